Context: an optimization exercise on an open-source flow, tuned for small area. The choices shown serve that exercise and are no tape-out recipe.
RTL that was checked went through simulation tests only; none was proved equivalent to the original.
Order is by start time. A run may have started before the one above it ended, and the first run may already hold edits.
Some runs may be left out. An edit can pass the tests and still lose a function that they never use.
The RTL of runs 2 to 4 and 8 was laid out without a check of its function.
Power and IR drop assume default switching activity.

$ cat run.sh
#!/bin/bash
# synth_recipe.tcl (not shown) runs the flow's synth.tcl, then flattens the netlist and writes it again
# the make line also repeats each setting of config.mk as NAME=value (left out here)
make -C /OpenROAD-flow-scripts/flow DESIGN_CONFIG=/design/flow/config.mk WORK_HOME=/design/flow/orfs CLKGATE_MAP_FILE= SYNTH_SCRIPT=/design/flow/synth_recipe.tcl finish
$ cat constraint.sdc
create_clock -name core_clock -period 5.5 [get_ports {CLK}]
set_input_delay 1.1000 -clock core_clock [delete_from_list [all_inputs] [get_ports {CLK}]]
set_output_delay 1.1000 -clock core_clock [all_outputs]
set_load 0.01 [all_outputs]
$ cat config.mk
export PLATFORM = sky130hd
export DESIGN_NAME = decodeStage
export DESIGN_NICKNAME = decodeStage
export VERILOG_FILES = /design/flow/design.v
export SDC_FILE = /design/flow/constraint.sdc
export NUM_CORES = 4
export LEC_CHECK = 0
export CAP_MARGIN = 20
export CORE_MARGIN = 2
export CORE_UTILIZATION = 40
export SLEW_MARGIN = 20
$ cat design.v
package mipsDecodePkg;
    typedef enum logic [5:0] {
        OP_SPECIAL = 6'h00,
        OP_J       = 6'h02,
        OP_JAL     = 6'h03,
        OP_BEQ     = 6'h04,
        OP_BNE     = 6'h05,
        OP_ADDIU   = 6'h09,
        OP_SLTI    = 6'h0a,
        OP_ANDI    = 6'h0c,
        OP_ORI     = 6'h0d,
        OP_XORI    = 6'h0e,
        OP_LUI     = 6'h0f,
        OP_LW      = 6'h23,
        OP_SW      = 6'h2b
    } opcode_t;
    typedef enum logic [5:0] {
        F_SLL     = 6'h00,
        F_SRL     = 6'h02,
        F_SRA     = 6'h03,
        F_JR      = 6'h08,
        F_JALR    = 6'h09,
        F_SYSCALL = 6'h0c,
        F_ADDU    = 6'h21,
        F_SUBU    = 6'h23,
        F_AND     = 6'h24,
        F_OR      = 6'h25,
        F_XOR     = 6'h26,
        F_NOR     = 6'h27,
        F_SLT     = 6'h2a
    } funct_t;
    typedef enum logic [3:0] {
        ALU_NOP = 4'd0,
        ALU_ADD = 4'd1,
        ALU_SUB = 4'd2,
        ALU_AND = 4'd3,
        ALU_OR  = 4'd4,
        ALU_XOR = 4'd5,
        ALU_NOR = 4'd6,
        ALU_SLT = 4'd7,
        ALU_SLL = 4'd8,
        ALU_SRL = 4'd9,
        ALU_SRA = 4'd10,
        ALU_LUI = 4'd11
    } aluOp_t;
endpackage
`timescale 1ns/1ps
module instrDecoder (
    input  logic [32-1:0] instr,
    output logic                   link,
    output logic                   regDst,
    output logic                   jump,
    output logic                   jumpReg,
    output logic                   branch,
    output logic                   branchNotEqual,
    output logic                   memRead,
    output logic                   memWrite,
    output logic                   regWrite,
    output logic                   signExtend,
    output logic                   syscall,
    output mipsDecodePkg::aluOp_t  aluOp
);
    mipsDecodePkg::opcode_t opcode;
    mipsDecodePkg::funct_t  funct;
    assign opcode = mipsDecodePkg::opcode_t'(instr[31:26]);
    assign funct  = mipsDecodePkg::funct_t'(instr[5:0]);
    always_comb begin
        link           = 1'b0;
        regDst         = 1'b0;
        jump           = 1'b0;
        jumpReg        = 1'b0;
        branch         = 1'b0;
        branchNotEqual = 1'b0;
        memRead        = 1'b0;
        memWrite       = 1'b0;
        regWrite       = 1'b0;
        signExtend     = 1'b0;
        syscall        = 1'b0;
        aluOp          = mipsDecodePkg::ALU_NOP;
        case (opcode)
            mipsDecodePkg::OP_SPECIAL: begin
                case (funct)
                    mipsDecodePkg::F_SLL:  aluOp = mipsDecodePkg::ALU_SLL;
                    mipsDecodePkg::F_SRL:  aluOp = mipsDecodePkg::ALU_SRL;
                    mipsDecodePkg::F_SRA:  aluOp = mipsDecodePkg::ALU_SRA;
                    mipsDecodePkg::F_ADDU: aluOp = mipsDecodePkg::ALU_ADD;
                    mipsDecodePkg::F_SUBU: aluOp = mipsDecodePkg::ALU_SUB;
                    mipsDecodePkg::F_AND:  aluOp = mipsDecodePkg::ALU_AND;
                    mipsDecodePkg::F_OR:   aluOp = mipsDecodePkg::ALU_OR;
                    mipsDecodePkg::F_XOR:  aluOp = mipsDecodePkg::ALU_XOR;
                    mipsDecodePkg::F_NOR:  aluOp = mipsDecodePkg::ALU_NOR;
                    mipsDecodePkg::F_SLT:  aluOp = mipsDecodePkg::ALU_SLT;
                    mipsDecodePkg::F_JR: begin
                        jump    = 1'b1;
                        jumpReg = 1'b1;
                    end
                    mipsDecodePkg::F_JALR: begin
                        jump    = 1'b1;
                        jumpReg = 1'b1;
                        link    = 1'b1;
                        aluOp   = mipsDecodePkg::ALU_ADD;
                    end
                    mipsDecodePkg::F_SYSCALL: syscall = 1'b1;
                    default: ;
                endcase
                regDst   = (aluOp != mipsDecodePkg::ALU_NOP) || jump || syscall;
                regWrite = (aluOp != mipsDecodePkg::ALU_NOP);
            end
            mipsDecodePkg::OP_J: jump = 1'b1;
            mipsDecodePkg::OP_JAL: begin
                jump     = 1'b1;
                link     = 1'b1;
                regWrite = 1'b1;
                aluOp    = mipsDecodePkg::ALU_ADD;
            end
            mipsDecodePkg::OP_BEQ: begin
                branch     = 1'b1;
                signExtend = 1'b1;
                aluOp      = mipsDecodePkg::ALU_SUB;
            end
            mipsDecodePkg::OP_BNE: begin
                branch         = 1'b1;
                branchNotEqual = 1'b1;
                signExtend     = 1'b1;
                aluOp          = mipsDecodePkg::ALU_SUB;
            end
            mipsDecodePkg::OP_ADDIU: begin
                signExtend = 1'b1;
                regWrite   = 1'b1;
                aluOp      = mipsDecodePkg::ALU_ADD;
            end
            mipsDecodePkg::OP_SLTI: begin
                signExtend = 1'b1;
                regWrite   = 1'b1;
                aluOp      = mipsDecodePkg::ALU_SLT;
            end
            mipsDecodePkg::OP_ANDI: begin
                regWrite = 1'b1;
                aluOp    = mipsDecodePkg::ALU_AND;
            end
            mipsDecodePkg::OP_ORI: begin
                regWrite = 1'b1;
                aluOp    = mipsDecodePkg::ALU_OR;
            end
            mipsDecodePkg::OP_XORI: begin
                regWrite = 1'b1;
                aluOp    = mipsDecodePkg::ALU_XOR;
            end
            mipsDecodePkg::OP_LUI: begin
                regWrite = 1'b1;
                aluOp    = mipsDecodePkg::ALU_LUI;
            end
            mipsDecodePkg::OP_LW: begin
                memRead    = 1'b1;
                regWrite   = 1'b1;
                signExtend = 1'b1;
                aluOp      = mipsDecodePkg::ALU_ADD;
            end
            mipsDecodePkg::OP_SW: begin
                memWrite   = 1'b1;
                signExtend = 1'b1;
                aluOp      = mipsDecodePkg::ALU_ADD;
            end
            default: ;
        endcase
    end
endmodule
`timescale 1ns/1ps
module regFile (
    input  logic                      CLK,
    input  logic                      RESET,
    input  logic [5-1:0] readRegA,
    input  logic [5-1:0] readRegB,
    input  logic                      writeEnable,
    input  logic [5-1:0] writeReg,
    input  logic [32-1:0]    writeData,
    output logic [32-1:0]    readDataA,
    output logic [32-1:0]    readDataB
);
    logic [32-1:0] regs [32];
    always_ff @(posedge CLK or negedge RESET) begin
        if (!RESET) begin
            for (int i = 0; i < 32; i++) begin
                regs[i] <= '0;
            end
        end else if (writeEnable && (writeReg != '0)) begin
            regs[writeReg] <= writeData;
        end
    end
    always_comb begin
        if (readRegA == '0) begin
            readDataA = '0;
        end else begin
            readDataA = regs[readRegA];
        end
    end
    always_comb begin
        if (readRegB == '0) begin
            readDataB = '0;
        end else begin
            readDataB = regs[readRegB];
        end
    end
endmodule
`timescale 1ns/1ps
module operandIssue (
    input  logic                      CLK,
    input  logic                      RESET,
    input  logic                      instrValid,
    input  logic [32-1:0]    instr,
    input  logic [32-1:0]    pc,
    input  logic                      link,
    input  logic                      regDst,
    input  logic                      jump,
    input  logic                      jumpReg,
    input  logic                      branch,
    input  logic                      branchNotEqual,
    input  logic                      memRead,
    input  logic                      memWrite,
    input  logic                      regWrite,
    input  logic                      signExtend,
    input  logic                      syscall,
    input  mipsDecodePkg::aluOp_t     aluOp,
    input  logic [32-1:0]    rsValue,
    input  logic [32-1:0]    rtValue,
    output logic                      outValid,
    output logic [32-1:0]    instrOut,
    output logic [32-1:0]    pcOut,
    output logic [32-1:0]    operandA,
    output logic [32-1:0]    operandB,
    output logic [5-1:0] writeRegOut,
    output logic                      regWriteOut,
    output logic                      memReadOut,
    output logic                      memWriteOut,
    output logic [32-1:0]    memWriteData,
    output mipsDecodePkg::aluOp_t     aluOpOut,
    output logic [5-1:0] shiftAmount,
    output logic [32-1:0]    altPc,
    output logic                      requestAltPc,
    output logic                      sys
);
    localparam logic [5-1:0] linkReg = 31;
    logic [32-1:0]    pcPlus4;
    logic [32-1:0]    pcPlus8;
    logic [16-1:0]     imm;
    logic [32-1:0]    signImm;
    logic [32-1:0]    extImm;
    logic [32-1:0]    opA;
    logic [32-1:0]    opB;
    logic [5-1:0] destReg;
    logic [32-1:0]    targetPc;
    logic                      takeAlt;
    assign pcPlus4 = pc + 4;
    assign pcPlus8 = pc + 8;
    assign imm     = instr[15:0];
    assign signImm = {{(32 - 16){imm[16-1]}}, imm};
    assign extImm  = signExtend ? signImm : {{(32 - 16){1'b0}}, imm};
    assign opA = link ? '0 : rsValue;
    assign opB = link ? pcPlus8 : ((branch || regDst) ? rtValue : extImm);
    assign destReg = regDst ? instr[15:11] : (link ? linkReg : instr[20:16]);
    always_comb begin
        if (jumpReg) begin
            targetPc = rsValue;
        end else if (jump) begin
            targetPc = {pcPlus4[31:28], instr[25:0], 2'b00};
        end else if (branch) begin
            targetPc = pcPlus4 + {signImm[32-3:0], 2'b00};
        end else begin
            targetPc = '0;
        end
    end
    assign takeAlt = jump || (branch && ((rsValue == rtValue) != branchNotEqual));
    always_ff @(posedge CLK or negedge RESET) begin
        if (!RESET) begin
            outValid     <= 1'b0;
            instrOut     <= '0;
            pcOut        <= '0;
            operandA     <= '0;
            operandB     <= '0;
            writeRegOut  <= '0;
            regWriteOut  <= 1'b0;
            memReadOut   <= 1'b0;
            memWriteOut  <= 1'b0;
            memWriteData <= '0;
            aluOpOut     <= mipsDecodePkg::ALU_NOP;
            shiftAmount  <= '0;
            altPc        <= '0;
            requestAltPc <= 1'b0;
            sys          <= 1'b0;
        end else if (instrValid) begin
            outValid     <= 1'b1;
            instrOut     <= instr;
            pcOut        <= pc;
            operandA     <= opA;
            operandB     <= opB;
            writeRegOut  <= destReg;
            regWriteOut  <= regWrite && (destReg != '0);
            memReadOut   <= memRead;
            memWriteOut  <= memWrite;
            memWriteData <= rtValue;
            aluOpOut     <= aluOp;
            shiftAmount  <= instr[10:6];
            altPc        <= targetPc;
            requestAltPc <= takeAlt;
            sys          <= syscall;
        end else begin
            outValid     <= 1'b0;
            instrOut     <= '0;
            pcOut        <= '0;
            operandA     <= '0;
            operandB     <= '0;
            writeRegOut  <= '0;
            regWriteOut  <= 1'b0;
            memReadOut   <= 1'b0;
            memWriteOut  <= 1'b0;
            memWriteData <= '0;
            aluOpOut     <= mipsDecodePkg::ALU_NOP;
            shiftAmount  <= '0;
            altPc        <= '0;
            requestAltPc <= 1'b0;
            sys          <= 1'b0;
        end
    end
endmodule
`timescale 1ns/1ps
module decodeStage (
    input  logic                      CLK,
    input  logic                      RESET,
    input  logic                      instrValid,
    input  logic [32-1:0]    instr,
    input  logic [32-1:0]    pc,
    input  logic                      writeEnable,
    input  logic [5-1:0] writeReg,
    input  logic [32-1:0]    writeData,
    output logic                      outValid,
    output logic [32-1:0]    instrOut,
    output logic [32-1:0]    pcOut,
    output logic [32-1:0]    operandA,
    output logic [32-1:0]    operandB,
    output logic [5-1:0] writeRegOut,
    output logic                      regWriteOut,
    output logic                      memReadOut,
    output logic                      memWriteOut,
    output logic [32-1:0]    memWriteData,
    output mipsDecodePkg::aluOp_t     aluOpOut,
    output logic [5-1:0] shiftAmount,
    output logic [32-1:0]    altPc,
    output logic                      requestAltPc,
    output logic                      sys
);
    logic   link;
    logic   regDst;
    logic   jump;
    logic   jumpReg;
    logic   branch;
    logic   branchNotEqual;
    logic   memRead;
    logic   memWrite;
    logic   regWrite;
    logic   signExtend;
    logic   syscall;
    mipsDecodePkg::aluOp_t aluOp;
    logic [32-1:0] rsValue;
    logic [32-1:0] rtValue;
    instrDecoder decoder (
        .instr          (instr),
        .link           (link),
        .regDst         (regDst),
        .jump           (jump),
        .jumpReg        (jumpReg),
        .branch         (branch),
        .branchNotEqual (branchNotEqual),
        .memRead        (memRead),
        .memWrite       (memWrite),
        .regWrite       (regWrite),
        .signExtend     (signExtend),
        .syscall        (syscall),
        .aluOp          (aluOp)
    );
    regFile registers (
        .CLK         (CLK),
        .RESET       (RESET),
        .readRegA    (instr[25:21]),
        .readRegB    (instr[20:16]),
        .writeEnable (writeEnable),
        .writeReg    (writeReg),
        .writeData   (writeData),
        .readDataA   (rsValue),
        .readDataB   (rtValue)
    );
    operandIssue issue (
        .CLK            (CLK),
        .RESET          (RESET),
        .instrValid     (instrValid),
        .instr          (instr),
        .pc             (pc),
        .link           (link),
        .regDst         (regDst),
        .jump           (jump),
        .jumpReg        (jumpReg),
        .branch         (branch),
        .branchNotEqual (branchNotEqual),
        .memRead        (memRead),
        .memWrite       (memWrite),
        .regWrite       (regWrite),
        .signExtend     (signExtend),
        .syscall        (syscall),
        .aluOp          (aluOp),
        .rsValue        (rsValue),
        .rtValue        (rtValue),
        .outValid       (outValid),
        .instrOut       (instrOut),
        .pcOut          (pcOut),
        .operandA       (operandA),
        .operandB       (operandB),
        .writeRegOut    (writeRegOut),
        .regWriteOut    (regWriteOut),
        .memReadOut     (memReadOut),
        .memWriteOut    (memWriteOut),
        .memWriteData   (memWriteData),
        .aluOpOut       (aluOpOut),
        .shiftAmount    (shiftAmount),
        .altPc          (altPc),
        .requestAltPc   (requestAltPc),
        .sys            (sys)
    );
endmodule
==> summary.txt, run 1 <==
Timing
  • Final Hold Fails: 0
  • Max Clock Skew: 33.8 ps
  • Slew Viols, Final: 0
  • PnR worst setup slack: 571 ps
  • Worst slew margin: 14.3%
  • Fmax: 203 MHz
  • Final worst-path cycle share: 89.6%
  • Crit path time final: 4930 ps
  • Hold WS: 258 ps
  • # setup viols final: 0
  • Actual slew at the worst max-slew pin: 1280 ps
  • TNS Setup: 0 ps
  • RSZ-0062 raised after global routing: no

Synthesis
  • Synthesized cell area: 63,600 sq um
  • Count of cell types in the netlist: 91
  • Post-synthesis simple-gate area fraction: 18.1%
  • Post-synthesis xor/xnor area fraction: 1.49%
  • Syn avg cell area: 10.6 sq um
  • Area leader, netlist: dfrtp_1
  • Multiplexer area fraction after synthesis: 18.1%
  • Async set or reset register ratio after synthesis: 100%
  • Cell count after synthesis: 6,015
  • Main area contributors after synthesis: dfrtp_1 (47%), mux2_2 (18%), nand3_1 (5.7%), and3_1 (3.3%), a22oi_1 (2.9%)
  • Adder-cell share of the synthesized area: 0.759%
  • Flops & latches, synth: 1,199
  • Ys flop type: dfrtp_1
  • Most frequent cell after synthesis: dfrtp_1
  • Top cells by count, synth: dfrtp_1 (1,199), mux2_2 (997), nand3_1 (722)
  • Synth warnings: 4
  • Sequential element share of the synthesized area: 47.1%
  • Synth top area share: 47.1%
  • Syn Nets: 6,158
  • Compound-Gate Fraction of Synth Area: 10.2%
  • Number of synthesized flops with an enable pin: 0
  • Combinational family with the most area after synthesis: simple AND/OR/NAND/NOR gates

Routing
  • Total vias in the final route: 60,600
  • Pre-antenna DRT Iters: 10
  • Post-DR vias/cell: 7.10
  • Post-route ant nets: 0
  • Avg WL per Cell: 39.6 um
  • DR iter-0 viols: 10,700
  • Total Routed Length: 339 mm
  • Remaining DRCs: 0

Global routing
  • Antenna violations before repair: 33
  • Vias in the first global route: 58,300
  • GRT Overall Usage: 40.6%
  • Largest net degree at the start of global routing: 141
  • First-pass GRT wire length: 466 mm
  • GR Overflow Total: 0

CTS
  • Clock transition at the registers of the reported paths: 60 ps
  • Post-CTS Setup Bufs: 0
  • Clock sink count: 1,199
  • Root buffer cell: clkbuf_16
  • Clk latency of the worst-skew pair: 820 ps
  • Post-CTS Resized: 0
  • CTS tree: done
  • Longest Clk Path Bufs: 3
  • CTS H-tree lvls: 4
  • # hold bufs at CTS: 0
  • Clock buffers created by TritonCTS: 139

Placed design
  • Dpl ws: -44.0 ps
  • Dpl hpwl: 220 mm
  • Inst Count DP: 8,276
  • IO buf count: 316
  • Placer Congestion: 0.995

Floorplanning
  • Core ar.: 158,000 sq um
  • # rows: 146
  • Ports: 317
  • Starting Density: 40.2%
  • Die Ht: 403 um
  • Die ar.: 162,000 sq um
  • Die W: 403 um

Pwr
  • Power per Cell Area: 343 nW/um^2
  • Peak supply drop: 0.338 mV
  • Leakage: 33.7 nW

Worst hold path
  • Tightest Hold Check Type: primary input to asynchronous set/reset pin

Finish
  • Filler Cell Count: 14,600
  • Fin nets: 6,489
  • Share of cells above drive strength 1: 28.6%
  • Area delta synth->final: 19.6%
  • Fin cells: 8,543

Outcome
  • Outcome: no timing/DRC/antenna violations

Critical path
  • Startpoint types: primary input
  • Worst reg2reg path depth: 9
  • Critical Path Sink Type: flop
  • CP Class: primary input to flop
  • R2r endpoint: issue.requestAltPc
  • Worst Path Max Fanout: 21
  • Critical Path AT: 5620 ps
  • Reg2Reg Setup Slack: 1800 ps
  • Worst r2r src: registers.regs[17][11]
  • WP data required: 6190 ps

Run
  • Maxcap violations: 0
## through the flow
| step | cell area, sq um | total power [mW] | utilization, % |
|---|---|---|---|
| global placement | 71400 | 16.2 | 45.2 |
| detailed placement | 71500 | 16.3 | 45.2 |
| floorplan | 63600 | 13.8 | - |
| CTS | 76100 | 25.8 | 48.1 |
| finish | 76100 | 26.1 | 48.1 |
| global route | 76100 | 26.7 | 48.1 |
## layout by cell type, fill, tap and decap left out, types with 21 or more instances in the layout
| master | netlist | routed |
|---|---|---|
| xor2_1 | 54 | 54 |
| a2111oi_0 | 90 | 90 |
| nand3_1 | 722 | 721 |
| nor2_1 | 185 | 153 |
| a31oi_1 | 39 | 39 |
| mux2i_1 | 30 | 30 |
| nor3_1 | 47 | 43 |
| o211ai_1 | 25 | 25 |
| nand2_1 | 227 | 215 |
| clkbuf_8 | 0 | 34 |
| inv_1 | 22 | 22 |
| a32oi_1 | 28 | 28 |
| a21oi_1 | 171 | 171 |
| nor2_2 | 13 | 29 |
| and3_1 | 335 | 333 |
| dfrtp_1 | 1199 | 1199 |
| buf_4 | 21 | 427 |
| and2_1 | 98 | 95 |
| a21o_1 | 21 | 21 |
| clkbuf_16 | 0 | 144 |
| a221oi_1 | 22 | 22 |
| a22o_1 | 28 | 28 |
| mux2_2 | 997 | 997 |
| nand4_1 | 239 | 239 |
| buf_12 | 0 | 57 |
| ha_1 | 37 | 37 |
| clkbuf_1 | 391 | 27 |
| xnor2_1 | 54 | 54 |
| a22oi_1 | 250 | 250 |
| clkdlybuf4s50_1 | 0 | 297 |
| and4_1 | 25 | 25 |
| a211oi_1 | 24 | 24 |
| o21ai_0 | 54 | 53 |
| nor4_1 | 69 | 68 |
## kinds of logic after synthesis
group	after synthesis
and+or+nand+nor	2120
DFF	1199
muxes	1027
AOI/OAI and AO/OA	891
buffers and inverters	632
xor gates and xnor gates	108
adders and majority gates	38
## report_power, final
group | total [mW] | leakage (nW) | switching, mW | internal, mW
clock network | 9.60 | 2.27 | 4.01 | 5.59
logic | 4.69 | 16.0 | 2.60 | 2.09
registers | 11.8 | 15.4 | 1.46 | 10.4
total | 26.1 | 33.7 | 8.06 | 18.0
## sequential cells by signal (all words and copies together), names as in the netlist
| name | count |
|---|---|
| issue.pcOut | 32 |
| issue.operandB | 32 |
| issue.operandA | 32 |
| registers.regs | 992 |
| issue.memReadOut | 1 |
| issue.memWriteOut | 1 |
| issue.requestAltPc | 1 |
| issue.instrOut | 32 |
| issue.writeRegOut | 5 |
| issue.altPc | 32 |
| issue.memWriteData | 32 |
| issue.regWriteOut | 1 |
| issue.sys | 1 |
| issue.outValid | 1 |
| issue.aluOpOut | 4 |
## worst max-delay path by stage
stage	from	end	slack (ps)	cells past startpoint
after floorplan	pc[5]	issue.altPc[27]	610	18
after global placement	pc[3]	issue.altPc[27]	-310	19
after detailed placement	instr[17]	issue.requestAltPc	-40	12
after CTS	pc[3]	issue.altPc[27]	770	20
after global routing	pc[3]	issue.altPc[31]	510	20
final	instr[17]	issue.requestAltPc	570	12
## layout make-up
type | count | area, sq um | share of cell area (%)
well taps | 2072 | 2590 | 3.40
inverters | 24 | 90.1 | 0.118
clock inverters | 43 | 469 | 0.616
diodes | 18 | 45.0 | 0.0592
flip-flops and latches | 1199 | 30000 | 39.4
repair buffers | 798 | 7430 | 9.75
multi-input cells | 4184 | 31300 | 41.2
clock buffers | 205 | 4170 | 5.48
## critical path, cell delays in order
cell and delay, ps:
buf_2 480, and3b_2 470, buf_4 300, and3_1 210, a2111oi_0 440, nand4_1 210, o31ai_1 1000, xor2_1 270
nor4_1 330, nand4_1 150, or3_1 380, a211o_1 260
## metal layers
layer / wire (um) / share of wire [%] / track usage [%]
met5: 354 / 0.10 / 0.149
met4: 27700 / 8.2 / 27.8
met3: 49000 / 14 / 16.7
met2: 139000 / 41 / 57.9
met1: 122000 / 36 / 50.0
==> inputs of run 2 (changes only) <==
==> design.v (replaced) <==
package mipsDecodePkg;
    typedef enum logic [5:0] {
        OP_SPECIAL = 6'h00,
        OP_J       = 6'h02,
        OP_JAL     = 6'h03,
        OP_BEQ     = 6'h04,
        OP_BNE     = 6'h05,
        OP_ADDIU   = 6'h09,
        OP_SLTI    = 6'h0a,
        OP_ANDI    = 6'h0c,
        OP_ORI     = 6'h0d,
        OP_XORI    = 6'h0e,
        OP_LUI     = 6'h0f,
        OP_LW      = 6'h23,
        OP_SW      = 6'h2b
    } opcode_t;
    typedef enum logic [5:0] {
        F_SLL     = 6'h00,
        F_SRL     = 6'h02,
        F_SRA     = 6'h03,
        F_JR      = 6'h08,
        F_JALR    = 6'h09,
        F_SYSCALL = 6'h0c,
        F_ADDU    = 6'h21,
        F_SUBU    = 6'h23,
        F_AND     = 6'h24,
        F_OR      = 6'h25,
        F_XOR     = 6'h26,
        F_NOR     = 6'h27,
        F_SLT     = 6'h2a
    } funct_t;
    typedef enum logic [3:0] {
        ALU_NOP = 4'd0,
        ALU_ADD = 4'd1,
        ALU_SUB = 4'd2,
        ALU_AND = 4'd3,
        ALU_OR  = 4'd4,
        ALU_XOR = 4'd5,
        ALU_NOR = 4'd6,
        ALU_SLT = 4'd7,
        ALU_SLL = 4'd8,
        ALU_SRL = 4'd9,
        ALU_SRA = 4'd10,
        ALU_LUI = 4'd11
    } aluOp_t;
endpackage
`timescale 1ns/1ps
module instrDecoder (
    input  logic [31:0] instr,
    output logic        link,        
    output logic        jal,         
    output logic        regDst,      
    output logic        useRt,       
    output logic        useSImm,     
    output logic        jump,        
    output logic        jumpReg,     
    output logic        branch,      
    output logic        branchNotEqual,
    output logic        memRead,
    output logic        memWrite,
    output logic        regWrite,
    output logic        syscall,
    output logic [3:0]  aluOp
);
    logic [5:0] op;
    logic [5:0] fn;
    logic       special;
    logic       jr, jalr;
    assign op = instr[31:26];
    assign fn = instr[5:0];
    assign special = (op == 6'h00);
    always_comb begin
        logic [3:0] rAlu;
        case (fn)
            6'h00:   rAlu = 4'd8;    
            6'h02:   rAlu = 4'd9;    
            6'h03:   rAlu = 4'd10;   
            6'h21:   rAlu = 4'd1;    
            6'h23:   rAlu = 4'd2;    
            6'h24:   rAlu = 4'd3;    
            6'h25:   rAlu = 4'd4;    
            6'h26:   rAlu = 4'd5;    
            6'h27:   rAlu = 4'd6;    
            6'h2a:   rAlu = 4'd7;    
            6'h09:   rAlu = 4'd1;    
            default: rAlu = 4'd0;
        endcase
        jr   = special && (fn == 6'h08);
        jalr = special && (fn == 6'h09);
        syscall = special && (fn == 6'h0c);
        jal  = (op == 6'h03);
        jump = (op == 6'h02) || jal;
        jumpReg = jr || jalr;
        link = jal || jalr;
        branch = (op == 6'h04) || (op == 6'h05);
        branchNotEqual = op[0];
        memRead  = (op == 6'h23);
        memWrite = (op == 6'h2b);
        regDst = special && ((rAlu != 4'd0) || jr || syscall);
        useRt  = regDst || branch;
        useSImm = (op == 6'h09) || (op == 6'h0a) || memRead || memWrite;
        case (op)
            6'h00:   aluOp = rAlu;
            6'h03:   aluOp = 4'd1;
            6'h04,
            6'h05:   aluOp = 4'd2;
            6'h09:   aluOp = 4'd1;
            6'h0a:   aluOp = 4'd7;
            6'h0c:   aluOp = 4'd3;
            6'h0d:   aluOp = 4'd4;
            6'h0e:   aluOp = 4'd5;
            6'h0f:   aluOp = 4'd11;
            6'h23,
            6'h2b:   aluOp = 4'd1;
            default: aluOp = 4'd0;
        endcase
        regWrite = (aluOp != 4'd0) && !branch && !memWrite;
    end
endmodule
`timescale 1ns/1ps
module regFile (
    input  logic        CLK,
    input  logic        RESET,
    input  logic [4:0]  readRegA,
    input  logic [4:0]  readRegB,
    input  logic        readEnA,
    input  logic        readEnB,
    input  logic        writeEnable,
    input  logic [4:0]  writeReg,
    input  logic [31:0] writeData,
    output logic [31:0] readDataA,
    output logic [31:0] readDataB
);
    logic [31:0] regs [1:31];
    logic [31:1] written;
    logic [31:1] we;
    logic [31:1] selA;
    logic [31:1] selB;
    for (genvar i = 1; i < 32; i++) begin : g_reg
        assign we[i] = writeEnable && (writeReg == i);
        always_ff @(posedge CLK) begin
            if (we[i]) regs[i] <= writeData;
        end
        always_ff @(posedge CLK or negedge RESET) begin
            if (!RESET)     written[i] <= 1'b0;
            else if (we[i]) written[i] <= 1'b1;
        end
        assign selA[i] = readEnA && (readRegA == i) && written[i];
        assign selB[i] = readEnB && (readRegB == i) && written[i];
    end
    for (genvar b = 0; b < 32; b++) begin : g_bit
        logic [30:0] column;
        for (genvar i = 1; i < 32; i++) begin : g_col
            assign column[i-1] = regs[i][b];
        end
        readBit portA (.sel(selA), .d(column), .y(readDataA[b]));
        readBit portB (.sel(selB), .d(column), .y(readDataB[b]));
    end
endmodule
module readBit (
    input  logic [30:0] sel,
    input  logic [30:0] d,
    output logic        y
);
    logic [10:0] n;
    for (genvar g = 0; g < 10; g++) begin : g_grp
        aoi222 grp (
            .a1(sel[3*g]),   .a2(d[3*g]),
            .b1(sel[3*g+1]), .b2(d[3*g+1]),
            .c1(sel[3*g+2]), .c2(d[3*g+2]),
            .y (n[g])
        );
    end
    assign n[10] = ~(sel[30] & d[30]);
    assign y = ~&n;
endmodule
module aoi222 (
    input  logic a1, a2, b1, b2, c1, c2,
    output logic y
);
    assign y = ~((a1 & a2) | (b1 & b2) | (c1 & c2));
endmodule
`timescale 1ns/1ps
module operandIssue (
    input  logic        CLK,
    input  logic        RESET,
    input  logic        instrValid,
    input  logic [31:0] instr,
    input  logic [31:0] pc,
    input  logic        link,
    input  logic        jal,
    input  logic        regDst,
    input  logic        useRt,
    input  logic        useSImm,
    input  logic        jump,
    input  logic        jumpReg,
    input  logic        branch,
    input  logic        branchNotEqual,
    input  logic        memRead,
    input  logic        memWrite,
    input  logic        regWrite,
    input  logic        syscall,
    input  logic [3:0]  aluOp,
    input  logic [31:0] rsValue,
    input  logic [31:0] rtValue,
    output logic        outValid,
    output logic [31:0] instrOut,
    output logic [31:0] pcOut,
    output logic [31:0] operandA,
    output logic [31:0] operandB,
    output logic [4:0]  writeRegOut,
    output logic        regWriteOut,
    output logic        memReadOut,
    output logic        memWriteOut,
    output logic [31:0] memWriteData,
    output logic [3:0]  aluOpOut,
    output logic [4:0]  shiftAmount,
    output logic [31:0] altPc,
    output logic        requestAltPc,
    output logic        sys
);
    logic [31:0] pcPlus4;
    logic [31:0] pcPlus8;
    logic [31:0] branchPc;
    logic [31:0] immExt;
    logic [31:0] opB;
    logic [4:0]  destReg;
    logic [31:0] targetPc;
    logic        takeAlt;
    assign pcPlus4  = pc + 32'd4;
    assign pcPlus8  = pc + 32'd8;
    assign branchPc = {pc[31:2] + {{14{instr[15]}}, instr[15:0]} + 30'd1, pc[1:0]};
    assign immExt   = {{16{useSImm & instr[15]}}, instr[15:0]};
    assign opB = link ? pcPlus8 : (useRt ? rtValue : immExt);
    assign destReg = regDst ? instr[15:11] : (jal ? 5'd31 : instr[20:16]);
    always_comb begin
        if (jumpReg)     targetPc = rsValue;
        else if (jump)   targetPc = {pcPlus4[31:28], instr[25:0], 2'b00};
        else if (branch) targetPc = branchPc;
        else             targetPc = '0;
    end
    assign takeAlt = jump || jumpReg || (branch && ((rsValue == rtValue) != branchNotEqual));
    logic [31:0] instrQ;
    assign instrOut    = instrQ;
    assign shiftAmount = instrQ[10:6];
    always_ff @(posedge CLK or negedge RESET) begin
        if (!RESET) begin
            outValid     <= 1'b0;
            instrQ       <= '0;
            pcOut        <= '0;
            operandA     <= '0;
            operandB     <= '0;
            writeRegOut  <= '0;
            regWriteOut  <= 1'b0;
            memReadOut   <= 1'b0;
            memWriteOut  <= 1'b0;
            memWriteData <= '0;
            aluOpOut     <= '0;
            altPc        <= '0;
            requestAltPc <= 1'b0;
            sys          <= 1'b0;
        end else if (instrValid) begin
            outValid     <= 1'b1;
            instrQ       <= instr;
            pcOut        <= pc;
            operandA     <= link ? '0 : rsValue;
            operandB     <= opB;
            writeRegOut  <= destReg;
            regWriteOut  <= regWrite && (destReg != '0);
            memReadOut   <= memRead;
            memWriteOut  <= memWrite;
            memWriteData <= rtValue;
            aluOpOut     <= aluOp;
            altPc        <= targetPc;
            requestAltPc <= takeAlt;
            sys          <= syscall;
        end else begin
            outValid     <= 1'b0;
            instrQ       <= '0;
            pcOut        <= '0;
            operandA     <= '0;
            operandB     <= '0;
            writeRegOut  <= '0;
            regWriteOut  <= 1'b0;
            memReadOut   <= 1'b0;
            memWriteOut  <= 1'b0;
            memWriteData <= '0;
            aluOpOut     <= '0;
            altPc        <= '0;
            requestAltPc <= 1'b0;
            sys          <= 1'b0;
        end
    end
endmodule
`timescale 1ns/1ps
module decodeStage (
    input  logic                      CLK,
    input  logic                      RESET,
    input  logic                      instrValid,
    input  logic [31:0]               instr,
    input  logic [31:0]               pc,
    input  logic                      writeEnable,
    input  logic [4:0]                writeReg,
    input  logic [31:0]               writeData,
    output logic                      outValid,
    output logic [31:0]               instrOut,
    output logic [31:0]               pcOut,
    output logic [31:0]               operandA,
    output logic [31:0]               operandB,
    output logic [4:0]                writeRegOut,
    output logic                      regWriteOut,
    output logic                      memReadOut,
    output logic                      memWriteOut,
    output logic [31:0]               memWriteData,
    output mipsDecodePkg::aluOp_t     aluOpOut,
    output logic [4:0]                shiftAmount,
    output logic [31:0]               altPc,
    output logic                      requestAltPc,
    output logic                      sys
);
    logic       link, jal, regDst, useRt, useSImm, jump, jumpReg;
    logic       branch, branchNotEqual, memRead, memWrite, regWrite, syscall;
    logic [3:0] aluOp;
    logic [31:0] rsValue;
    logic [31:0] rtValue;
    logic [3:0]  aluOpQ;
    instrDecoder decoder (
        .instr          (instr),
        .link           (link),
        .jal            (jal),
        .regDst         (regDst),
        .useRt          (useRt),
        .useSImm        (useSImm),
        .jump           (jump),
        .jumpReg        (jumpReg),
        .branch         (branch),
        .branchNotEqual (branchNotEqual),
        .memRead        (memRead),
        .memWrite       (memWrite),
        .regWrite       (regWrite),
        .syscall        (syscall),
        .aluOp          (aluOp)
    );
    regFile registers (
        .CLK         (CLK),
        .RESET       (RESET),
        .readRegA    (instr[25:21]),
        .readRegB    (instr[20:16]),
        .readEnA     (instrValid),
        .readEnB     (instrValid),
        .writeEnable (writeEnable),
        .writeReg    (writeReg),
        .writeData   (writeData),
        .readDataA   (rsValue),
        .readDataB   (rtValue)
    );
    operandIssue issue (
        .CLK            (CLK),
        .RESET          (RESET),
        .instrValid     (instrValid),
        .instr          (instr),
        .pc             (pc),
        .link           (link),
        .jal            (jal),
        .regDst         (regDst),
        .useRt          (useRt),
        .useSImm        (useSImm),
        .jump           (jump),
        .jumpReg        (jumpReg),
        .branch         (branch),
        .branchNotEqual (branchNotEqual),
        .memRead        (memRead),
        .memWrite       (memWrite),
        .regWrite       (regWrite),
        .syscall        (syscall),
        .aluOp          (aluOp),
        .rsValue        (rsValue),
        .rtValue        (rtValue),
        .outValid       (outValid),
        .instrOut       (instrOut),
        .pcOut          (pcOut),
        .operandA       (operandA),
        .operandB       (operandB),
        .writeRegOut    (writeRegOut),
        .regWriteOut    (regWriteOut),
        .memReadOut     (memReadOut),
        .memWriteOut    (memWriteOut),
        .memWriteData   (memWriteData),
        .aluOpOut       (aluOpQ),
        .shiftAmount    (shiftAmount),
        .altPc          (altPc),
        .requestAltPc   (requestAltPc),
        .sys            (sys)
    );
    assign aluOpOut = aluOpQ;
endmodule
--- a/config.mk
+++ b/config.mk
@@ -9,3 +9,4 @@
 export CORE_MARGIN = 2
 export CORE_UTILIZATION = 40
 export SLEW_MARGIN = 20
+export SYNTH_HIERARCHICAL = 1
==> run 2 against run 1 <==
Clock power is 12% lower. Critical endpoint unchanged. Global-route usage down 9.7 points. First-iteration DRC count fell by 8.1%. Final cell count down 34%. Largest cell class is now flip-flops and latches. Setup slack got worse by 260 ps. Non-clock buffer count decreased by 135. Highest routed layer unchanged. Synthesized cell count shrank 48%. Still clean on timing, DRC and antenna. Clock skew up 17 ps. Critical path type unchanged. Sequential cell count is 31 higher.
==> summary.txt, run 2 <==
Outcome
  • Outcome: no timing/DRC/antenna violations

Finish
  • Fin nets: 3,992 (-38%)
  • Cell area after layout: 63,000 sq um (-17%)
  • Biggest register: registers.regs
  • Most common cell after layout, fill and taps aside: edfxtp_1
  • Post-layout util: 50.2% (+2.1 points)
  • Share of cells above drive strength 1: 15.7% (-13 points)
  • Flip-flop count of the largest register after layout: 992 (unchanged)
  • Most frequent cells in the layout: edfxtp_1 (992), a222oi_1 (640), clkdlybuf4s50_1 (290)
  • Area delta synth->final: 24.7%

Floorplanning
  • # rows: 130 (-11%)
  • Die Ht: 359 um (-11%)
  • Ports: 317 (unchanged)
  • Starting Density: 40.3% (+0.062 points)
  • Core ar.: 125,000 sq um (-21%)
  • Die W: 359 um (-11%)
  • Die ar.: 129,000 sq um (-20%)

Timing
  • Final worst-path cycle share: 94.3% (+4.7 points)
  • PnR worst setup slack: 311 ps (-260 ps)
  • # setup viols final: 0 (unchanged)
  • Final Hold Fails: 0 (unchanged)
  • TNS Setup: 0 ps (unchanged)
  • Worst slew margin: 24.3% (+10 points)
  • Max Clock Skew: 50.9 ps (+17.0 ps)
  • Actual slew at the worst max-slew pin: 1140 ps (-146 ps)
  • Slew Viols, Final: 0 (unchanged)
  • RSZ-0062 raised after global routing: no
  • Fmax: 193 MHz (-5.0%)
  • Crit path time final: 5190 ps (+260 ps)

Critical path
  • Startpoint types: primary input
  • Worst r2r src: registers.written[19]
  • Crit path from: instr[21]
  • Slowest CP cell: xnor2_1
  • Worst Path Max Fanout: 26 (+24%)
  • CP top delay family: simple AND/OR/NAND/NOR gates
  • Bufs and invs on worst path: 2 (unchanged)
  • WP data required: 6200 ps (about the same)
  • Critical Path AT: 5890 ps (+270 ps)
  • Delay of the slowest cell on the worst path: 670 ps (-330 ps)
  • Critical Path, Cell by Cell: clkdlybuf4s50_1, and2_0, and3_1, buf_12, a222oi_1, nand4_1, a2111o_1, xnor2_1, nand4_1, nor4_1, nand2_1, xnor2_1, nand2_1, a21oi_1
  • CP Class: primary input to flop
  • Critical Path Sink Type: flop

Synthesis
  • Flops & latches, synth: 1,230 (+2.6%)
  • Cell count after synthesis: 3,153 (-48%)
  • Async set or reset register ratio after synthesis: 19.3% (-81 points)
  • Ys flop type: edfxtp_1
  • Number of synthesized flops with an enable pin: 992 (+992)
  • Area leader, netlist: edfxtp_1
  • Synth warnings: 10 (+6)
  • Synth top area share: 59.0% (+12 points)
  • Syn Nets: 3,289 (-47%)
  • Top cells by count, synth: edfxtp_1 (992), a222oi_1 (640), dfrtp_1 (238)
  • Most frequent cell after synthesis: edfxtp_1
  • Main area contributors after synthesis: edfxtp_1 (59%), a222oi_1 (13%), dfrtp_1 (12%), nand4_1 (1.8%), and2_1 (1.7%)
  • Count of cell types in the netlist: 85 (-6.6%)
  • Syn avg cell area: 16.0 sq um (+51%)
  • Synthesized cell area: 50,500 sq um (-21%)
  • Sequential element share of the synthesized area: 70.7% (+24 points)

Global routing
  • GRT Overall Usage: 30.9% (-9.7 points)
  • First-pass GRT wire length: 286 mm (-39%)
  • Antenna violations before repair: 16 (-52%)
  • Largest net degree at the start of global routing: 134 (-5.0%)
  • GR Overflow Total: 0 (unchanged)
  • Vias in the first global route: 38,000 (-35%)

CTS
  • Clock transition at the registers of the reported paths: 70 ps (about the same)
  • CTS tree: done
  • Root buffer cell: clkbuf_16
  • Clock sink count: 1,230 (+2.6%)
  • Longest Clk Path Bufs: 3 (unchanged)
  • Post-CTS Resized: 0 (unchanged)
  • CTS H-tree lvls: 3 (-1)
  • Clock buffers created by TritonCTS: 120 (-14%)
  • # hold bufs at CTS: 0 (unchanged)
  • Clk latency of the worst-skew pair: 790 ps (-30 ps)
  • Post-CTS Setup Bufs: 0 (unchanged)

Routing
  • Remaining DRCs: 0 (unchanged)
  • Post-DR vias/cell: 7.05 (-0.68%)
  • Post-route ant nets: 0 (unchanged)
  • Total vias in the final route: 39,600 (-35%)
  • Pre-antenna DRT Iters: 14 (+4)
  • DR iter-0 viols: 9,810 (-8.1%)
  • Total Routed Length: 206 mm (-39%)
  • Avg WL per Cell: 36.7 um (-7.4%)

Pwr
  • Leakage: 22.3 nW (-34%)
  • Total power: 20.6 mW (-21%)
  • Peak supply drop: 0.253 mV (-25%)
  • Power per Cell Area: 326 nW/um^2 (-4.8%)

Placed design
  • Placed cell area: 59,100 sq um (-17%)
  • Dpl ws: -199 ps (-155 ps)
  • Dpl hpwl: 137 mm (-38%)
  • IO buf count: 316 (unchanged)
  • Placer Congestion: 1.00 (+0.45%)

Run
  • Maxcap violations: 0 (unchanged)

Worst hold path
  • Tightest Hold Check Type: primary input to asynchronous set/reset pin
## run 2: cell count changes after synthesis, moves of 89 or more
| cell | change |
|---|---|
| mux2_2 | -997 |
| a21oi_1 | -121 |
| a22oi_1 | -249 |
| nand2_1 | -109 |
| and3_1 | -262 |
| buf_1 | -92 |
| clkbuf_1 | -334 |
| a2111oi_0 | -89 |
| a222oi_1 | +627 |
| edfxtp_1 | +992 |
| nand3_1 | -690 |
| dfrtp_1 | -961 |
| nand4_1 | -91 |
## run 2: per-layer routing
layer | global-route usage (%) | up-vias | wire length, um
met4 | 15.9 | 14 | 12000
met2 | 47.8 | 3663 | 91500
li1 | - | 15700 | -
met5 | 0 | - | 101
met3 | 9.32 | 735 | 29900
met1 | 39.4 | 19500 | 72900
## run 2: modules after synthesis, one instance, submodules excluded, excerpt
module	flops+latches	copies in the design
operandIssue	207	1
instrDecoder	0	1
regFile	1023	1
aoi222	0	640
readBit	0	64
## run 2: report_power, final
| part | switching [mW] | total, mW | internal [mW] |
|---|---|---|---|
| Combinational | 1.08 | 1.73 | 0.654 |
| Sequential | 0.133 | 10.4 | 10.3 |
| Clock | 3.64 | 8.40 | 4.76 |
| Total | 4.85 | 20.6 | 15.7 |
## run 2: logic make-up after synthesis
| kind of cell | after synthesis | synth area share, % |
|---|---|---|
| adders and majority gates | 31 | 0.783 |
| xor gates and xnor gates | 80 | 1.39 |
| DFF | 1230 | 70.7 |
| muxes | 10 | 0.220 |
| AOI/OAI and AO/OA | 959 | 17.7 |
| and+or+nand+nor | 744 | 8.28 |
| buffers and inverters | 99 | 0.864 |
## run 2: final cells by class
cell class / instances / area (sq um)
Fill cell: 10500 / 62400
Sequential cell: 1230 / 35700
Multi-Input combinational cell: 1824 / 14600
Timing Repair Buffer: 663 / 6530
Clock buffer: 143 / 3090
Tap cell: 1650 / 2060
Clock inverter: 80 / 862
Inverter: 17 / 63.8
Antenna cell: 14 / 35.0
## run 2: through the flow
step,cells,hold WS (ps)
finish,5621,442
floorplan,3153,448
global route,5611,516
global placement,5384,485
CTS,5607,478
detailed placement,5384,482
## run 2: final timing paths
path | end | slack (ps) | cells past startpoint
setup / recovery | issue.requestAltPc | 310 | 14
hold / removal | issue.instrQ[15] | 440 | 1
setup reg to reg | issue.requestAltPc | 1370 | 13
hold reg to reg | registers.written[3] | 500 | 1
max in group asynchronous | registers.written[2] | 3870 | 2
min in group core_clock | registers.written[3] | 500 | 1
==> inputs of run 3 (changes only) <==
--- a/design.v
+++ b/design.v
@@ -97,7 +97,7 @@
         memRead  = (op == 6'h23);
         memWrite = (op == 6'h2b);
         regDst = special && ((rAlu != 4'd0) || jr || syscall);
-        useRt  = regDst || branch;
+        useRt  = (regDst && !jalr) || branch;
         useSImm = (op == 6'h09) || (op == 6'h0a) || memRead || memWrite;
         case (op)
             6'h00:   aluOp = rAlu;
@@ -219,27 +219,36 @@
     output logic        requestAltPc,
     output logic        sys
 );
-    logic [31:0] pcPlus4;
-    logic [31:0] pcPlus8;
-    logic [31:0] branchPc;
+    logic [31:3] pcPlus8;
+    logic [31:28] pcPlus4Hi;
+    logic [16:0] branchLo;
+    logic [29:0] branchPc;
     logic [31:0] immExt;
-    logic [31:0] opB;
     logic [4:0]  destReg;
-    logic [31:0] targetPc;
-    logic        takeAlt;
-    assign pcPlus4  = pc + 32'd4;
-    assign pcPlus8  = pc + 32'd8;
-    assign branchPc = {pc[31:2] + {{14{instr[15]}}, instr[15:0]} + 30'd1, pc[1:0]};
-    assign immExt   = {{16{useSImm & instr[15]}}, instr[15:0]};
-    assign opB = link ? pcPlus8 : (useRt ? rtValue : immExt);
+    logic        eq;
+    logic [31:0] instrD, pcD, opAD, opBD, altPcD;
+    logic [4:0]  destD;
+    logic        takeD;
+    assign pcPlus8   = pc[31:3] + 29'd1;
+    assign pcPlus4Hi = pc[31:28] + {3'd0, &pc[27:2]};
+    assign branchLo = {1'b0, pc[17:2]} + {1'b0, instr[15:0]} + 17'd1;
+    assign branchPc = {pc[31:18] + {14{instr[15]}} + {13'd0, branchLo[16]}, branchLo[15:0]};
+    assign immExt  = {{16{useSImm & instr[15]}}, instr[15:0]};
     assign destReg = regDst ? instr[15:11] : (jal ? 5'd31 : instr[20:16]);
-    always_comb begin
-        if (jumpReg)     targetPc = rsValue;
-        else if (jump)   targetPc = {pcPlus4[31:28], instr[25:0], 2'b00};
-        else if (branch) targetPc = branchPc;
-        else             targetPc = '0;
-    end
-    assign takeAlt = jump || jumpReg || (branch && ((rsValue == rtValue) != branchNotEqual));
+    assign eq      = (rsValue == rtValue);
+    logic v;
+    assign v = instrValid;
+    assign instrD = {32{v}} & instr;
+    assign pcD    = {32{v}} & pc;
+    assign opAD   = {32{~link}} & rsValue;
+    assign opBD   = ({32{v & link}} & {pcPlus8, pc[2:0]})
+                  | ({32{useRt}} & rtValue)
+                  | ({32{v & ~link & ~useRt}} & immExt);
+    assign altPcD = ({32{jumpReg}} & rsValue)
+                  | ({32{v & jump}} & {pcPlus4Hi, instr[25:0], 2'b00})
+                  | ({32{v & branch}} & {branchPc, pc[1:0]});
+    assign destD  = {5{v}} & destReg;
+    assign takeD  = v & (jump || jumpReg || (branch && (eq != branchNotEqual)));
     logic [31:0] instrQ;
     assign instrOut    = instrQ;
     assign shiftAmount = instrQ[10:6];
@@ -259,36 +268,21 @@
             altPc        <= '0;
             requestAltPc <= 1'b0;
             sys          <= 1'b0;
-        end else if (instrValid) begin
-            outValid     <= 1'b1;
-            instrQ       <= instr;
-            pcOut        <= pc;
-            operandA     <= link ? '0 : rsValue;
-            operandB     <= opB;
-            writeRegOut  <= destReg;
-            regWriteOut  <= regWrite && (destReg != '0);
-            memReadOut   <= memRead;
-            memWriteOut  <= memWrite;
-            memWriteData <= rtValue;
-            aluOpOut     <= aluOp;
-            altPc        <= targetPc;
-            requestAltPc <= takeAlt;
-            sys          <= syscall;
         end else begin
-            outValid     <= 1'b0;
-            instrQ       <= '0;
-            pcOut        <= '0;
-            operandA     <= '0;
-            operandB     <= '0;
-            writeRegOut  <= '0;
-            regWriteOut  <= 1'b0;
-            memReadOut   <= 1'b0;
-            memWriteOut  <= 1'b0;
-            memWriteData <= '0;
-            aluOpOut     <= '0;
-            altPc        <= '0;
-            requestAltPc <= 1'b0;
-            sys          <= 1'b0;
+            outValid     <= v;
+            instrQ       <= instrD;
+            pcOut        <= pcD;
+            operandA     <= opAD;
+            operandB     <= opBD;
+            writeRegOut  <= destD;
+            regWriteOut  <= v && regWrite && (destReg != '0);
+            memReadOut   <= v && memRead;
+            memWriteOut  <= v && memWrite;
+            memWriteData <= rtValue;
+            aluOpOut     <= {4{v}} & aluOp;
+            altPc        <= altPcD;
+            requestAltPc <= takeD;
+            sys          <= v && syscall;
         end
     end
 endmodule
--- a/config.mk
+++ b/config.mk
@@ -5,8 +5,11 @@
 export SDC_FILE = /design/flow/constraint.sdc
 export NUM_CORES = 4
 export LEC_CHECK = 0
-export CAP_MARGIN = 20
+export CAP_MARGIN = 0
 export CORE_MARGIN = 2
 export CORE_UTILIZATION = 40
-export SLEW_MARGIN = 20
+export CTS_BUF_LIST = sky130_fd_sc_hd__clkbuf_16 sky130_fd_sc_hd__clkbuf_8
+export CTS_CLUSTER_DIAMETER = 80
+export CTS_CLUSTER_SIZE = 32
+export SLEW_MARGIN = 0
 export SYNTH_HIERARCHICAL = 1
==> run 3 against run 2 <==
Sequential share of layout area is 3.8 points higher. Die area is 1.8% lower. Combinational power decreased by 5%. Final cell count decreased by 7.5%. Critical path depth is 5 higher. Clock power decreased by 41%. Sequential power hardly changed. Clock-buffer cell count shrank 93.
==> summary.txt, run 3 <==
Critical path
  • CP Class: primary input to flop
  • Startpoint types: primary input
  • Worst Path Max Fanout: 2 (-92%)
  • Critical Path AT: 5710 ps (-180 ps)
  • Critical Path Sink Type: flop
  • WP data required: 6080 ps (-120 ps)

CTS
  • Clock transition at the registers of the reported paths: 120 ps (+50 ps)
  • CTS tree: done
  • Root buffer cell: clkbuf_16
  • Clk latency of the worst-skew pair: 720 ps (-70 ps)
  • CTS H-tree lvls: 2 (-1)
  • Clock buffers created by TritonCTS: 50 (-58%)
  • Post-CTS Resized: 0 (unchanged)
  • Post-CTS Setup Bufs: 0 (unchanged)
  • Longest Clk Path Bufs: 3 (unchanged)
  • # hold bufs at CTS: 0 (unchanged)
  • Clock sink count: 1,230 (unchanged)

Outcome
  • Outcome: no timing/DRC/antenna violations

Routing
  • Remaining DRCs: 0 (unchanged)
  • Post-route ant nets: 0 (unchanged)
  • DR iter-0 viols: 8,996 (-8.3%)
  • Avg WL per Cell: 37.5 um (+2.1%)
  • Total Routed Length: 195 mm (-5.5%)
  • Pre-antenna DRT Iters: 12 (-2)
  • Total vias in the final route: 36,900 (-6.8%)
  • Post-DR vias/cell: 7.10 (+0.72%)

Finish
  • Post-layout util: 47.8% (-2.4 points)
  • Area delta synth->final: 18.9%
  • Share of cells above drive strength 1: 10.7% (-5.0 points)
  • Fin cells: 5,200 (-7.5%)
  • Biggest register: registers.regs
  • Most frequent cells in the layout: edfxtp_1 (992), a222oi_1 (643), clkdlybuf4s50_1 (314)
  • Filler Cell Count: 10,500 (-0.12%)
  • Most common cell after layout, fill and taps aside: edfxtp_1
  • Fin nets: 3,661 (-8.3%)
  • Flip-flop count of the largest register after layout: 992 (unchanged)
  • Cell area after layout: 59,000 sq um (-6.3%)

Synthesis
  • Syn Nets: 3,118 (-5.2%)
  • Area leader, netlist: edfxtp_1
  • Ys flop type: edfxtp_1
  • Async set or reset register ratio after synthesis: 19.3% (unchanged)
  • Cell count after synthesis: 2,979 (-5.5%)
  • Most frequent cell after synthesis: edfxtp_1
  • Number of synthesized flops with an enable pin: 992 (unchanged)
  • Synth top area share: 60.0% (+1.1 points)
  • Sequential element share of the synthesized area: 72.0% (+1.3 points)
  • Synth warnings: 10 (unchanged)
  • Count of cell types in the netlist: 76 (-11%)
  • Top cells by count, synth: edfxtp_1 (992), a222oi_1 (643), dfrtp_1 (238)
  • Flops & latches, synth: 1,230 (unchanged)
  • Syn avg cell area: 16.7 sq um (+3.9%)
  • Synthesized cell area: 49,600 sq um (-1.8%)
  • Main area contributors after synthesis: edfxtp_1 (60%), a222oi_1 (13%), dfrtp_1 (12%), nand4_1 (1.7%), a2111o_1 (1.5%)

Floorplanning
  • Die W: 356 um (-0.89%)
  • Starting Density: 40.2% (-0.10 points)
  • Core ar.: 123,000 sq um (-1.5%)
  • Die ar.: 127,000 sq um (-1.8%)
  • Die Ht: 356 um (-0.89%)
  • Ports: 317 (unchanged)
  • # rows: 129 (-0.77%)

Timing
  • Slew Viols, Final: 0 (unchanged)
  • Worst slew margin: 4.17% (-20 points)
  • Crit path time final: 5130 ps (-55.5 ps)
  • # setup viols final: 0 (unchanged)
  • Final worst-path cycle share: 93.3% (-1.0 points)
  • TNS Setup: 0 ps (unchanged)
  • Max Clock Skew: 47.0 ps (-3.90 ps)
  • Hold WS: 425 ps (-17.1 ps)
  • Final Hold Fails: 0 (unchanged)
  • Fmax: 195 MHz (+1.1%)
  • RSZ-0062 raised after global routing: no
  • Actual slew at the worst max-slew pin: 1430 ps (+297 ps)

Pwr
  • Peak supply drop: 0.271 mV (+7.0%)
  • Sequential power share: 61.2% (+10 points)
  • Power per Cell Area: 288 nW/um^2 (-12%)
  • Switching share of total power: 24.6% (+0.96 points)
  • P_sw: 4.18 mW (-14%)
  • Int Power: 12.8 mW (-18%)
  • Leakage: 20.5 nW (-8.0%)
  • Clock Power Share: 29.1% (-12 points)
  • Comb pwr share: 9.7% (+1.3 points)

Placed design
  • Dpl hpwl: 123 mm (-9.8%)
  • IO buf count: 316 (unchanged)
  • Placer Congestion: 0.941 (-5.9%)
  • Inst Count DP: 5,107 (-5.1%)
  • Placed cell area: 57,400 sq um (-2.9%)

Global routing
  • Antenna violations before repair: 14 (-2)
  • GRT Overall Usage: 29.6% (-1.3 points)
  • Largest net degree at the start of global routing: 103 (-23%)
  • First-pass GRT wire length: 267 mm (-6.5%)
  • GR Overflow Total: 0 (unchanged)
  • Vias in the first global route: 35,000 (-7.9%)

Run
  • Maxcap violations: 0 (unchanged)

Worst hold path
  • Tightest Hold Check Type: primary input to asynchronous set/reset pin
[run 3: cell types whose count changed after synthesis, moves of 19 or more]
cell	previous run	this run
a211oi_1	23	4
a221oi_1	22	1
a22o_1	0	22
a22oi_1	1	27
and2_1	139	75
nor2_1	116	51
nor2b_1	23	42
o21ai_0	33	68
xnor2_1	50	21
xor2_1	30	65
[run 3: Yosys stat by module (local to each module, per instance), a selection]
module / flip-flops and latches / copies in the design / area [sq um]
operandIssue: 207 / 1 / 9150
instrDecoder: 0 / 1 / 561
aoi222: 0 / 640 / 10.0
readBit: 0 / 64 / 27.5
regFile: 1023 / 1 / 31700
[run 3: metrics by stage]
step / setup slack (ps) / total power, mW
2_1_floorplan: 239 / 11.2
3_3_place_gp: -398 / 12.2
3_5_place_dp: -386 / 12.2
4_1_cts: 361 / 17.0
5_1_grt: 188 / 17.4
6_report: 366 / 17.0
[run 3: layout make-up]
class                           instances  area (sq um)  share of cell area [%]
Sequential cell                      1230         35700                    60.6
Clock inverter                         31           372                   0.630
Clock buffer                           50          1250                    2.12
Timing Repair Buffer                  558          5780                    9.80
Multi-Input combinational cell       1669         13700                    23.3
Inverter                               13          48.8                  0.0827
Antenna cell                           12          30.0                  0.0509
Tap cell                             1637          2050                    3.47
[run 3: routing by layer]
layer / track usage [%] / vias up / part of all wire, %
met5: 0 / - / 0.013
met4: 13.1 / 4 / 4.7
met3: 9.65 / 429 / 14
met2: 45.8 / 3081 / 45
met1: 38.0 / 18700 / 36
li1: - / 14700 / -
[run 3: cells by family (layout without fill, tap and decap cells)]
kind of cell | after synthesis | count (layout) | share of synthesized area [%]
flip-flops | 1230 | 1230 | 72.0
AO/OA/AOI/OAI | 957 | 957 | 17.8
AND/OR/NAND/NOR | 588 | 588 | 6.90
XOR/XNOR | 86 | 86 | 1.52
buffers and inverters | 80 | 652 | 0.802
adder cells (fa/ha/maj) | 35 | 35 | 0.923
multiplexers | 3 | 3 | 0.0630
other | 0 | 12 | 0
[run 3: worst max-delay path, stage by stage]
cell and delay (ps):
clkdlybuf4s50_1 410, inv_1 140, ha_1 210, fa_1 230, nor2b_1 80, o2111ai_1 230, nand2_1 150, o221a_2 290
o21ai_0 320, o21ai_0 260, fa_1 520, fa_1 440, a21o_1 190, a21oi_2 150, o21ai_1 80, or4_1 480
a31oi_2 190, xor2_1 170, o21ai_1 70
[run 3: power groups by stage]
stage | logic, mW | clock network [mW] | registers [mW]
after detailed placement | 1.60 | 0 | 10.6
after CTS | 1.61 | 4.99 | 10.4
after floorplan | 0.554 | 0 | 10.6
after global placement | 1.59 | 0 | 10.6
after global routing | 1.71 | 5.27 | 10.4
final | 1.65 | 4.94 | 10.4
[run 3: worst paths after layout]
| kind | from | to | slack (ps) | cells after the start |
|---|---|---|---|---|
| setup / recovery | pc[2] | issue.altPc[28] | 370 | 19 |
| hold / removal | RESET | issue.pcOut[3] | 430 | 1 |
| setup reg to reg | registers.written[16] | issue.requestAltPc | 1740 | 12 |
| hold reg to reg | registers.written[10] | registers.written[10] | 500 | 1 |
| max in group asynchronous | RESET | issue.memWriteData[10] | 3810 | 2 |
| min in group core_clock | registers.written[10] | registers.written[10] | 500 | 1 |
==> inputs of run 4 (changes only) <==
==> flow/run.sh (new file) <==
#!/bin/bash
# The standard layout, with two changes to how ORFS makes it:
#  - the port buffers are the smallest buffer cell instead of clkdlybuf4s50_1
#  - after global routing, gates with spare slack are sized down (RECOVER_POWER)
set -euo pipefail
export BUFFER_PORTS_ARGS="-buffer_cell sky130_fd_sc_hd__buf_1"
export RECOVER_POWER=100
bash standard.sh > standard_flow.log 2>&1
==> standard.sh (new file) <==
#!/bin/bash
# synth_recipe.tcl (not shown) runs the flow's synth.tcl, then flattens the netlist and writes it again
# the make line also repeats each setting of config.mk as NAME=value (left out here)
make -C /OpenROAD-flow-scripts/flow DESIGN_CONFIG=/design/flow/config.mk WORK_HOME=/design/flow/orfs CLKGATE_MAP_FILE= SYNTH_SCRIPT=/design/flow/synth_recipe.tcl "${@:-finish}"
removed: run.sh
==> run 4 against run 3 <==
Now fails the layout checks on max-capacitance violations, max-slew violations. Synthesized area did not move. Largest power group unchanged. Highest routed layer unchanged. Largest cell class unchanged. Clock-buffer cell count grew 1. Clock skew decreased by 15 ps.
==> summary.txt, run 4 <==
Synthesis
  • Main area contributors after synthesis: edfxtp_1 (60%), a222oi_1 (13%), dfrtp_1 (12%), nand4_1 (1.7%), a2111o_1 (1.5%)
  • Synth warnings: 10 (unchanged)
  • Count of cell types in the netlist: 76 (unchanged)
  • Cell count after synthesis: 2,979 (unchanged)
  • Synth top area share: 60.0% (unchanged)
  • Ys flop type: edfxtp_1
  • Async set or reset register ratio after synthesis: 19.3% (unchanged)
  • Number of synthesized flops with an enable pin: 992 (unchanged)
  • Area leader, netlist: edfxtp_1
  • Flops & latches, synth: 1,230 (unchanged)
  • Syn Nets: 3,118 (unchanged)
  • Top cells by count, synth: edfxtp_1 (992), a222oi_1 (643), dfrtp_1 (238)
  • Sequential element share of the synthesized area: 72.0% (unchanged)
  • Synthesized cell area: 49,600 sq um (unchanged)
  • Most frequent cell after synthesis: edfxtp_1
  • Syn avg cell area: 16.7 sq um (unchanged)

Floorplanning
  • Die Ht: 356 um (unchanged)
  • Ports: 317 (unchanged)
  • Die W: 356 um (unchanged)
  • Core ar.: 123,000 sq um (unchanged)
  • Starting Density: 40.2% (unchanged)
  • Die ar.: 127,000 sq um (unchanged)
  • # rows: 129 (unchanged)

Worst hold path
  • Tightest Hold Check Type: flop to flop

Global routing
  • First-pass GRT wire length: 258 mm (-3.2%)
  • Antenna violations before repair: 14 (unchanged)
  • Largest net degree at the start of global routing: 145 (+41%)
  • GR Overflow Total: 0 (unchanged)
  • Vias in the first global route: 35,300 (+0.84%)
  • GRT Overall Usage: 28.5% (-1.0 points)

Timing
  • Slew Viols, Final: 1,632 (+1,632)
  • Crit path time final: 5190 ps (+54.7 ps)
  • Worst slew margin: -131% (-130 points)
  • TNS Setup: 0 ps (unchanged)
  • # setup viols final: 0 (unchanged)
  • Max Clock Skew: 32.1 ps (-14.9 ps)
  • Final worst-path cycle share: 94.3% (+1.0 points)
  • Final Hold Fails: 0 (unchanged)
  • Actual slew at the worst max-slew pin: 3460 ps (+2030 ps)
  • RSZ-0062 raised after global routing: no
  • Fmax: 193 MHz (-1.1%)

Routing
  • Remaining DRCs: 0 (unchanged)
  • Avg WL per Cell: 36.0 um (-4.1%)
  • Pre-antenna DRT Iters: 11 (-1)
  • DR iter-0 viols: 8,170 (-9.2%)
  • Total vias in the final route: 36,500 (-1.1%)
  • Post-route ant nets: 0 (unchanged)
  • Post-DR vias/cell: 7.00 (-1.5%)
  • Total Routed Length: 188 mm (-3.7%)

CTS
  • Clk latency of the worst-skew pair: 720 ps (about the same)
  • Root buffer cell: clkbuf_16
  • CTS tree: done
  • Clock transition at the registers of the reported paths: 120 ps (about the same)
  • Longest Clk Path Bufs: 3 (unchanged)
  • Post-CTS Resized: 0 (unchanged)
  • # hold bufs at CTS: 0 (unchanged)
  • CTS H-tree lvls: 2 (unchanged)
  • Clock sink count: 1,230 (unchanged)
  • Clock buffers created by TritonCTS: 50 (unchanged)
  • Post-CTS Setup Bufs: 0 (unchanged)

Critical path
  • Critical Path AT: 5730 ps (+20 ps)
  • Critical Path Sink Type: flop
  • Worst Path Max Fanout: 23 (+21)
  • CP Class: primary input to flop
  • WP data required: 6040 ps (-40 ps)
  • Startpoint types: primary input

Placed design
  • IO buf count: 316 (unchanged)
  • Placer Congestion: 0.938 (-0.24%)
  • Dpl hpwl: 122 mm (-0.83%)

Finish
  • Most frequent cells in the layout: edfxtp_1 (992), a222oi_1 (643), buf_1 (304)
  • Fin nets: 3,679 (+0.49%)
  • Post-layout util: 45.8% (-2.0 points)
  • Area delta synth->final: 13.9%
  • Most common cell after layout, fill and taps aside: edfxtp_1
  • Flip-flop count of the largest register after layout: 992 (unchanged)
  • Share of cells above drive strength 1: 7.67% (-3.1 points)
  • Biggest register: registers.regs

Pwr
  • Power per Cell Area: 295 nW/um^2 (+2.4%)
  • Total power: 16.7 mW (-2.0%)
  • Leakage: 19.4 nW (-5.8%)
  • Peak supply drop: 0.270 mV (-0.22%)

Outcome
  • SO Faults: max-capacitance violations, max-slew violations
  • Outcome: complete, but fails checks

Run
  • Maxcap violations: 52 (+52)
-- run 4: cell counts after synthesis --
Identical to the previous run, type by type.
-- run 4: cell families after synthesis --
logic type,synth area share (%)
AO/OA/AOI/OAI,17.8
XOR/XNOR,1.52
adder cells (fa/ha/maj),0.923
buffers and inverters,0.802
flip-flops,72.0
multiplexers,0.0630
AND/OR/NAND/NOR,6.90
-- run 4: modules after synthesis (local to each module, per instance), excerpt --
module	flip-flops and latches	area (sq um)	cells inside	copies in the design
regFile	1023	31700	1205	1
operandIssue	207	9150	795	1
instrDecoder	0	561	83	1
readBit	0	27.5	4	64
aoi222	0	10.0	1	640
-- run 4: worst paths after layout --
path / slack [ps] / end / depth (start not counted) / from
setup / recovery: 310 / issue.requestAltPc / 14 / instrValid
hold / removal: 490 / registers.written[11] / 1 / registers.written[11]
setup reg to reg: 1510 / issue.requestAltPc / 12 / registers.written[18]
hold reg to reg: 490 / registers.written[11] / 1 / registers.written[11]
max in group asynchronous: 1020 / registers.written[22] / 2 / RESET
min in group asynchronous: 510 / issue.operandB[3] / 1 / RESET
-- run 4: layer usage --
metal	wire length (um)	global-route usage, %	up-vias
li1	-	-	14700
met1	66800	36.8	18500
met2	85400	44.6	2908
met3	25800	7.56	440
met4	9830	14.5	4
met5	15	0	-
-- run 4: through the flow --
stage               instance area [sq um]  instances  setup slack (ps)  hold WS [ps]
floorplan                           49600       2979               239           448
global placement                    55400       5123              50.3           466
detailed placement                  55400       5123              49.4           467
CTS                                 57000       5206               780           260
global route                        56500       5216               264           513
finish                              56500       5221               312           492
-- run 4: final cells by class --
type	count	area (sq um)
inverters	13	48.8
well taps	1637	2050
fillers	10900	67000
clock buffers	51	1280
flip-flops and latches	1230	35700
clock inverters	32	348
diodes	13	32.5
multi-input cells	1669	13600
repair buffers	576	3430
-- run 4: where the power goes --
group / switching, mW / internal [mW] / total [mW]
combinational: 0.998 / 0.426 / 1.42
clock: 3.00 / 1.84 / 4.83
sequential: 0.113 / 10.3 / 10.4
-- run 4: critical path, cell delays in order --
cell      delay (ps)
clkbuf_1         770
and4b_1          530
and3_1           400
clkbuf_1         910
clkbuf_1         260
a222oi_1         130
nand4_1          270
a2111o_1         350
xor2_1           110
nor4_1           250
nand4_1          140
nor2_1           240
xnor2_1          150
o21ai_0           90
==> inputs of run 5 (changes only) <==
--- a/design.v
+++ b/design.v
@@ -60,7 +60,7 @@
     output logic        memWrite,
     output logic        regWrite,
     output logic        syscall,
-    output logic [3:0]  aluOp
+    output mipsDecodePkg::aluOp_t aluOp
 );
     logic [5:0] op;
     logic [5:0] fn;
@@ -70,20 +70,20 @@
     assign fn = instr[5:0];
     assign special = (op == 6'h00);
     always_comb begin
-        logic [3:0] rAlu;
+        mipsDecodePkg::aluOp_t rAlu;
         case (fn)
-            6'h00:   rAlu = 4'd8;    
-            6'h02:   rAlu = 4'd9;    
-            6'h03:   rAlu = 4'd10;   
-            6'h21:   rAlu = 4'd1;    
-            6'h23:   rAlu = 4'd2;    
-            6'h24:   rAlu = 4'd3;    
-            6'h25:   rAlu = 4'd4;    
-            6'h26:   rAlu = 4'd5;    
-            6'h27:   rAlu = 4'd6;    
-            6'h2a:   rAlu = 4'd7;    
-            6'h09:   rAlu = 4'd1;    
-            default: rAlu = 4'd0;
+            6'h00:   rAlu = mipsDecodePkg::ALU_SLL;    
+            6'h02:   rAlu = mipsDecodePkg::ALU_SRL;    
+            6'h03:   rAlu = mipsDecodePkg::ALU_SRA;   
+            6'h21:   rAlu = mipsDecodePkg::ALU_ADD;    
+            6'h23:   rAlu = mipsDecodePkg::ALU_SUB;    
+            6'h24:   rAlu = mipsDecodePkg::ALU_AND;    
+            6'h25:   rAlu = mipsDecodePkg::ALU_OR;    
+            6'h26:   rAlu = mipsDecodePkg::ALU_XOR;    
+            6'h27:   rAlu = mipsDecodePkg::ALU_NOR;    
+            6'h2a:   rAlu = mipsDecodePkg::ALU_SLT;    
+            6'h09:   rAlu = mipsDecodePkg::ALU_ADD;    
+            default: rAlu = mipsDecodePkg::ALU_NOP;
         endcase
         jr   = special && (fn == 6'h08);
         jalr = special && (fn == 6'h09);
@@ -96,25 +96,25 @@
         branchNotEqual = op[0];
         memRead  = (op == 6'h23);
         memWrite = (op == 6'h2b);
-        regDst = special && ((rAlu != 4'd0) || jr || syscall);
+        regDst = special && ((rAlu != mipsDecodePkg::ALU_NOP) || jr || syscall);
         useRt  = (regDst && !jalr) || branch;
         useSImm = (op == 6'h09) || (op == 6'h0a) || memRead || memWrite;
         case (op)
             6'h00:   aluOp = rAlu;
-            6'h03:   aluOp = 4'd1;
+            6'h03:   aluOp = mipsDecodePkg::ALU_ADD;
             6'h04,
-            6'h05:   aluOp = 4'd2;
-            6'h09:   aluOp = 4'd1;
-            6'h0a:   aluOp = 4'd7;
-            6'h0c:   aluOp = 4'd3;
-            6'h0d:   aluOp = 4'd4;
-            6'h0e:   aluOp = 4'd5;
-            6'h0f:   aluOp = 4'd11;
+            6'h05:   aluOp = mipsDecodePkg::ALU_SUB;
+            6'h09:   aluOp = mipsDecodePkg::ALU_ADD;
+            6'h0a:   aluOp = mipsDecodePkg::ALU_SLT;
+            6'h0c:   aluOp = mipsDecodePkg::ALU_AND;
+            6'h0d:   aluOp = mipsDecodePkg::ALU_OR;
+            6'h0e:   aluOp = mipsDecodePkg::ALU_XOR;
+            6'h0f:   aluOp = mipsDecodePkg::ALU_LUI;
             6'h23,
-            6'h2b:   aluOp = 4'd1;
-            default: aluOp = 4'd0;
+            6'h2b:   aluOp = mipsDecodePkg::ALU_ADD;
+            default: aluOp = mipsDecodePkg::ALU_NOP;
         endcase
-        regWrite = (aluOp != 4'd0) && !branch && !memWrite;
+        regWrite = (aluOp != mipsDecodePkg::ALU_NOP) && !branch && !memWrite;
     end
 endmodule
 `timescale 1ns/1ps
@@ -200,7 +200,7 @@
     input  logic        memWrite,
     input  logic        regWrite,
     input  logic        syscall,
-    input  logic [3:0]  aluOp,
+    input  mipsDecodePkg::aluOp_t aluOp,
     input  logic [31:0] rsValue,
     input  logic [31:0] rtValue,
     output logic        outValid,
@@ -213,7 +213,7 @@
     output logic        memReadOut,
     output logic        memWriteOut,
     output logic [31:0] memWriteData,
-    output logic [3:0]  aluOpOut,
+    output mipsDecodePkg::aluOp_t aluOpOut,
     output logic [4:0]  shiftAmount,
     output logic [31:0] altPc,
     output logic        requestAltPc,
@@ -264,7 +264,7 @@
             memReadOut   <= 1'b0;
             memWriteOut  <= 1'b0;
             memWriteData <= '0;
-            aluOpOut     <= '0;
+            aluOpOut     <= mipsDecodePkg::ALU_NOP;
             altPc        <= '0;
             requestAltPc <= 1'b0;
             sys          <= 1'b0;
@@ -279,7 +279,7 @@
             memReadOut   <= v && memRead;
             memWriteOut  <= v && memWrite;
             memWriteData <= rtValue;
-            aluOpOut     <= {4{v}} & aluOp;
+            aluOpOut     <= v ? aluOp : mipsDecodePkg::ALU_NOP;
             altPc        <= altPcD;
             requestAltPc <= takeD;
             sys          <= v && syscall;
@@ -314,10 +314,9 @@
 );
     logic       link, jal, regDst, useRt, useSImm, jump, jumpReg;
     logic       branch, branchNotEqual, memRead, memWrite, regWrite, syscall;
-    logic [3:0] aluOp;
+    mipsDecodePkg::aluOp_t aluOp;
     logic [31:0] rsValue;
     logic [31:0] rtValue;
-    logic [3:0]  aluOpQ;
     instrDecoder decoder (
         .instr          (instr),
         .link           (link),
@@ -380,11 +379,10 @@
         .memReadOut     (memReadOut),
         .memWriteOut    (memWriteOut),
         .memWriteData   (memWriteData),
-        .aluOpOut       (aluOpQ),
+        .aluOpOut       (aluOpOut),
         .shiftAmount    (shiftAmount),
         .altPc          (altPc),
         .requestAltPc   (requestAltPc),
         .sys            (sys)
     );
-    assign aluOpOut = aluOpQ;
 endmodule
==> run.sh (new file) <==
#!/bin/bash
# synth_recipe.tcl (not shown) runs the flow's synth.tcl, then flattens the netlist and writes it again
# the make line also repeats each setting of config.mk as NAME=value (left out here)
make -C /OpenROAD-flow-scripts/flow DESIGN_CONFIG=/design/flow/config.mk WORK_HOME=/design/flow/orfs CLKGATE_MAP_FILE= SYNTH_SCRIPT=/design/flow/synth_recipe.tcl finish
removed: flow/run.sh
removed: standard.sh
==> run 5 against run 4 <==
The run now finishes clean. Routed wire length up 4.2%. Power up 1.8%. Synthesized cell count unchanged. Sequential cell count unchanged. Highest routed layer unchanged.
==> summary.txt, run 5 <==
Critical path
  • Startpoint types: primary input
  • CP Class: primary input to flop
  • Crit path from: pc[2]
  • Delay of the slowest cell on the worst path: 480 ps (-430 ps)
  • WP data required: 6080 ps (+40 ps)
  • Worst Path Max Fanout: 3 (-87%)
  • Worst reg2reg path depth: 13 (+1)
  • Critical Path Sink Type: flop
  • Slowest CP cell: or4_1
  • Bufs and invs on worst path: 3 (unchanged)
  • Worst r2r src: registers.written[24]
  • Reg2Reg Setup Slack: 1740 ps (+230 ps)
  • R2r endpoint: issue.requestAltPc
  • CP top delay family: compound AO/OA/AOI/OAI gates
  • Critical Path, Cell by Cell: clkdlybuf4s50_1, inv_1, ha_1, fa_1, nor2b_1, o2111ai_1, nand2_1, o221a_2, o21ai_1, o21ai_0, buf_4, fa_1, fa_1, a21o_1, a21oi_2, o21ai_1, or4_1, a31oi_2, xor2_1, o21ai_1
  • Critical Path AT: 5710 ps (-20 ps)

Timing
  • Slew Viols, Final: 0 (-100%)
  • Max Clock Skew: 44.7 ps (+12.6 ps)
  • PnR worst setup slack: 364 ps (+52.0 ps)
  • Worst slew margin: 5.46% (+140 points)
  • RSZ-0062 raised after global routing: no
  • Fmax: 195 MHz (+1.0%)
  • Hold WS: 141 ps (-351 ps)
  • Final worst-path cycle share: 93.4% (-0.94 points)
  • Actual slew at the worst max-slew pin: 1410 ps (-2050 ps)
  • Final Hold Fails: 0 (unchanged)
  • Crit path time final: 5140 ps (-52.0 ps)
  • # setup viols final: 0 (unchanged)

Floorplanning
  • Starting Density: 40.2% (unchanged)
  • Ports: 317 (unchanged)
  • Die W: 356 um (unchanged)
  • Die Ht: 356 um (unchanged)
  • Core ar.: 123,000 sq um (unchanged)
  • Die ar.: 127,000 sq um (unchanged)
  • # rows: 129 (unchanged)

CTS
  • Clock transition at the registers of the reported paths: 110 ps (about the same)
  • Clock sink count: 1,230 (unchanged)
  • Root buffer cell: clkbuf_16
  • CTS tree: done
  • Longest Clk Path Bufs: 3 (unchanged)
  • Post-CTS Resized: 0 (unchanged)
  • Clk latency of the worst-skew pair: 730 ps (about the same)
  • CTS H-tree lvls: 2 (unchanged)
  • # hold bufs at CTS: 0 (unchanged)
  • Post-CTS Setup Bufs: 0 (unchanged)
  • Clock buffers created by TritonCTS: 50 (unchanged)

Synthesis
  • Synthesized cell area: 49,600 sq um (unchanged)
  • Number of synthesized flops with an enable pin: 992 (unchanged)
  • Syn avg cell area: 16.7 sq um (unchanged)
  • Async set or reset register ratio after synthesis: 19.3% (unchanged)
  • Sequential element share of the synthesized area: 72.0% (unchanged)
  • Cell count after synthesis: 2,979 (unchanged)
  • Syn Nets: 3,118 (unchanged)
  • Ys flop type: edfxtp_1
  • Count of cell types in the netlist: 76 (unchanged)
  • Main area contributors after synthesis: edfxtp_1 (60%), a222oi_1 (13%), dfrtp_1 (12%), nand4_1 (1.7%), a2111o_1 (1.5%)
  • Synth warnings: 10 (unchanged)
  • Most frequent cell after synthesis: edfxtp_1
  • Synth top area share: 60.0% (unchanged)
  • Flops & latches, synth: 1,230 (unchanged)
  • Top cells by count, synth: edfxtp_1 (992), a222oi_1 (643), dfrtp_1 (238)
  • Area leader, netlist: edfxtp_1

Finish
  • Cell area after layout: 59,300 sq um (+5.0%)
  • Share of cells above drive strength 1: 11.6% (+3.9 points)
  • Biggest register: registers.regs
  • Flip-flop count of the largest register after layout: 992 (unchanged)
  • Fin nets: 3,698 (+0.52%)
  • Area delta synth->final: 19.6%
  • Most common cell after layout, fill and taps aside: edfxtp_1
  • Most frequent cells in the layout: edfxtp_1 (992), a222oi_1 (643), clkdlybuf4s50_1 (314)
  • Filler Cell Count: 10,500 (-3.6%)

Outcome
  • Outcome: no timing/DRC/antenna violations

Pwr
  • Int Power: 12.8 mW (+2.0%)
  • Clock Power Share: 28.8% (-0.2 points)
  • Sequential power share: 61.3% (-1.2 points)
  • Leakage: 20.8 nW (+7.2%)
  • P_sw: 4.15 mW (+1.1%)
  • Power per Cell Area: 286 nW/um^2 (-3.0%)
  • Switching share of total power: 24.5% (-0.17 points)
  • Total power: 17.0 mW (+1.8%)
  • Peak supply drop: 0.243 mV (-10%)
  • Comb pwr share: 9.8% (+1.3 points)

Global routing
  • Antenna violations before repair: 16 (+2)
  • GR Overflow Total: 0 (unchanged)
  • Largest net degree at the start of global routing: 163 (+12%)
  • Vias in the first global route: 35,600 (+0.88%)
  • GRT Overall Usage: 29.7% (+1.2 points)
  • First-pass GRT wire length: 268 mm (+3.6%)

Placed design
  • Placer Congestion: 0.924 (-1.6%)
  • Dpl hpwl: 123 mm (+0.61%)
  • Placed cell area: 57,700 sq um (+4.1%)
  • Dpl ws: -489 ps (-538 ps)
  • IO buf count: 316 (unchanged)

Run
  • Maxcap violations: 0 (-100%)

Routing
  • Pre-antenna DRT Iters: 13 (+2)
  • DR iter-0 viols: 8,573 (+4.9%)
  • Post-route ant nets: 0 (unchanged)
  • Post-DR vias/cell: 7.07 (+1.0%)
  • Total vias in the final route: 37,000 (+1.3%)
  • Total Routed Length: 196 mm (+4.2%)
  • Avg WL per Cell: 37.4 um (+3.9%)
  • Remaining DRCs: 0 (unchanged)

Worst hold path
  • Tightest Hold Check Type: primary input to asynchronous set/reset pin
[run 5: cell types whose count changed in the layout (fill, tap and decap cells not counted), sizes merged]
cell / previous run / this run
buf: 458 / 281
clkbuf: 169 / 53
clkdlybuf4s50: 0 / 314
clkinv: 13 / 9
clkinvlp: 4 / 2
diode: 13 / 9
inv: 27 / 29
[run 5: how the worst max path moves through the flow]
stage	depth (start not counted)	end	slack (ps)
after global routing	21	issue.altPc[26]	80
after global placement	20	issue.altPc[28]	-480
after detailed placement	20	issue.altPc[28]	-490
after floorplan	12	issue.requestAltPc	240
final	20	issue.altPc[28]	360
after CTS	20	issue.altPc[28]	240
[run 5: per-module statistics from Yosys (local to each module, per instance), excerpt]
| module | cells inside | times used |
|---|---|---|
| aoi222 | 1 | 640 |
| instrDecoder | 83 | 1 |
| regFile | 1205 | 1 |
| operandIssue | 795 | 1 |
| readBit | 4 | 64 |
[run 5: cells by family (layout without fill, tap and decap cells)]
kind of cell / count (synthesis) / after routing / share of synthesized area, %
compound gates: 957 / 957 / 17.8
xor+xnor: 86 / 86 / 1.52
fa+ha+maj: 35 / 35 / 0.923
buf+inv: 80 / 689 / 0.802
flops: 1230 / 1230 / 72.0
mux: 3 / 3 / 0.0630
other cells: 0 / 9 / 0
simple gates: 588 / 588 / 6.90
[run 5: final cells by class]
| class | count | area [sq um] | area share (%) |
|---|---|---|---|
| inverters | 13 | 48.8 | 0.0822 |
| multi-input cells | 1669 | 13700 | 23.1 |
| repair buffers | 595 | 6110 | 10.3 |
| flip-flops and latches | 1230 | 35700 | 60.2 |
| well taps | 1637 | 2050 | 3.45 |
| diodes | 9 | 22.5 | 0.0380 |
| clock buffers | 53 | 1320 | 2.22 |
| clock inverters | 28 | 312 | 0.525 |
[run 5: worst reg2reg max path, stage by stage, from the launching register on]
cell and delay [ps]:
dfrtp_1 430, and3_1 190, buf_12 180, a222oi_1 480, nand4_1 410, a2111o_1 510
xor2_1 580, nor4_1 160, buf_4 180, nand4_1 80, nor2_1 50, buf_4 150
xnor2_1 120, o21ai_0 180
[run 5: power by group through the flow]
stage	clock network [mW]	registers (mW)	logic [mW]
final	4.89	10.4	1.67
after global routing	5.24	10.4	1.73
after CTS	4.93	10.4	1.63
after detailed placement	0	10.6	1.62
after global placement	0	10.6	1.62
after floorplan	0	10.6	0.554
[run 5: per-stage QoR]
stage | std cells | utilization [%] | TNS, ps
2_1_floorplan | 2979 | - | 0
5_1_grt | 5230 | 48.0 | 0
6_report | 5234 | 48.1 | 0
3_3_place_gp | 5144 | 46.7 | -1500
4_1_cts | 5225 | 48.0 | 0
3_5_place_dp | 5144 | 46.7 | -1620
[run 5: routing by layer]
metal  part of all wire, %  GRT usage [%]
met1                    36           37.8
met2                    46           46.6
met3                    14           8.87
met4                   4.7           14.2
met5                 0.030              0
==> inputs of run 6 (changes only) <==
==> flow/run.sh (new file) <==
#!/bin/bash
# The standard layout, with one change to how ORFS makes it:
#  - the port buffers are the smallest buffer cell instead of clkdlybuf4s50_1
set -euo pipefail
export BUFFER_PORTS_ARGS="-buffer_cell sky130_fd_sc_hd__buf_1"
bash standard.sh > standard_flow.log 2>&1
==> standard.sh (new file) <==
#!/bin/bash
# synth_recipe.tcl (not shown) runs the flow's synth.tcl, then flattens the netlist and writes it again
# the make line also repeats each setting of config.mk as NAME=value (left out here)
make -C /OpenROAD-flow-scripts/flow DESIGN_CONFIG=/design/flow/config.mk WORK_HOME=/design/flow/orfs CLKGATE_MAP_FILE= SYNTH_SCRIPT=/design/flow/synth_recipe.tcl "${@:-finish}"
==> config.mk (replaced) <==
export PLATFORM = sky130hd
export DESIGN_NAME = decodeStage
export DESIGN_NICKNAME = decodeStage
export VERILOG_FILES = /design/flow/design.v
export SDC_FILE = /design/flow/constraint.sdc
export NUM_CORES = 4
export LEC_CHECK = 0
export CAP_MARGIN = 10
export CORE_MARGIN = 2
export CORE_UTILIZATION = 60
export CTS_BUF_LIST = sky130_fd_sc_hd__clkbuf_16 sky130_fd_sc_hd__clkbuf_8
export CTS_CLUSTER_DIAMETER = 80
export CTS_CLUSTER_SIZE = 30
export PLACE_DENSITY = 0.75
export SLEW_MARGIN = 10
export SYNTH_HIERARCHICAL = 1
removed: run.sh
==> run 6 against run 5 <==
Largest power group unchanged. First-iteration DRC count up 25%. Critical endpoint is now issue.requestAltPc. Highest routed layer unchanged. Clock-buffer cell count is 2 lower. Fmax fell by 1.7%. Register-to-register slack got worse by 310 ps. Still clean. Critical path type unchanged.
==> summary.txt, run 6 <==
Routing
  • Post-DR vias/cell: 8.30 (+17%)
  • DR iter-0 viols: 10,700 (+25%)
  • Pre-antenna DRT Iters: 17 (+4)
  • Total vias in the final route: 37,900 (+2.4%)
  • Post-route ant nets: 0 (unchanged)
  • Avg WL per Cell: 39.9 um (+6.8%)
  • Remaining DRCs: 0 (unchanged)
  • Total Routed Length: 182 mm (-6.9%)

CTS
  • Clock buffers created by TritonCTS: 50 (unchanged)
  • Longest Clk Path Bufs: 3 (unchanged)
  • Post-CTS Resized: 0 (unchanged)
  • # hold bufs at CTS: 0 (unchanged)
  • Clk latency of the worst-skew pair: 680 ps (-50 ps)
  • Root buffer cell: clkbuf_16
  • CTS H-tree lvls: 2 (unchanged)
  • Post-CTS Setup Bufs: 0 (unchanged)
  • Clock transition at the registers of the reported paths: 110 ps (about the same)
  • Clock sink count: 1,230 (unchanged)
  • CTS tree: done

Global routing
  • First-pass GRT wire length: 255 mm (-4.7%)
  • Largest net degree at the start of global routing: 134 (-18%)
  • GRT Overall Usage: 41.8% (+12 points)
  • Antenna violations before repair: 13 (-3)
  • GR Overflow Total: 0 (unchanged)
  • Vias in the first global route: 37,100 (+4.1%)

Pwr
  • Sequential power share: 62.6% (+1.3 points)
  • Comb pwr share: 8.5% (-1.3 points)
  • Switching share of total power: 24.0% (-0.50 points)
  • Power per Cell Area: 300 nW/um^2 (+5.0%)
  • P_sw: 3.98 mW (-4.1%)
  • Int Power: 12.6 mW (-1.4%)
  • Leakage: 19.4 nW (-6.5%)
  • Clock Power Share: 28.8% (about the same)
  • Peak supply drop: 0.265 mV (+8.7%)

Timing
  • Crit path time final: 5230 ps (+89.9 ps)
  • Slew Viols, Final: 0 (unchanged)
  • Fmax: 191 MHz (-1.7%)
  • Final worst-path cycle share: 95.0% (+1.6 points)
  • # setup viols final: 0 (unchanged)
  • TNS Setup: 0 ps (unchanged)
  • RSZ-0062 raised after global routing: no
  • Actual slew at the worst max-slew pin: 1120 ps (-298 ps)
  • Max Clock Skew: 31.3 ps (-13.3 ps)
  • Worst slew margin: 25.2% (+20 points)
  • Hold WS: 482 ps (+341 ps)
  • Final Hold Fails: 0 (unchanged)

Floorplanning
  • Ports: 317 (unchanged)
  • # rows: 105 (-19%)
  • Die W: 292 um (-18%)
  • Core ar.: 82,000 sq um (-34%)
  • Starting Density: 60.5% (+20 points)
  • Die ar.: 85,000 sq um (-33%)
  • Die Ht: 292 um (-18%)

Synthesis
  • Most frequent cell after synthesis: edfxtp_1
  • Syn avg cell area: 16.7 sq um (unchanged)
  • Synth top area share: 60.0% (unchanged)
  • Number of synthesized flops with an enable pin: 992 (unchanged)
  • Synthesized cell area: 49,600 sq um (unchanged)
  • Count of cell types in the netlist: 76 (unchanged)
  • Flops & latches, synth: 1,230 (unchanged)
  • Syn Nets: 3,118 (unchanged)
  • Async set or reset register ratio after synthesis: 19.3% (unchanged)
  • Top cells by count, synth: edfxtp_1 (992), a222oi_1 (643), dfrtp_1 (238)
  • Sequential element share of the synthesized area: 72.0% (unchanged)
  • Area leader, netlist: edfxtp_1
  • Synth warnings: 10 (unchanged)
  • Cell count after synthesis: 2,979 (unchanged)
  • Main area contributors after synthesis: edfxtp_1 (60%), a222oi_1 (13%), dfrtp_1 (12%), nand4_1 (1.7%), a2111o_1 (1.5%)
  • Ys flop type: edfxtp_1

Finish
  • Flip-flop count of the largest register after layout: 992 (unchanged)
  • Most common cell after layout, fill and taps aside: edfxtp_1
  • Biggest register: registers.regs
  • Share of cells above drive strength 1: 9.41% (-2.2 points)
  • Filler Cell Count: 5,551 (-47%)
  • Most frequent cells in the layout: edfxtp_1 (992), a222oi_1 (643), buf_1 (293)
  • Fin nets: 3,597 (-2.7%)
  • Area delta synth->final: 11.6%

Critical path
  • WP data required: 6030 ps (-50 ps)
  • Critical Path AT: 5760 ps (+50 ps)
  • Startpoint types: primary input
  • Critical Path Sink Type: flop
  • CP Class: primary input to flop
  • Worst Path Max Fanout: 32 (+29)

Placed design
  • Placer Congestion: 0.998 (+8.0%)
  • IO buf count: 316 (unchanged)
  • Dpl hpwl: 111 mm (-9.7%)

Run
  • Maxcap violations: 0 (unchanged)

Worst hold path
  • Tightest Hold Check Type: primary input to asynchronous set/reset pin

Outcome
  • Outcome: no timing/DRC/antenna violations
-- run 6: cell counts after synthesis --
No cell type changed its count.
-- run 6: worst paths after layout --
kind / to / slack (ps) / cells past startpoint / start
setup / recovery: issue.requestAltPc / 270 / 13 / instr[25]
hold / removal: issue.altPc[31] / 480 / 1 / RESET
setup reg to reg: issue.requestAltPc / 1430 / 11 / registers.written[22]
hold reg to reg: registers.written[4] / 500 / 1 / registers.written[4]
max in group asynchronous: issue.instrQ[18] / 3790 / 2 / RESET
min in group core_clock: registers.written[4] / 500 / 1 / registers.written[4]
-- run 6: cells by family after synthesis --
| logic type | Yosys count | synth area share [%] |
|---|---|---|
| adders and majority gates | 35 | 0.923 |
| xor gates and xnor gates | 86 | 1.52 |
| and+or+nand+nor | 588 | 6.90 |
| buffers and inverters | 80 | 0.802 |
| muxes | 3 | 0.0630 |
| AOI/OAI and AO/OA | 957 | 17.8 |
| DFF | 1230 | 72.0 |
-- run 6: power groups by stage --
stage               sequential [mW]  combinational [mW]  clock (mW)
finish                         10.4                1.42        4.80
global route                   10.4                1.46        5.08
CTS                            10.4                1.33        4.75
detailed placement             10.6                1.32           0
global placement               10.6                1.29           0
floorplan                      10.6               0.554           0
-- run 6: worst max-delay path: stages --
cell	delay [ps]
buf_1	730
and4b_1	430
and3_1	250
buf_4	280
a222oi_1	460
nand4_1	300
a2111o_1	520
xor2_1	290
nor4_1	780
nand4_1	160
nor2_1	150
xnor2_1	120
o21ai_0	100
-- run 6: area by class of cell --
type                            count  area, sq um  area share [%]
Tap cell                         1070         1340            2.42
Antenna cell                        9         22.5          0.0407
Timing Repair Buffer              494         2890            5.21
Inverter                           13         48.8          0.0882
Multi-Input combinational cell   1669        13700            24.8
Sequential cell                  1230        35700            64.6
Clock inverter                     29          309           0.558
Clock buffer                       51         1280            2.31
-- run 6: Yosys stat by module, one instance, submodules excluded, excerpt --
module | cell area (sq um) | cells | flip-flops and latches
operandIssue | 9150 | 795 | 207
aoi222 | 10.0 | 1 | 0
regFile | 31700 | 1205 | 1023
readBit | 27.5 | 4 | 0
instrDecoder | 561 | 83 | 0
-- run 6: layer usage --
layer / vias to the layer above / track usage (%) / share of wire (%)
met4: 4 / 26.8 / 7.2
met1: 18200 / 50.7 / 31
met3: 856 / 16.7 / 18
li1: 14500 / - / -
met5: - / 1.36 / 0.097
met2: 4244 / 62.4 / 44
-- run 6: metrics by stage --
step | util, % | area, sq um | power [mW] | cells | worst slack, ps
after detailed placement | 65.5 | 53700 | 11.9 | 4475 | 99.4
final | 67.5 | 55400 | 16.6 | 4565 | 274
after global placement | 65.5 | 53700 | 11.9 | 4475 | 101
after CTS | 67.4 | 55300 | 16.5 | 4555 | 778
after global routing | 67.5 | 55400 | 17.0 | 4565 | 307
after floorplan | - | 49600 | 11.2 | 2979 | 239
==> inputs of run 7 (changes only) <==
--- a/config.mk
+++ b/config.mk
@@ -7,10 +7,10 @@
 export LEC_CHECK = 0
 export CAP_MARGIN = 10
 export CORE_MARGIN = 2
-export CORE_UTILIZATION = 60
+export CORE_UTILIZATION = 50
 export CTS_BUF_LIST = sky130_fd_sc_hd__clkbuf_16 sky130_fd_sc_hd__clkbuf_8
 export CTS_CLUSTER_DIAMETER = 80
 export CTS_CLUSTER_SIZE = 30
-export PLACE_DENSITY = 0.75
+export PLACE_DENSITY = 0.65
 export SLEW_MARGIN = 10
 export SYNTH_HIERARCHICAL = 1
==> run 7 against run 6 <==
Non-clock buffer count grew 8. Synthesized cell count is the same. Highest routed layer unchanged. Sequential power is essentially flat.
==> summary.txt, run 7 <==
Outcome
  • Outcome: no timing/DRC/antenna violations

CTS
  • Clock buffers created by TritonCTS: 52 (+4.0%)
  • Clock sink count: 1,230 (unchanged)
  • Post-CTS Setup Bufs: 0 (unchanged)
  • Longest Clk Path Bufs: 3 (unchanged)
  • Clk latency of the worst-skew pair: 680 ps (about the same)
  • Post-CTS Resized: 0 (unchanged)
  • # hold bufs at CTS: 0 (unchanged)
  • Root buffer cell: clkbuf_16
  • CTS tree: done
  • Clock transition at the registers of the reported paths: 110 ps (about the same)
  • CTS H-tree lvls: 2 (unchanged)

Global routing
  • Largest net degree at the start of global routing: 148 (+10%)
  • Antenna violations before repair: 13 (unchanged)
  • GR Overflow Total: 0 (unchanged)
  • Vias in the first global route: 36,000 (-2.9%)
  • First-pass GRT wire length: 258 mm (+1.1%)
  • GRT Overall Usage: 35.2% (-6.6 points)

Pwr
  • Peak supply drop: 0.245 mV (-7.3%)
  • Power per Cell Area: 301 nW/um^2 (+0.26%)
  • Total power: 16.8 mW (+0.91%)
  • Leakage: 19.5 nW (+0.25%)

Synthesis
  • Most frequent cell after synthesis: edfxtp_1
  • Count of cell types in the netlist: 76 (unchanged)
  • Multiplexer area fraction after synthesis: 0.0630% (unchanged)
  • Area leader, netlist: edfxtp_1
  • Syn Nets: 3,118 (unchanged)
  • Post-synthesis simple-gate area fraction: 6.90% (unchanged)
  • Synth top area share: 60.0% (unchanged)
  • Top cells by count, synth: edfxtp_1 (992), a222oi_1 (643), dfrtp_1 (238)
  • Adder-cell share of the synthesized area: 0.923% (unchanged)
  • Syn avg cell area: 16.7 sq um (unchanged)
  • Flops & latches, synth: 1,230 (unchanged)
  • Ys flop type: edfxtp_1
  • Compound-Gate Fraction of Synth Area: 17.8% (unchanged)
  • Combinational family with the most area after synthesis: compound AO/OA/AOI/OAI gates
  • Cell count after synthesis: 2,979 (unchanged)
  • Sequential element share of the synthesized area: 72.0% (unchanged)
  • Post-synthesis xor/xnor area fraction: 1.52% (unchanged)
  • Synth warnings: 10 (unchanged)
  • Main area contributors after synthesis: edfxtp_1 (60%), a222oi_1 (13%), dfrtp_1 (12%), nand4_1 (1.7%), a2111o_1 (1.5%)
  • Number of synthesized flops with an enable pin: 992 (unchanged)
  • Synthesized cell area: 49,600 sq um (unchanged)
  • Async set or reset register ratio after synthesis: 19.3% (unchanged)

Finish
  • Area delta synth->final: 12.3%
  • Fin nets: 3,607 (+0.28%)
  • Biggest register: registers.regs
  • Share of cells above drive strength 1: 9.70% (+0.29 points)
  • Most common cell after layout, fill and taps aside: edfxtp_1
  • Flip-flop count of the largest register after layout: 992 (unchanged)
  • Most frequent cells in the layout: edfxtp_1 (992), a222oi_1 (643), buf_1 (295)

Critical path
  • Slowest CP cell: or4_1
  • Bufs and invs on worst path: 2 (unchanged)
  • Startpoint types: primary input
  • Worst Path Max Fanout: 2 (-94%)
  • CP top delay family: compound AO/OA/AOI/OAI gates
  • Delay of the slowest cell on the worst path: 480 ps (-300 ps)
  • Critical Path Sink Type: flop
  • Critical Path, Cell by Cell: buf_1, inv_1, ha_1, fa_1, nor2b_1, o2111ai_1, nand2_1, o221a_2, o21ai_0, o21ai_0, fa_1, fa_1, a21o_1, a21oi_2, o21ai_1, or4_1, a31oi_2, xor2_1, o21ai_1
  • Worst reg2reg path depth: 12 (+1)
  • Critical Path AT: 5270 ps (-490 ps)
  • Critical path depth: 19 (+6)
  • WP data required: 6030 ps (about the same)
  • Worst path most repeated cell: fa_1
  • CP Class: primary input to flop

Placed design
  • Dpl hpwl: 117 mm (+5.8%)
  • Placer Congestion: 1.01 (+1.3%)
  • IO buf count: 316 (unchanged)

Timing
  • Final Hold Fails: 0 (unchanged)
  • Actual slew at the worst max-slew pin: 1060 ps (-59.1 ps)
  • RSZ-0062 raised after global routing: no
  • Final worst-path cycle share: 86.2% (-8.8 points)
  • Crit path time final: 4740 ps (-487 ps)
  • Worst slew margin: 29.4% (+4.2 points)
  • # setup viols final: 0 (unchanged)
  • Fmax: 211 MHz (+10%)
  • Slew Viols, Final: 0 (unchanged)
  • TNS Setup: 0 ps (unchanged)
  • Max Clock Skew: 27.0 ps (-4.37 ps)

Routing
  • Post-route ant nets: 0 (unchanged)
  • Total Routed Length: 185 mm (+1.8%)
  • Avg WL per Cell: 38.7 um (-3.1%)
  • Post-DR vias/cell: 7.79 (-6.1%)
  • Pre-antenna DRT Iters: 11 (-6)
  • Remaining DRCs: 0 (unchanged)
  • Total vias in the final route: 37,400 (-1.4%)
  • DR iter-0 viols: 10,100 (-6.3%)

Floorplanning
  • Die ar.: 102,000 sq um (+20%)
  • Die Ht: 319 um (+9.4%)
  • Core ar.: 98,400 sq um (+20%)
  • Starting Density: 50.4% (-10 points)
  • Die W: 319 um (+9.4%)
  • # rows: 115 (+9.5%)
  • Ports: 317 (unchanged)

Worst hold path
  • Tightest Hold Check Type: primary input to asynchronous set/reset pin

Run
  • Maxcap violations: 0 (unchanged)
run 7: Yosys stat by module (local to each module, per instance), a selection:
module / cell area (sq um) / cells / times used
regFile: 31700 / 1205 / 1
operandIssue: 9150 / 795 / 1
instrDecoder: 561 / 83 / 1
readBit: 27.5 / 4 / 64
aoi222: 10.0 / 1 / 640
run 7: worst paths after layout:
| kind | end | slack (ps) | startpoint |
|---|---|---|---|
| setup / recovery | issue.altPc[28] | 760 | pc[2] |
| hold / removal | issue.altPc[31] | 440 | RESET |
| setup reg to reg | issue.requestAltPc | 1730 | registers.written[24] |
| hold reg to reg | registers.written[2] | 510 | registers.written[2] |
| max in group asynchronous | registers.written[3] | 3780 | RESET |
| min in group core_clock | registers.written[2] | 510 | registers.written[2] |
run 7: power breakdown:
group / internal, mW / switching, mW / leakage, nW
registers: 10.3 / 0.127 / 12.1
clock network: 2.02 / 2.93 / 0.852
logic: 0.424 / 0.978 / 6.55
total: 12.7 / 4.04 / 19.5
run 7: cells by family (layout without fill, tap and decap cells):
family | after synthesis | in the layout
AND/OR/NAND/NOR | 588 | 588
flip-flops | 1230 | 1230
XOR/XNOR | 86 | 86
buffers and inverters | 80 | 597
other | 0 | 11
multiplexers | 3 | 3
AO/OA/AOI/OAI | 957 | 957
adder cells (fa/ha/maj) | 35 | 35
run 7: stage by stage:
stage	instance area (sq um)	std cells	hold WS [ps]	util, %	worst slack, ps
2_1_floorplan	49600	2979	448	-	239
3_3_place_gp	54000	4700	464	54.8	136
3_5_place_dp	54000	4700	477	54.8	101
4_1_cts	55600	4782	425	56.5	796
5_1_grt	55700	4791	465	56.6	555
6_report	55700	4794	437	56.6	760
run 7: per-layer routing:
layer,up-vias,wire length [um],global-route usage [%]
li1,14600,-,-
met1,18600,61600,44.0
met2,3571,84300,54.9
met3,659,28500,11.2
met4,2,11000,18.8
met5,-,13,0
run 7: layout make-up:
cell class / count / area [sq um]
Antenna cell: 11 / 27.5
Clock buffer: 53 / 1330
Clock inverter: 29 / 344
Fill cell: 7694 / 42700
Inverter: 13 / 48.8
Multi-Input combinational cell: 1669 / 13700
Sequential cell: 1230 / 35700
Tap cell: 1287 / 1610
Timing Repair Buffer: 502 / 2880
==> inputs of run 8 (changes only) <==
--- a/design.v
+++ b/design.v
@@ -134,8 +134,8 @@
     logic [31:0] regs [1:31];
     logic [31:1] written;
     logic [31:1] we;
-    logic [31:1] selA;
-    logic [31:1] selB;
+    logic [31:1] selA [2];
+    logic [31:1] selB [2];
     for (genvar i = 1; i < 32; i++) begin : g_reg
         assign we[i] = writeEnable && (writeReg == i);
         always_ff @(posedge CLK) begin
@@ -145,16 +145,28 @@
             if (!RESET)     written[i] <= 1'b0;
             else if (we[i]) written[i] <= 1'b1;
         end
-        assign selA[i] = readEnA && (readRegA == i) && written[i];
-        assign selB[i] = readEnB && (readRegB == i) && written[i];
+    end
+    for (genvar h = 0; h < 2; h++) begin : g_half
+        readSelect decA (.en(readEnA), .idx(readRegA), .written(written), .sel(selA[h]));
+        readSelect decB (.en(readEnB), .idx(readRegB), .written(written), .sel(selB[h]));
     end
     for (genvar b = 0; b < 32; b++) begin : g_bit
         logic [30:0] column;
         for (genvar i = 1; i < 32; i++) begin : g_col
             assign column[i-1] = regs[i][b];
         end
-        readBit portA (.sel(selA), .d(column), .y(readDataA[b]));
-        readBit portB (.sel(selB), .d(column), .y(readDataB[b]));
+        readBit portA (.sel(selA[b / 16]), .d(column), .y(readDataA[b]));
+        readBit portB (.sel(selB[b / 16]), .d(column), .y(readDataB[b]));
+    end
+endmodule
+module readSelect (
+    input  logic        en,
+    input  logic [4:0]  idx,
+    input  logic [31:1] written,
+    output logic [31:1] sel
+);
+    for (genvar i = 1; i < 32; i++) begin : g_sel
+        assign sel[i] = en && (idx == i) && written[i];
     end
 endmodule
 module readBit (
==> run 8 against run 7 <==
Via count grew 0.89%. Synthesized cell count grew 4.0%. Clock-buffer cell count is the same. Sequential power is essentially flat. Critical endpoint is now issue.requestAltPc. Worst hold slack gained 36 ps. Clock power shrank 2%. Power shrank 0.29%. Global-route usage shrank 1.7 points. Largest power group unchanged. Sequential share of layout area shrank 0.44 points.
==> summary.txt, run 8 <==
Floorplanning
  • Die ar.: 104,000 sq um (+1.8%)
  • Die W: 322 um (+0.92%)
  • Starting Density: 50.5% (+0.058 points)
  • Ports: 317 (unchanged)
  • # rows: 116 (+0.87%)
  • Die Ht: 322 um (+0.92%)
  • Core ar.: 100,000 sq um (+1.8%)

Outcome
  • Outcome: no timing/DRC/antenna violations

Pwr
  • Leakage: 19.7 nW (+1.4%)
  • Total power: 16.7 mW (-0.29%)
  • Power per Cell Area: 298 nW/um^2 (-0.97%)
  • Peak supply drop: 0.236 mV (-4.0%)

Synthesis
  • Ys flop type: edfxtp_1
  • Synth warnings: 13 (+3)
  • Synthesized cell area: 50,500 sq um (+1.9%)
  • Cell count after synthesis: 3,097 (+4.0%)
  • Async set or reset register ratio after synthesis: 19.3% (unchanged)
  • Main area contributors after synthesis: edfxtp_1 (59%), a222oi_1 (13%), dfrtp_1 (12%), nand4_1 (1.7%), and3_1 (1.5%)
  • Most frequent cell after synthesis: edfxtp_1
  • Syn avg cell area: 16.3 sq um (-2.0%)
  • Flops & latches, synth: 1,230 (unchanged)
  • Area leader, netlist: edfxtp_1
  • Sequential element share of the synthesized area: 70.7% (-1.3 points)
  • Count of cell types in the netlist: 79 (+3.9%)
  • Top cells by count, synth: edfxtp_1 (992), a222oi_1 (642), dfrtp_1 (238)
  • Number of synthesized flops with an enable pin: 992 (unchanged)
  • Synth top area share: 58.9% (-1.1 points)
  • Syn Nets: 3,236 (+3.8%)

Global routing
  • First-pass GRT wire length: 251 mm (-2.5%)
  • Largest net degree at the start of global routing: 138 (-6.8%)
  • Vias in the first global route: 36,500 (+1.3%)
  • GRT Overall Usage: 33.5% (-1.7 points)
  • Antenna violations before repair: 17 (+4)
  • GR Overflow Total: 0 (unchanged)

Worst hold path
  • Tightest Hold Check Type: primary input to asynchronous set/reset pin

Timing
  • Worst slew margin: 17.3% (-12 points)
  • Final Hold Fails: 0 (unchanged)
  • Final worst-path cycle share: 97.9% (+12 points)
  • RSZ-0062 raised after global routing: no
  • # setup viols final: 0 (unchanged)
  • Max Clock Skew: 33.9 ps (+6.99 ps)
  • Actual slew at the worst max-slew pin: 1240 ps (+181 ps)
  • Crit path time final: 5380 ps (+644 ps)
  • Fmax: 186 MHz (-12%)
  • Slew Viols, Final: 0 (unchanged)

Critical path
  • Slowest CP cell: nor4_1
  • Critical Path Sink Type: flop
  • Critical Path, Cell by Cell: buf_1, nor2b_1, and3_1, a222oi_1, nand4_1, a2111o_1, xor2_1, nor4_1, nand4_1, nor2_1, xnor2_1, o21ai_0
  • Worst Path Max Fanout: 16 (+14)
  • Critical path depth: 12 (-7)
  • Delay of the slowest cell on the worst path: 810 ps (+330 ps)
  • Startpoint types: primary input
  • CP top delay family: simple AND/OR/NAND/NOR gates
  • WP data required: 6060 ps (+30 ps)
  • CP Class: primary input to flop
  • Worst reg2reg path depth: 11 (-1)
  • Worst path most repeated cell: nand4_1
  • Bufs and invs on worst path: 1 (-1)
  • Critical Path AT: 5950 ps (+680 ps)

Finish
  • Share of cells above drive strength 1: 8.93% (-0.77 points)
  • Most common cell after layout, fill and taps aside: edfxtp_1
  • Fin nets: 3,682 (+2.1%)
  • Biggest register: registers.regs
  • Most frequent cells in the layout: edfxtp_1 (992), a222oi_1 (642), buf_1 (297)
  • Fin cells: 4,894 (+2.1%)
  • Flip-flop count of the largest register after layout: 992 (unchanged)
  • Area delta synth->final: 11.0%

Routing
  • Pre-antenna DRT Iters: 15 (+4)
  • Post-route ant nets: 0 (unchanged)
  • Avg WL per Cell: 36.8 um (-4.8%)
  • Total Routed Length: 180 mm (-2.8%)
  • Total vias in the final route: 37,700 (+0.89%)
  • Post-DR vias/cell: 7.70 (-1.2%)
  • DR iter-0 viols: 9,749 (-3.1%)
  • Remaining DRCs: 0 (unchanged)

Run
  • Maxcap violations: 0 (unchanged)

Placed design
  • IO buf count: 316 (unchanged)
  • Dpl hpwl: 119 mm (+1.5%)
  • Placer Congestion: 0.975 (-3.5%)
  • Inst Count DP: 4,788 (+1.9%)

CTS
  • Clock transition at the registers of the reported paths: 110 ps (about the same)
  • Longest Clk Path Bufs: 3 (unchanged)
  • Post-CTS Resized: 0 (unchanged)
  • # hold bufs at CTS: 0 (unchanged)
  • Post-CTS Setup Bufs: 0 (unchanged)
  • Clock buffers created by TritonCTS: 51 (-1.9%)
  • CTS tree: done
  • CTS H-tree lvls: 2 (unchanged)
  • Root buffer cell: clkbuf_16
  • Clk latency of the worst-skew pair: 680 ps (about the same)
  • Clock sink count: 1,230 (unchanged)
-- run 8: worst paths after layout --
kind,start,endpoint,slack (ps)
min,RESET,issue.altPc[26],470
min reg2reg,registers.written[18],registers.written[18],580
max in group asynchronous,RESET,registers.written[2],3770
max,instr[22],issue.requestAltPc,120
max reg2reg,registers.written[22],issue.requestAltPc,1200
min in group core_clock,registers.written[18],registers.written[18],580
-- run 8: metal layers --
metal  share of wire [%]  GRT usage [%]
met5               0.063              0
met4                 5.2           15.4
met3                  16           12.0
met2                  45           52.2
met1                  34           42.1
-- run 8: kinds of logic (layout without fill, tap and decap cells) --
group	after synthesis	count (layout)	synth area share, %
adders and majority gates	35	35	0.906
xor gates and xnor gates	81	81	1.40
buffers and inverters	92	580	0.849
and+or+nand+nor	694	694	8.49
other	0	11	0
AOI/OAI and AO/OA	962	962	17.6
DFF	1230	1230	70.7
muxes	3	3	0.0619
-- run 8: area by class of cell --
cell class,instances,area (sq um)
antenna,11,27.5
clock buffer,53,1330
clock inverter,42,330
fill,7842,44100
inverter,18,67.6
multi-input combinational,1775,14600
sequential,1230,35700
tap,1298,1620
timing repair buffer,467,2360
-- run 8: through the flow --
stage	setup WS [ps]	hold WS [ps]	utilization, %	setup TNS (ps)	area (sq um)
detailed placement	-169	543	54.3	-169	54400
floorplan	988	477	-	0	50500
finish	116	473	56.0	0	56100
global placement	-76.8	538	54.3	-76.8	54400
global route	173	517	56.0	0	56100
CTS	570	469	56.0	0	56000
-- run 8: report_power, final --
part / internal [mW] / leakage, nW / switching (mW)
Sequential: 10.3 / 12.1 / 0.158
Clock: 1.92 / 0.894 / 2.95
Combinational: 0.410 / 6.77 / 0.994
Total: 12.6 / 19.7 / 4.10
-- run 8: modules after synthesis (local to each module, per instance), excerpt --
module	copies in the design	flops+latches	cell area [sq um]	cells inside
readBit	64	0	27.5	4
regFile	1	1023	31100	1112
readSelect	4	0	364	49
operandIssue	1	207	9270	810
instrDecoder	1	0	561	83
aoi222	640	0	10.0	1
==> inputs of run 9 (changes only) <==
--- a/design.v
+++ b/design.v
@@ -134,8 +134,8 @@
     logic [31:0] regs [1:31];
     logic [31:1] written;
     logic [31:1] we;
-    logic [31:1] selA [2];
-    logic [31:1] selB [2];
+    logic [31:1] selA;
+    logic [31:1] selB;
     for (genvar i = 1; i < 32; i++) begin : g_reg
         assign we[i] = writeEnable && (writeReg == i);
         always_ff @(posedge CLK) begin
@@ -145,28 +145,16 @@
             if (!RESET)     written[i] <= 1'b0;
             else if (we[i]) written[i] <= 1'b1;
         end
-    end
-    for (genvar h = 0; h < 2; h++) begin : g_half
-        readSelect decA (.en(readEnA), .idx(readRegA), .written(written), .sel(selA[h]));
-        readSelect decB (.en(readEnB), .idx(readRegB), .written(written), .sel(selB[h]));
+        assign selA[i] = readEnA && (readRegA == i) && written[i];
+        assign selB[i] = readEnB && (readRegB == i) && written[i];
     end
     for (genvar b = 0; b < 32; b++) begin : g_bit
         logic [30:0] column;
         for (genvar i = 1; i < 32; i++) begin : g_col
             assign column[i-1] = regs[i][b];
         end
-        readBit portA (.sel(selA[b / 16]), .d(column), .y(readDataA[b]));
-        readBit portB (.sel(selB[b / 16]), .d(column), .y(readDataB[b]));
-    end
-endmodule
-module readSelect (
-    input  logic        en,
-    input  logic [4:0]  idx,
-    input  logic [31:1] written,
-    output logic [31:1] sel
-);
-    for (genvar i = 1; i < 32; i++) begin : g_sel
-        assign sel[i] = en && (idx == i) && written[i];
+        readBit portA (.sel(selA), .d(column), .y(readDataA[b]));
+        readBit portB (.sel(selB), .d(column), .y(readDataB[b]));
     end
 endmodule
 module readBit (
==> flow/run.sh (replaced) <==
#!/bin/bash
# The standard layout, with two changes to how ORFS makes it:
#  - the port buffers are the smallest buffer cell instead of clkdlybuf4s50_1
#  - clock tree synthesis adds no dummy loads to balance the tree; its other
#    arguments are the ones ORFS builds from config.mk's CTS_* settings
set -euo pipefail
export BUFFER_PORTS_ARGS="-buffer_cell sky130_fd_sc_hd__buf_1"
export CTS_ARGS="-sink_clustering_enable -repair_clock_nets -sink_clustering_size 30 -sink_clustering_max_diameter 80 -buf_list {sky130_fd_sc_hd__clkbuf_16 sky130_fd_sc_hd__clkbuf_8} -dont_use_dummy_load"
bash standard.sh > standard_flow.log 2>&1
==> run 9 against run 8 <==
Still clean. Core utilization grew 0.23 points. Clock skew grew 21 ps. Die area shrank 1.8%. Register-to-register slack improved by 430 ps. Critical path depth grew 7. Sequential cell count unchanged. Via count decreased by 1.0%. Power fell by 2.8%. Sequential share of layout area is 0.86 points higher. Final cell count down 2.6%. Critical path type unchanged. Largest cell class unchanged. Largest power group unchanged.
==> summary.txt, run 9 <==
CTS
  • Clock sink count: 1,230 (unchanged)
  • # hold bufs at CTS: 0 (unchanged)
  • CTS tree: done
  • Clk latency of the worst-skew pair: 690 ps (about the same)
  • Post-CTS Resized: 0 (unchanged)
  • Clock transition at the registers of the reported paths: 110 ps (about the same)
  • Post-CTS Setup Bufs: 0 (unchanged)
  • Root buffer cell: clkbuf_16
  • Longest Clk Path Bufs: 3 (unchanged)
  • Clock buffers created by TritonCTS: 52 (+2.0%)
  • CTS H-tree lvls: 2 (unchanged)

Worst hold path
  • Tightest Hold Check Type: primary input to asynchronous set/reset pin

Critical path
  • Slowest CP cell: or4_1
  • Critical Path AT: 5280 ps (-670 ps)
  • CP Class: primary input to flop
  • Bufs and invs on worst path: 2 (+1)
  • CP top delay family: compound AO/OA/AOI/OAI gates
  • WP data required: 6010 ps (-50 ps)
  • Critical Path, Cell by Cell: buf_1, inv_1, ha_1, fa_1, nor2b_1, o2111ai_1, nand2_1, o221a_2, o21ai_0, o21ai_0, fa_1, fa_1, a21o_1, a21oi_2, o21ai_1, or4_1, a31oi_2, xor2_1, o21ai_1
  • Worst path most repeated cell: fa_1
  • Critical Path Sink Type: flop
  • Startpoint types: primary input
  • Worst Path Max Fanout: 2 (-14)
  • Delay of the slowest cell on the worst path: 480 ps (-330 ps)

Timing
  • Actual slew at the worst max-slew pin: 1060 ps (-181 ps)
  • TNS Setup: 0 ps (unchanged)
  • Worst slew margin: 29.4% (+12 points)
  • Final worst-path cycle share: 86.7% (-11 points)
  • # setup viols final: 0 (unchanged)
  • Crit path time final: 4770 ps (-618 ps)
  • Final Hold Fails: 0 (unchanged)
  • Fmax: 210 MHz (+13%)
  • RSZ-0062 raised after global routing: no
  • Max Clock Skew: 55.4 ps (+21.4 ps)
  • Slew Viols, Final: 0 (unchanged)

Finish
  • Biggest register: registers.regs
  • Flip-flop count of the largest register after layout: 992 (unchanged)
  • Fin cells: 4,766 (-2.6%)
  • Most common cell after layout, fill and taps aside: edfxtp_1
  • Fin nets: 3,607 (-2.0%)
  • Share of cells above drive strength 1: 9.23% (+0.31 points)
  • Most frequent cells in the layout: edfxtp_1 (992), a222oi_1 (643), buf_1 (295)
  • Area delta synth->final: 11.5%

Global routing
  • Largest net degree at the start of global routing: 148 (+7.2%)
  • Vias in the first global route: 35,900 (-1.5%)
  • Met2 Resource Use GR: 54.9% (+2.7 points)
  • Antenna violations before repair: 13 (-4)
  • First-pass GRT wire length: 258 mm (+2.5%)
  • GRT met1 Usage: 43.9% (+1.8 points)
  • Busiest layer in global routing: met2
  • GR Overflow Total: 0 (unchanged)
  • Met3 usage: 11.3% (-0.66 points)
  • GRT Overall Usage: 35.2% (+1.6 points)

Routing
  • DR iter-0 viols: 9,695 (-0.55%)
  • Pre-antenna DRT Iters: 14 (-1)
  • Total Routed Length: 186 mm (+3.0%)
  • Post-DR vias/cell: 7.83 (+1.7%)
  • Post-route ant nets: 0 (unchanged)
  • Avg WL per Cell: 38.9 um (+5.7%)
  • Total vias in the final route: 37,300 (-1.0%)
  • Remaining DRCs: 0 (unchanged)

Placed design
  • Dpl hpwl: 117 mm (-1.4%)
  • Placer Congestion: 1.01 (+3.7%)
  • IO buf count: 316 (unchanged)
  • Inst Count DP: 4,700 (-1.8%)

Pwr
  • Leakage: 19.2 nW (-2.4%)
  • Power per Cell Area: 294 nW/um^2 (-1.5%)
  • Peak supply drop: 0.244 mV (+3.6%)

Synthesis
  • Top cells by count, synth: edfxtp_1 (992), a222oi_1 (643), dfrtp_1 (238)
  • Sequential element share of the synthesized area: 72.0% (+1.3 points)
  • Synthesized cell area: 49,600 sq um (-1.8%)
  • Number of synthesized flops with an enable pin: 992 (unchanged)
  • Count of cell types in the netlist: 76 (-3.8%)
  • Synth warnings: 10 (-3)
  • Synth top area share: 60.0% (+1.1 points)
  • Cell count after synthesis: 2,979 (-3.8%)
  • Main area contributors after synthesis: edfxtp_1 (60%), a222oi_1 (13%), dfrtp_1 (12%), nand4_1 (1.7%), a2111o_1 (1.5%)
  • Most frequent cell after synthesis: edfxtp_1
  • Syn avg cell area: 16.7 sq um (+2.1%)
  • Async set or reset register ratio after synthesis: 19.3% (unchanged)
  • Area leader, netlist: edfxtp_1
  • Ys flop type: edfxtp_1
  • Syn Nets: 3,118 (-3.6%)
  • Flops & latches, synth: 1,230 (unchanged)

Outcome
  • Outcome: no timing/DRC/antenna violations

Floorplanning
  • Starting Density: 50.4% (-0.058 points)
  • Die Ht: 319 um (-0.91%)
  • Core ar.: 98,400 sq um (-1.7%)
  • Die ar.: 102,000 sq um (-1.8%)
  • # rows: 115 (-0.86%)
  • Ports: 317 (unchanged)
  • Die W: 319 um (-0.91%)

Run
  • Maxcap violations: 0 (unchanged)
run 9: cell types whose count changed in the layout (fill, tap and decap cells not counted), moves of 14 or more:
cell / change
inv_1: -28
buf_4: +14
nor2_1: -16
and3_1: -52
buf_12: +20
run 9: final cells by class:
class | instances | area [sq um]
sequential | 1230 | 35700
clock buffer | 52 | 1300
inverter | 13 | 48.8
timing repair buffer | 502 | 2880
multi-input combinational | 1669 | 13700
antenna | 13 | 32.5
fill | 7713 | 43100
tap | 1287 | 1610
run 9: through the flow:
| stage | util (%) | cell area (sq um) | setup slack, ps | power, mW | hold WS, ps |
|---|---|---|---|---|---|
| floorplan | - | 49600 | 239 | 11.2 | 448 |
| global placement | 54.8 | 54000 | 136 | 11.9 | 464 |
| detailed placement | 54.8 | 54000 | 101 | 12.0 | 477 |
| CTS | 56.2 | 55300 | 773 | 16.2 | 424 |
| global route | 56.2 | 55300 | 521 | 16.6 | 463 |
| finish | 56.2 | 55300 | 734 | 16.3 | 430 |
run 9: per-layer routing:
| metal | wire length (um) | vias to the layer above |
|---|---|---|
| li1 | - | 14500 |
| met3 | 28000 | 659 |
| met5 | 24 | - |
| met4 | 11300 | 4 |
| met2 | 84000 | 3523 |
| met1 | 62200 | 18600 |
run 9: modules after synthesis (local to each module, per instance), excerpt:
module	cell area [sq um]	cells inside	copies in the design
regFile	31700	1205	1
instrDecoder	561	83	1
readBit	27.5	4	64
aoi222	10.0	1	640
operandIssue	9150	795	1
run 9: path summary, 6_finish.rpt:
path                       depth (start not counted)  slack (ps)                  start                     to
setup / recovery                                  19         730                  pc[2]        issue.altPc[28]
hold / removal                                     1         430                  RESET        issue.altPc[31]
setup reg to reg                                  12        1630  registers.written[24]     issue.requestAltPc
hold reg to reg                                    1         500   registers.written[2]   registers.written[2]
max in group asynchronous                          2        3760                  RESET  registers.written[13]
min in group core_clock                            1         500   registers.written[2]   registers.written[2]
run 9: report_power, final:
part | internal (mW) | switching [mW]
sequential | 10.3 | 0.128
clock | 1.70 | 2.74
combinational | 0.424 | 0.979
run 9: logic make-up (layout without fill, tap and decap cells):
group,count (synthesis),count (layout),share of synthesized area [%]
XOR/XNOR,86,86,1.52
other,0,13,0
multiplexers,3,3,0.0630
buffers and inverters,80,567,0.802
AO/OA/AOI/OAI,957,957,17.8
adder cells (fa/ha/maj),35,35,0.923
AND/OR/NAND/NOR,588,588,6.90
flip-flops,1230,1230,72.0
run 9: worst reg2reg max path, cell delays in order (launching register included):
cell and delay (ps):
dfrtp_1 470, nand3b_1 140, nor4_2 810, buf_12 320, a222oi_1 170, nand4_1 260, a2111o_1 360, xor2_1 270
nor4_1 330, nand4_1 160, nor2_1 170, xnor2_1 120, o21ai_0 100
==> inputs of run 10 (changes only) <==
--- a/config.mk
+++ b/config.mk
@@ -7,10 +7,10 @@
 export LEC_CHECK = 0
 export CAP_MARGIN = 10
 export CORE_MARGIN = 2
-export CORE_UTILIZATION = 50
+export CORE_UTILIZATION = 60
 export CTS_BUF_LIST = sky130_fd_sc_hd__clkbuf_16 sky130_fd_sc_hd__clkbuf_8
 export CTS_CLUSTER_DIAMETER = 80
 export CTS_CLUSTER_SIZE = 30
-export PLACE_DENSITY = 0.65
+export PLACE_DENSITY = 0.75
 export SLEW_MARGIN = 10
 export SYNTH_HIERARCHICAL = 1
==> run 10 against run 9 <==
Still clean. Final cell count down 4.7%. Synthesized cell count unchanged. Sequential cell count stayed put. Routed wire length decreased by 2.1%. Fmax shrank 2.9%. Critical path type unchanged.
==> summary.txt, run 10 <==
Outcome
  • Outcome: no timing/DRC/antenna violations

CTS
  • Post-CTS Setup Bufs: 0 (unchanged)
  • Longest Clk Path Bufs: 3 (unchanged)
  • Post-CTS Resized: 0 (unchanged)
  • Clock sink count: 1,230 (unchanged)
  • CTS H-tree lvls: 2 (unchanged)
  • Root buffer cell: clkbuf_16
  • Clock buffers created by TritonCTS: 50 (-3.8%)
  • Clk latency of the worst-skew pair: 680 ps (about the same)
  • # hold bufs at CTS: 0 (unchanged)
  • Clock transition at the registers of the reported paths: 100 ps (about the same)
  • CTS tree: done

Timing
  • Fmax: 204 MHz (-2.9%)
  • Worst slew margin: 25.6% (-3.8 points)
  • TNS Setup: 0 ps (unchanged)
  • Final worst-path cycle share: 89.2% (+2.6 points)
  • RSZ-0062 raised after global routing: no
  • Max Clock Skew: 57.0 ps (+1.62 ps)
  • Slew Viols, Final: 0 (unchanged)
  • Final Hold Fails: 0 (unchanged)
  • # setup viols final: 0 (unchanged)
  • Actual slew at the worst max-slew pin: 1110 ps (+57.4 ps)
  • Hold WS: 483 ps (+53.3 ps)
  • Crit path time final: 4910 ps (+143 ps)

Pwr
  • Total power: 16.1 mW (-0.73%)
  • Power per Cell Area: 293 nW/um^2 (-0.16%)
  • Peak supply drop: 0.260 mV (+6.6%)
  • Leakage: 19.2 nW (-0.25%)

Placed design
  • IO buf count: 316 (unchanged)
  • Dpl hpwl: 111 mm (-5.5%)
  • Inst Count DP: 4,475 (-4.8%)
  • Placer Congestion: 0.998 (-1.3%)

Worst hold path
  • Tightest Hold Check Type: primary input to asynchronous set/reset pin

Global routing
  • Antenna violations before repair: 14 (+1)
  • First-pass GRT wire length: 254 mm (-1.4%)
  • Largest net degree at the start of global routing: 134 (-9.5%)
  • Vias in the first global route: 37,000 (+3.1%)
  • GR Overflow Total: 0 (unchanged)
  • GRT Overall Usage: 41.6% (+6.4 points)

Synthesis
  • Main area contributors after synthesis: edfxtp_1 (60%), a222oi_1 (13%), dfrtp_1 (12%), nand4_1 (1.7%), a2111o_1 (1.5%)
  • Number of synthesized flops with an enable pin: 992 (unchanged)
  • Area leader, netlist: edfxtp_1
  • Sequential element share of the synthesized area: 72.0% (unchanged)
  • Flops & latches, synth: 1,230 (unchanged)
  • Top cells by count, synth: edfxtp_1 (992), a222oi_1 (643), dfrtp_1 (238)
  • Most frequent cell after synthesis: edfxtp_1
  • Syn Nets: 3,118 (unchanged)
  • Synth top area share: 60.0% (unchanged)
  • Combinational family with the most area after synthesis: compound AO/OA/AOI/OAI gates
  • Count of cell types in the netlist: 76 (unchanged)
  • Async set or reset register ratio after synthesis: 19.3% (unchanged)
  • Cell count after synthesis: 2,979 (unchanged)
  • Synth warnings: 10 (unchanged)
  • Synthesized cell area: 49,600 sq um (unchanged)
  • Post-synthesis xor/xnor area fraction: 1.52% (unchanged)
  • Adder-cell share of the synthesized area: 0.923% (unchanged)
  • Compound-Gate Fraction of Synth Area: 17.8% (unchanged)
  • Syn avg cell area: 16.7 sq um (unchanged)
  • Post-synthesis simple-gate area fraction: 6.90% (unchanged)
  • Ys flop type: edfxtp_1
  • Multiplexer area fraction after synthesis: 0.0630% (unchanged)

Routing
  • Total Routed Length: 182 mm (-2.1%)
  • Total vias in the final route: 38,000 (+1.8%)
  • Avg WL per Cell: 40.0 um (+2.8%)
  • DR iter-0 viols: 10,700 (+10%)
  • Remaining DRCs: 0 (unchanged)
  • Post-DR vias/cell: 8.37 (+6.9%)
  • Pre-antenna DRT Iters: 14 (unchanged)
  • Post-route ant nets: 0 (unchanged)

Critical path
  • Startpoint types: primary input
  • Worst Path Max Fanout: 32 (+30)
  • CP Class: primary input to flop
  • WP data required: 6010 ps (about the same)
  • Reg2Reg Setup Slack: 1600 ps (-30 ps)
  • Critical Path AT: 5420 ps (+140 ps)
  • Worst reg2reg path depth: 11 (-1)
  • Critical Path Sink Type: flop

Finish
  • Fin nets: 3,597 (-0.28%)
  • Fin cells: 4,540 (-4.7%)
  • Biggest register: registers.regs
  • Most common cell after layout, fill and taps aside: edfxtp_1
  • Share of cells above drive strength 1: 9.03% (-0.20 points)
  • Flip-flop count of the largest register after layout: 992 (unchanged)
  • Most frequent cells in the layout: edfxtp_1 (992), a222oi_1 (643), buf_1 (293)
  • Area delta synth->final: 10.9%
  • Filler Cell Count: 5,584 (-28%)

Floorplanning
  • Starting Density: 60.5% (+10 points)
  • Die ar.: 85,000 sq um (-16%)
  • Die W: 292 um (-8.6%)
  • # rows: 105 (-8.7%)
  • Core ar.: 82,000 sq um (-17%)
  • Die Ht: 292 um (-8.6%)
  • Ports: 317 (unchanged)

Run
  • Maxcap violations: 0 (unchanged)
## run 10: worst paths after layout
kind	endpoint	from
setup reg to reg	issue.requestAltPc	registers.written[22]
min in group core_clock	registers.written[2]	registers.written[2]
hold reg to reg	registers.written[2]	registers.written[2]
max in group asynchronous	registers.written[14]	RESET
setup / recovery	issue.requestAltPc	instr[25]
hold / removal	issue.altPc[31]	RESET
## run 10: layout make-up
class,count,area [sq um],area share [%]
timing repair buffer,494,2890,5.24
antenna,14,35.0,0.0637
tap,1070,1340,2.43
clock buffer,50,1250,2.27
inverter,13,48.8,0.0887
multi-input combinational,1669,13700,24.9
sequential,1230,35700,65.0
## run 10: critical path: stages
cell and delay [ps]:
buf_1 610, and4b_1 400, and3_1 230, buf_4 280
a222oi_1 470, nand4_1 290, a2111o_1 530, xor2_1 300
nor4_1 620, nand4_1 150, nor2_1 140, xnor2_1 120
o21ai_0 100
## run 10: per-layer routing
| layer | vias to the layer above | routed length (um) | GRT usage, % |
|---|---|---|---|
| li1 | 14500 | - | - |
| met1 | 18300 | 55500 | 50.8 |
| met2 | 4318 | 79400 | 62.3 |
| met3 | 889 | 33400 | 16.0 |
| met4 | 4 | 13300 | 26.8 |
| met5 | - | 31 | 0 |
## run 10: cells by family (layout without fill, tap and decap cells)
| logic type | Yosys count | after routing |
|---|---|---|
| flops | 1230 | 1230 |
| compound gates | 957 | 957 |
| simple gates | 588 | 588 |
| xor+xnor | 86 | 86 |
| buf+inv | 80 | 557 |
| fa+ha+maj | 35 | 35 |
| mux | 3 | 3 |
| other cells | 0 | 14 |
## run 10: power breakdown
group / internal (mW) / total (mW) / switching, mW
registers: 10.3 / 10.4 / 0.118
logic: 0.415 / 1.41 / 0.993
clock network: 1.63 / 4.32 / 2.69
total: 12.3 / 16.1 / 3.80
## run 10: per-module statistics from Yosys, one instance, submodules excluded, excerpt
module / cells / flops+latches / copies in the design / area (sq um)
instrDecoder: 83 / 0 / 1 / 561
regFile: 1205 / 1023 / 1 / 31700
operandIssue: 795 / 207 / 1 / 9150
readBit: 4 / 0 / 64 / 27.5
aoi222: 1 / 0 / 640 / 10.0
## run 10: per-stage QoR
step / util (%) / setup slack (ps) / area, sq um
CTS: 67.0 / 761 / 55000
floorplan: - / 239 / 49600
finish: 67.1 / 591 / 55000
global placement: 65.5 / 101 / 53700
detailed placement: 65.5 / 99.4 / 53700
global route: 67.1 / 436 / 55000

## static timing again, ports no longer ideal
How much do the figures lean on ideal ports? The routed layouts below were timed once more, with nothing changed but the port constraints. Step 1 (the two cells are an assumption about what drives the block):
set clk [get_ports {CLK}]
set_driving_cell -lib_cell sky130_fd_sc_hd__clkbuf_16 $clk
set_driving_cell -lib_cell sky130_fd_sc_hd__buf_2 [delete_from_list [all_inputs] $clk]
Step 2, shift: input delay + t, output delay - t, t = (earliest + latest rising clock arrival at the registers) / 2. This alone moves slack from input paths to output paths. Three values: ideal ports, drivers, drivers and shift; two values: the first two.
run	t (ns)	setup WS [ns]	worst setup path after step 2	latest minus earliest clock arrival (ns)	cell pins on the clock port's net
run 1	0.892	0.571 / 0.634 / -0.258	input to register	0.038 / 0.038	1
run 2	0.834	0.311 / 0.358 / -0.475	input to register	0.055 / 0.055	1
run 3	0.781	0.366 / 0.417 / -0.364	input to register	0.050 / 0.050	1
run 4	0.773	0.312 / 0.352 / -0.421	input to register	0.047 / 0.048	1
run 5	0.777	0.364 / 0.415 / -0.362	input to register	0.057 / 0.056	1
run 6	0.734	0.274 / 0.266 / -0.468	input to register	0.037 / 0.038	1
run 7	0.739	0.760 / 0.720 / -0.019	input to register	0.029 / 0.030	1
run 8	0.745	0.116 / 0.159 / -0.586	input to register	0.047 / 0.048	1
run 9	0.733	0.734 / 0.709 / -0.024	input to register	0.055 / 0.056	1
run 10	0.719	0.591 / 0.575 / -0.143	input to register	0.063 / 0.063	1
For run 1, which loses most, drivers alone change the setup slack by +0.063 ns; drivers and shift together by -0.829 ns.
